Context: an optimization exercise on an open-source flow, tuned for small area, a short achievable clock period and few clock cycles per item. The choices shown serve that exercise and are no tape-out recipe. Only simulation tests tie the RTL to the original design; equivalence was not proved. The runs stand in the order in which they began. Some may have run side by side, so a run need not build on the results above it, and the first need not be the original design. Not every run is shown, and edits may drop behaviour that the tests do not exercise. Power and IR drop assume default switching activity.

--- flow/run.sh ---
#!/bin/bash
# synth_recipe.tcl (not shown) runs the flow's synth.tcl, then flattens the netlist and writes it again
# the make line also repeats each setting of config.mk as NAME=value (left out here)
make -C /OpenROAD-flow-scripts/flow DESIGN_CONFIG=/design/flow/config.mk WORK_HOME=/design/flow/orfs CLKGATE_MAP_FILE= SYNTH_SCRIPT=/design/flow/synth_recipe.tcl finish
--- flow/config.mk ---
export PLATFORM = sky130hd
export DESIGN_NAME = pid_filtered_derivative_deadband_top
export DESIGN_NICKNAME = pid_filtered_derivative_deadband_top
export VERILOG_FILES = /design/flow/design.v
export SDC_FILE = /design/flow/constraint.sdc
export NUM_CORES = 4
export LEC_CHECK = 0
export CAP_MARGIN = 20
export CORE_MARGIN = 2
export CORE_UTILIZATION = 40
export SLEW_MARGIN = 20
--- flow/constraint.sdc ---
create_clock -name core_clock -period 10.0 [get_ports {i_clk}]
set_input_delay 2.0000 -clock core_clock [delete_from_list [all_inputs] [get_ports {i_clk}]]
set_output_delay 2.0000 -clock core_clock [all_outputs]
set_load 0.01 [all_outputs]
--- flow/design.v ---
package pfdd_pkg;
    localparam int DATA_WIDTH = 16;
    localparam int ERR_W      = DATA_WIDTH + 1;
    localparam int DIFF_W     = DATA_WIDTH + 2;
    localparam int GAIN_W     = 16;
    localparam int LIM_W      = 15;
    localparam int FRAC_BITS  = 8;
    localparam int MUL_A_W    = GAIN_W + 2;
    localparam int MUL_B_W    = 36;
    localparam int PROD_W     = MUL_A_W + MUL_B_W;
    localparam int INTEG_W    = LIM_W + FRAC_BITS + 2;
    localparam int ISUM_W     = 35;
    localparam int ACC_W      = 36;
    localparam int FILT_W     = 32;
    localparam int RES_W      = ACC_W - FRAC_BITS;
    localparam int CFG_ADDR_W = 3;
    localparam int CFG_DATA_W = 16;
    localparam int STEP_W     = 4;
    typedef logic [CFG_ADDR_W-1:0] t_cfg_addr;
    localparam t_cfg_addr CFG_GAIN_P     = 3'd0;
    localparam t_cfg_addr CFG_GAIN_I     = 3'd1;
    localparam t_cfg_addr CFG_GAIN_D     = 3'd2;
    localparam t_cfg_addr CFG_OUT_LIMIT  = 3'd3;
    localparam t_cfg_addr CFG_INT_LIMIT  = 3'd4;
    localparam t_cfg_addr CFG_DEADBAND   = 3'd5;
    localparam t_cfg_addr CFG_FILTER     = 3'd6;
    typedef logic [STEP_W-1:0] t_step;
    localparam t_step STEP_WAIT     = 4'd0;
    localparam t_step STEP_MUL_P    = 4'd1;
    localparam t_step STEP_MUL_I    = 4'd2;
    localparam t_step STEP_MUL_D    = 4'd3;
    localparam t_step STEP_MUL_NEW  = 4'd4;
    localparam t_step STEP_MUL_OLD  = 4'd5;
    localparam t_step STEP_FILTER   = 4'd6;
    localparam t_step STEP_SUM      = 4'd7;
    localparam t_step STEP_OUT      = 4'd8;
    typedef enum logic [2:0] {
        A_GP,
        A_GI,
        A_GD,
        A_COEF,
        A_COEFC
    } t_asel;
    typedef enum logic [1:0] {
        B_ERR,
        B_DIFF,
        B_PROD,
        B_FILT
    } t_bsel;
    typedef enum logic [1:0] {
        ACC_HOLD,
        ACC_LOAD_PROD,
        ACC_ADD_INTEG,
        ACC_ADD_FILT
    } t_accop;
    typedef enum logic [1:0] {
        J_NEXT,
        J_WAIT_IN,
        J_WAIT_OUT,
        J_HOME
    } t_jmp;
    typedef struct packed {
        t_asel  a_sel;
        t_bsel  b_sel;
        logic   mul_en;
        t_accop acc_op;
        logic   integ_en;
        logic   facc_en;
        logic   filt_en;
        t_jmp   jmp;
    } t_ucode;
endpackage
import pfdd_pkg::*;
module pid_filtered_derivative_deadband_top
(
    input  logic                     i_clk,
    input  logic                     i_rst_n,
    input  logic                     i_cfg_we,
    input  logic [CFG_ADDR_W-1:0]    i_cfg_addr,
    input  logic [CFG_DATA_W-1:0]    i_cfg_wdata,
    input  logic                     s_axis_tvalid,
    output logic                     s_axis_tready,
    input  logic [2*DATA_WIDTH-1:0]  s_axis_tdata,    
    input  logic                     s_axis_tuser,    
    output logic                     m_axis_tvalid,
    input  logic                     m_axis_tready,
    output logic [DATA_WIDTH-1:0]    m_axis_tdata,    
    output logic                     m_axis_tuser     
);
    logic [GAIN_W-1:0]          r_gain_p, r_gain_i, r_gain_d, r_coef;
    logic [LIM_W-1:0]           r_out_lim, r_int_lim, r_deadband;
    pfdd_pkg::t_step            r_step, n_step;
    pfdd_pkg::t_ucode           uc;
    logic signed [ERR_W-1:0]    r_err, r_last, err_in;
    logic signed [DIFF_W-1:0]   r_diff;
    logic                       r_clr;
    logic signed [PROD_W-1:0]   r_prod, r_facc;
    logic signed [INTEG_W-1:0]  r_integ;
    logic signed [ACC_W-1:0]    r_acc;
    logic signed [FILT_W-1:0]   r_filt;
    logic                       r_m_tvalid;
    logic [DATA_WIDTH-1:0]      r_drive;
    logic                       r_sat;
    logic                       in_acc, out_free;
    logic [MUL_A_W-2:0]         a_u;
    logic signed [MUL_A_W-1:0]  mul_a;
    logic signed [MUL_B_W-1:0]  mul_b;
    logic signed [ISUM_W-1:0]   isum, ilim;
    logic signed [PROD_W-1:0]   fsum;
    logic signed [PROD_W-17:0]  fsh;
    logic [ERR_W-1:0]           aerr;
    logic signed [RES_W-1:0]    res, olim;
    logic [DATA_WIDTH-1:0]      n_drive;
    logic                       n_sat;
    function automatic pfdd_pkg::t_ucode ucode_rom(input pfdd_pkg::t_step step);
        pfdd_pkg::t_ucode w;
        w.a_sel    = A_GP;
        w.b_sel    = B_ERR;
        w.mul_en   = 1'b0;
        w.acc_op   = ACC_HOLD;
        w.integ_en = 1'b0;
        w.facc_en  = 1'b0;
        w.filt_en  = 1'b0;
        w.jmp      = J_HOME;
        case (step)
            STEP_WAIT: begin
                w.jmp = J_WAIT_IN;
            end
            STEP_MUL_P: begin
                w.a_sel  = A_GP;
                w.b_sel  = B_ERR;
                w.mul_en = 1'b1;
                w.jmp    = J_NEXT;
            end
            STEP_MUL_I: begin
                w.a_sel  = A_GI;
                w.b_sel  = B_ERR;
                w.mul_en = 1'b1;
                w.acc_op = ACC_LOAD_PROD;
                w.jmp    = J_NEXT;
            end
            STEP_MUL_D: begin
                w.a_sel    = A_GD;
                w.b_sel    = B_DIFF;
                w.mul_en   = 1'b1;
                w.integ_en = 1'b1;
                w.jmp      = J_NEXT;
            end
            STEP_MUL_NEW: begin
                w.a_sel  = A_COEF;
                w.b_sel  = B_PROD;
                w.mul_en = 1'b1;
                w.acc_op = ACC_ADD_INTEG;
                w.jmp    = J_NEXT;
            end
            STEP_MUL_OLD: begin
                w.a_sel   = A_COEFC;
                w.b_sel   = B_FILT;
                w.mul_en  = 1'b1;
                w.facc_en = 1'b1;
                w.jmp     = J_NEXT;
            end
            STEP_FILTER: begin
                w.filt_en = 1'b1;
                w.jmp     = J_NEXT;
            end
            STEP_SUM: begin
                w.acc_op = ACC_ADD_FILT;
                w.jmp    = J_NEXT;
            end
            STEP_OUT: begin
                w.jmp = J_WAIT_OUT;
            end
            default: begin
                w.jmp = J_HOME;
            end
        endcase
        ucode_rom = w;
    endfunction
    assign uc            = ucode_rom(r_step);
    assign s_axis_tready = (r_step == STEP_WAIT);
    assign in_acc        = s_axis_tvalid && s_axis_tready;
    assign out_free      = !r_m_tvalid || m_axis_tready;
    assign m_axis_tvalid = r_m_tvalid;
    assign m_axis_tdata  = r_drive;
    assign m_axis_tuser  = r_sat;
    assign err_in = $signed({s_axis_tdata[DATA_WIDTH-1], s_axis_tdata[DATA_WIDTH-1:0]})
                  - $signed({s_axis_tdata[2*DATA_WIDTH-1],
                             s_axis_tdata[2*DATA_WIDTH-1:DATA_WIDTH]});
    always_ff @(posedge i_clk) begin
        if (!i_rst_n) begin
            r_gain_p   <= '0;
            r_gain_i   <= '0;
            r_gain_d   <= '0;
            r_out_lim  <= '1;
            r_int_lim  <= '1;
            r_deadband <= '0;
            r_coef     <= '1;
        end else if (i_cfg_we) begin
            case (i_cfg_addr)
                CFG_GAIN_P:    r_gain_p   <= i_cfg_wdata;
                CFG_GAIN_I:    r_gain_i   <= i_cfg_wdata;
                CFG_GAIN_D:    r_gain_d   <= i_cfg_wdata;
                CFG_OUT_LIMIT: r_out_lim  <= i_cfg_wdata[LIM_W-1:0];
                CFG_INT_LIMIT: r_int_lim  <= i_cfg_wdata[LIM_W-1:0];
                CFG_DEADBAND:  r_deadband <= i_cfg_wdata[LIM_W-1:0];
                CFG_FILTER:    r_coef     <= i_cfg_wdata;
                default: ;
            endcase
        end
    end
    always_comb begin
        n_step = r_step;
        case (uc.jmp)
            J_NEXT:     n_step = r_step + 1'b1;
            J_WAIT_IN: begin
                if (in_acc) begin
                    n_step = s_axis_tuser ? STEP_OUT : STEP_MUL_P;
                end
            end
            J_WAIT_OUT: begin
                if (out_free) begin
                    n_step = STEP_WAIT;
                end
            end
            J_HOME:     n_step = STEP_WAIT;
            default:    n_step = STEP_WAIT;
        endcase
    end
    always_ff @(posedge i_clk) begin
        if (!i_rst_n) begin
            r_step <= STEP_WAIT;
        end else begin
            r_step <= n_step;
        end
    end
    always_comb begin
        case (uc.a_sel)
            A_GP:    a_u = {1'b0, r_gain_p};
            A_GI:    a_u = {1'b0, r_gain_i};
            A_GD:    a_u = {1'b0, r_gain_d};
            A_COEF:  a_u = {1'b0, r_coef};
            A_COEFC: a_u = {1'b1, {GAIN_W{1'b0}}} - {1'b0, r_coef};
            default: a_u = '0;
        endcase
        mul_a = $signed({1'b0, a_u});
        case (uc.b_sel)
            B_ERR:   mul_b = MUL_B_W'(r_err);
            B_DIFF:  mul_b = MUL_B_W'(r_diff);
            B_PROD:  mul_b = r_prod[MUL_B_W-1:0];
            B_FILT:  mul_b = MUL_B_W'(r_filt);
            default: mul_b = '0;
        endcase
    end
    always_comb begin
        isum = ISUM_W'(r_integ) + r_prod[ISUM_W-1:0];
        ilim = $signed({{(ISUM_W-LIM_W-FRAC_BITS){1'b0}}, r_int_lim, {FRAC_BITS{1'b0}}});
        fsum = r_facc + r_prod;
        fsh  = fsum[PROD_W-1:16];
    end
    always_comb begin
        aerr    = r_err[ERR_W-1] ? ERR_W'(-r_err) : ERR_W'(r_err);
        olim    = $signed({{(RES_W-LIM_W){1'b0}}, r_out_lim});
        res     = (aerr < {{(ERR_W-LIM_W){1'b0}}, r_deadband}) ? '0 : r_acc[ACC_W-1:FRAC_BITS];
        n_sat   = 1'b0;
        n_drive = res[DATA_WIDTH-1:0];
        if (res > olim) begin
            n_drive = olim[DATA_WIDTH-1:0];
            n_sat   = 1'b1;
        end else if (res < -olim) begin
            n_drive = DATA_WIDTH'(-olim);
            n_sat   = 1'b1;
        end
        if (r_clr) begin
            n_drive = '0;
            n_sat   = 1'b0;
        end
    end
    always_ff @(posedge i_clk) begin
        if (!i_rst_n) begin
            r_last  <= '0;
            r_integ <= '0;
            r_filt  <= '0;
        end else begin
            if (in_acc && s_axis_tuser) begin
                r_last  <= '0;
                r_integ <= '0;
                r_filt  <= '0;
            end
            if (uc.integ_en) begin
                if (isum > ilim) begin
                    r_integ <= ilim[INTEG_W-1:0];
                end else if (isum < -ilim) begin
                    r_integ <= INTEG_W'(-ilim);
                end else begin
                    r_integ <= isum[INTEG_W-1:0];
                end
            end
            if (uc.filt_en) begin
                r_last <= r_err;
                if (fsh > $signed(38'sh007FFFFFFF)) begin
                    r_filt <= 32'sh7FFFFFFF;
                end else if (fsh < $signed(38'sh3F80000000)) begin
                    r_filt <= 32'sh80000000;
                end else begin
                    r_filt <= fsh[FILT_W-1:0];
                end
            end
        end
    end
    always_ff @(posedge i_clk) begin
        if (in_acc) begin
            r_err  <= err_in;
            r_diff <= DIFF_W'(err_in) - DIFF_W'(r_last);
            r_clr  <= s_axis_tuser;
        end
        if (uc.mul_en) begin
            r_prod <= mul_a * mul_b;
        end
        if (uc.facc_en) begin
            r_facc <= r_prod;
        end
        case (uc.acc_op)
            ACC_LOAD_PROD: r_acc <= r_prod[ACC_W-1:0];
            ACC_ADD_INTEG: r_acc <= r_acc + ACC_W'(r_integ);
            ACC_ADD_FILT:  r_acc <= r_acc + ACC_W'(r_filt);
            default: ;
        endcase
    end
    always_ff @(posedge i_clk) begin
        if (!i_rst_n) begin
            r_m_tvalid <= 1'b0;
        end else if (r_step == STEP_OUT && out_free) begin
            r_m_tvalid <= 1'b1;
        end else if (m_axis_tready) begin
            r_m_tvalid <= 1'b0;
        end
    end
    always_ff @(posedge i_clk) begin
        if (r_step == STEP_OUT && out_free) begin
            r_drive <= n_drive;
            r_sat   <= n_sat;
        end
    end
endmodule
==> flow_metrics.tcl, run 1 <==
set metrics [dict create \
    final-instance-count-excl-fill 7145 \
    yosysSeqAreaShare 0.2042 \
    post-place-cells 7052 \
    filler_cell_count 11767 \
    fin_setup_tns_ns 0 \
    global_route.usage.total 0.2375 \
    postCtsHoldBufs 0 \
    hpwlAfterDp_mm 117.9 \
    leading_register_cell_type_out_of_synthesis "dfxtp_1" \
    timing.clock.skew_ns 0.09260 \
    number_of_global_route_vias_before_repair 39868 \
    drt_iter0_markers 3393 \
    max-vdd-ir-drop_uv 135.6 \
    sequential_cell_area_sq_um 9926 \
    timing.reg2reg.worst_path_depth 28 \
    final.min_clock_period_ns 9.445 \
    clockBufferDepth 3 \
    clk-insertion-delay-late_ns 0.65 \
    length_of_the_first_detailed_routing_pass_in_iterations 6 \
    h-tree-depth 2 \
    vias 39126 \
    max-slew-margin-rel 0.2641 \
    avgRoutedWirePerCell_um 20.64 \
    whs_ns 0.4205 \
    worst_setup_ep_type "register" \
    clk_pin_slew_worst_paths_ns 0.06 \
    leakage_power_nw 24.30 \
    die-width_um 352.5 \
    share_of_final_layout_standard_cells_stronger_than_drive_strength_1 0.05333 \
    syn2layout_area_growth_pct 8.776 \
    grt_start_max_net_pins 83 \
    synth.ff_latch_count 397 \
    r2r_setup_slack_ns 0.55 \
    route.detailed.drc 0 \
    synth_warnings 1 \
    remaining_number_of_nets_flagged_by_the_antenna_check_after_routing 0 \
    min_from "r_prod[48]$_DFFE_PP_" \
    power.density_nw_per_um2 136.1 \
    layout_worst_path_cycle_share 0.9445 \
    dieHeight_um 352.5 \
    worst_hold_path_type "register to register" \
    grt_pass1_wl_mm 233.1 \
    slowest_delay_ns 0.78 \
    final_routed_wirelength_across_all_metal_layers_mm 147.5 \
    post_synth_edffs 197 \
    finalSetupViolCount 0 \
    share_seq_of_total_power 0.302 \
    timing_worst_setup_path_type "register to register" \
    synth.cell_area_sq_um 48590 \
    p_comb_frac 0.434 \
    placement_rows 127 \
    net-switching-power_mw 2.975 \
    postSynthCellCount 5539 \
    crit-reg2reg-launch "r_coef[4]$_SDFFE_PN1P_" \
    viasPerCell 5.476 \
    worst-slew-pin-transition_ns 1.104 \
    clk_root_buffer_cell "clkbuf_16" \
    switching_portion_of_total_power 0.4135 \
    worstHoldEndpoint "r_facc[48]$_DFFE_PP_" \
    start_util 0.4039 \
    placement.io_buffers 75 \
    power.clock.fraction 0.264 \
    critical_path.max_fanout 19 \
    worst_hold_depth 0 \
    cap_violations 0 \
    tritoncts.num_buffers 49 \
    synth_cell_type_count 88 \
    data_arrival_critical_path_ns 9.76 \
    dieArea_sq_um 124300 \
    multi_input_area_sq_um 34670 \
    grt.overflow.total 0 \
    grt_setup_unrepaired "no" \
    timing.critical_path.mode_cell "fa_1" \
    internal_power_mw 4.219 \
    cts_tree "built" \
    core_area_sq_um 120300 \
    outcome "no timing/DRC/antenna violations" \
    final_critical_path_setup_slack_ns 0.5546 \
    tritoncts_num_sinks 397 \
    async_flop_share 0 \
    final_net_count 6523 \
    worstReg2RegEnd "r_prod[48]$_DFFE_PP_" \
    i_o_pins 76 \
    timing.critical_path.required_ns 10.31 \
    maxClockFrequency_mhz 105.9 \
    postSynthAreaPerCell_sq_um 8.772 \
    slowest_stage "a22o_1" \
    slew_violations 0 \
    critPathLaunchType "register" \
    antenna_found_initial 8 \
    total_count_of_hold_check_failures_in_the_final_report 0 \
    place_worst_setup_slack_ns 0.6603 \
    place_congestion 0.9367 \
]
==> worst max-delay path: cells and delay by family (launching register included) <==
family          cells  cell delay, ns
fa+ha+maj           7            3.45
compound gates      9            2.88
simple gates        5            1.58
buf+inv             5            0.45
flops               1            0.38
xor+xnor            2            0.34
==> state kept, by name, indices dropped and copies added (netlist names) <==
register	count
r_acc	36
r_clr	1
r_coef	16
r_deadband	15
r_diff	18
r_drive	16
r_err	17
r_facc	54
r_filt	32
r_gain_d	16
r_gain_i	16
r_gain_p	16
r_int_lim	15
r_integ	25
r_last	17
r_m_tvalid	1
r_out_lim	15
r_prod	54
r_sat	1
r_step	4
uc	12
==> cells by family after synthesis <==
kind of cell             Yosys count  synth area share
AND/OR/NAND/NOR                 1725            0.1597
buffers and inverters           1089           0.08459
AO/OA/AOI/OAI                   1023            0.1423
multiplexers                     118           0.02967
adder cells (fa/ha/maj)          974            0.3412
flip-flops                       397            0.2042
XOR/XNOR                         213           0.03840
==> layout by cell type, fill, tap and decap left out, drive strengths merged, types with 67 or more instances in the layout <==
cell type,n
a21o,124
nor2b,115
dfxtp,200
nand2,779
ha,389
nand3,98
fa,585
inv,849
nor3,80
o21ai,175
buf,74
a21oi,240
mux2,68
clkdlybuf4s50,74
xnor2,171
a21boi,77
edfxtp,197
nor2,384
clkbuf,67
==> synthesized netlist by cell type, drive strengths merged (21+ instances only) <==
master / n / share of area
dfxtp: 200 / 0.082
and3: 33 / 0.0042
edfxtp: 197 / 0.12
o211ai: 60 / 0.0094
a31oi: 23 / 0.0030
ha: 389 / 0.10
a21o: 124 / 0.019
nor3: 80 / 0.0084
a21oi: 240 / 0.025
xor2: 42 / 0.0076
xnor2: 171 / 0.031
clkbuf: 213 / 0.016
nand2b: 58 / 0.0075
nor2b: 115 / 0.015
mux2: 68 / 0.016
a22oi: 40 / 0.0062
nand4: 30 / 0.0039
nand2: 779 / 0.060
a221o: 40 / 0.0082
and2: 63 / 0.0081
o31ai: 23 / 0.0036
nor2: 384 / 0.030
nand3: 98 / 0.010
inv: 842 / 0.065
o21bai: 34 / 0.0053
o21ai: 175 / 0.018
a21boi: 77 / 0.012
buf: 33 / 0.0030
or3: 21 / 0.0027
mux2i: 36 / 0.0074
fa: 585 / 0.24
o21a: 47 / 0.0073
==> layer usage <==
metal | part of all wire | wire length (um) | vias up | track usage
met5 | 0.00087 | 128 | - | 0
met4 | 0.029 | 4282 | 16 | 0.06479
met3 | 0.079 | 11700 | 256 | 0.04781
met2 | 0.44 | 64990 | 1315 | 0.3717
met1 | 0.45 | 66410 | 19339 | 0.3334
li1 | - | - | 18200 | -
==> how the worst max path moves through the flow <==
| stage | startpoint | end | slack, ns | cells after the start |
|---|---|---|---|---|
| 3_5_place_dp | r_coef[4]$_SDFFE_PN1P_ | r_prod[48]$_DFFE_PP_ | 0.66 | 29 |
| 5_1_grt | r_coef[4]$_SDFFE_PN1P_ | r_prod[50]$_DFFE_PP_ | 0.04 | 28 |
| 6_report | r_coef[4]$_SDFFE_PN1P_ | r_prod[48]$_DFFE_PP_ | 0.55 | 28 |
| 2_1_floorplan | uc[12]$_SDFF_PP0_ | r_prod[48]$_DFFE_PP_ | 0.70 | 28 |
| 4_1_cts | r_coef[4]$_SDFFE_PN1P_ | r_prod[48]$_DFFE_PP_ | 0.55 | 29 |
| 3_3_place_gp | r_coef[4]$_SDFFE_PN1P_ | r_prod[48]$_DFFE_PP_ | 0.76 | 29 |
==> power by group through the flow <==
stage / Combinational [mW] / Sequential [mW] / Clock, mW
final: 3.12 / 2.17 / 1.90
after global routing: 3.47 / 2.19 / 2.00
after CTS: 3.11 / 2.17 / 1.93
after detailed placement: 3.09 / 2.20 / 0
after global placement: 3.05 / 2.20 / 0
after floorplan: 2.17 / 2.10 / 0
==> layout make-up <==
type | count | share of cell area
clock buffers | 67 | 0.02758
repair buffers | 148 | 0.02490
diodes | 1 | 0.00004735
flip-flops and latches | 397 | 0.1878
clock inverters | 24 | 0.005587
well taps | 1612 | 0.03816
multi-input cells | 4053 | 0.6560
inverters | 843 | 0.05987
==> through the flow <==
step                area (sq um)  utilization  total power [mW]
CTS                        52830       0.4392             7.209
global route               52850       0.4394             7.661
finish                     52850       0.4394             7.194
floorplan                  48590            -             4.275
global placement           51080       0.4246             5.252
detailed placement         51080       0.4246             5.288
==> repair_timing <==
item | in CTS | in global routing
setup endpoints to repair | 0 | 3
hold endpoints to repair | 0 | 0
setup buffers | 0 | 0
gates resized for setup | 0 | 2
Testbench counts, summed over its fixed seeds: cycles 14,408, items 1,600.
--- run 2: outline of the changes from run 1 ---
flow/design.v: 345 -> 5357 lines; modules unchanged: 0
  pid_filtered_derivative_deadband_top: edited, 272 -> 5333 lines, shown in part
  code outside the modules changed too, not shown
==> module pid_filtered_derivative_deadband_top, changes in run 2, first 44 of 5491 lines <==
@@ -18,97 +18,5187 @@
     logic [LIM_W-1:0]           r_out_lim, r_int_lim, r_deadband;
-    pfdd_pkg::t_step            r_step, n_step;
-    pfdd_pkg::t_ucode           uc;
-    logic signed [ERR_W-1:0]    r_err, r_last, err_in;
+    logic                       adv, in_acc;
+    logic                       r_va, r_vb, r_vc;
+    logic                       r_clr_a, r_clr_b, r_clr_c;
+    logic                       r_db_c;
+    logic signed [ERR_W-1:0]    err_in, r_err, r_err_b;
     logic signed [DIFF_W-1:0]   r_diff;
-    logic                       r_clr;
-    logic signed [PROD_W-1:0]   r_prod, r_facc;
+    logic signed [RAW_W-1:0]    r_raw;
     logic signed [INTEG_W-1:0]  r_integ;
-    logic signed [ACC_W-1:0]    r_acc;
     logic signed [FILT_W-1:0]   r_filt;
-    logic                       r_m_tvalid;
-    logic [DATA_WIDTH-1:0]      r_drive;
-    logic                       r_sat;
-    logic                       in_acc, out_free;
-    logic [MUL_A_W-2:0]         a_u;
-    logic signed [MUL_A_W-1:0]  mul_a;
-    logic signed [MUL_B_W-1:0]  mul_b;
-    logic signed [ISUM_W-1:0]   isum, ilim;
-    logic signed [PROD_W-1:0]   fsum;
-    logic signed [PROD_W-17:0]  fsh;
-    logic [ERR_W-1:0]           aerr;
-    logic signed [RES_W-1:0]    res, olim;
-    logic [DATA_WIDTH-1:0]      n_drive;
-    logic                       n_sat;
-    function automatic pfdd_pkg::t_ucode ucode_rom(input pfdd_pkg::t_step step);
-        pfdd_pkg::t_ucode w;
-        w.a_sel    = A_GP;
-        w.b_sel    = B_ERR;
-        w.mul_en   = 1'b0;
-        w.acc_op   = ACC_HOLD;
-        w.integ_en = 1'b0;
-        w.facc_en  = 1'b0;
-        w.filt_en  = 1'b0;
-        w.jmp      = J_HOME;
-        case (step)
-            STEP_WAIT: begin
-                w.jmp = J_WAIT_IN;
==> flow_metrics.tcl, run 2 <==
set metrics [dict create \
    place_congestion 1.000 \
    start_util 0.4021 \
    i_o_pins 76 \
    syn2layout_area_growth_pct 5.508 \
    synthTopCellsByArea "fa_1 18%, ha_1 7.8%, a21oi_1 7.7%" \
    synth.ff_latch_count 292 \
    worst_hold_depth 2 \
    dieHeight_um 427.0 \
    critical_path.max_fanout 18 \
    grt.overflow.total 0 \
    r2r_setup_slack_ns 0.47 \
    slowest_delay_ns 0.62 \
    async_flop_share 0 \
    synth_largest_area_cell "fa_1" \
    reg_top3 "r_psum (34), r_raw (34), r_filt (32)" \
    outcome "no timing/DRC/antenna violations" \
    hpwlAfterDp_mm 203.6 \
    share_of_final_layout_standard_cells_stronger_than_drive_strength_1 0.05606 \
    tritoncts.num_buffers 40 \
    grt_start_max_net_pins 156 \
    placement_rows 155 \
    viasPerCell 6.201 \
    timing_worst_setup_path_type "register to register" \
    avgRoutedWirePerCell_um 22.91 \
    worst_setup_ep_type "register" \
    leading_cell_type_in_the_layout_fill_and_taps_excluded "a21oi_1" \
    synth_most_common_cell "a21oi_1" \
    final.min_clock_period_ns 9.531 \
    yosysSeqAreaShare 0.09663 \
    route.detailed.drc 0 \
    length_of_the_first_detailed_routing_pass_in_iterations 7 \
    slew_violations 0 \
    worst-slew-pin-transition_ns 1.131 \
    cap_violations 0 \
    postCtsHoldBufs 0 \
    launching_instance_or_port_of_the_critical_path "r_gain_i[1]$_SDFFE_PN0P_" \
    cts_tree "built" \
    clk_root_buffer_cell "clkbuf_16" \
    clk-insertion-delay-late_ns 0.62 \
    fraction_of_synthesized_cell_area_taken_by_the_top_area_cell_type 0.1804 \
    leading_register_cell_type_out_of_synthesis "dfxtp_1" \
    slowest_stage "fa_1" \
    synth.cell_area_sq_um 71580 \
    finalInstanceArea_sq_um 75520 \
    min_from "r_integ[12]$_SDFFE_PN0P_" \
    remaining_number_of_nets_flagged_by_the_antenna_check_after_routing 0 \
    grt_pass1_wl_mm 417.9 \
    vias 74020 \
    timing.clock.skew_ns 0.03320 \
    crit-reg2reg-launch "r_gain_i[1]$_SDFFE_PN0P_" \
    total_count_of_hold_check_failures_in_the_final_report 0 \
    timing.critical_path.mode_cell "fa_1" \
    worstHoldEndpoint "r_integ[12]$_SDFFE_PN0P_" \
    finalSetupViolCount 0 \
    postSynthCellCount 10191 \
    drt_iter0_markers 8373 \
    dieArea_sq_um 182400 \
    critPathLaunchType "register" \
    number_of_global_route_vias_before_repair 68056 \
    worst_hold_path_type "register to register" \
    data_arrival_critical_path_ns 10.06 \
    placement.io_buffers 75 \
    timing.reg2reg.worst_path_depth 31 \
    synth_cell_type_count 89 \
    max-slew-margin-rel 0.2433 \
    final_net_count 10693 \
    clk_pin_slew_worst_paths_ns 0.06 \
    post_synth_edffs 107 \
    synth_top_cells_by_count "1107 x a21oi_1, 1005 x nand2_1, 945 x inv_1, 931 x nor2_1, 910 x clkbuf_1" \
    worstReg2RegEnd "r_integ[23]$_SDFFE_PN0P_" \
    layout_common_cells "1102 x a21oi_1, 1005 x nand2_1, 936 x inv_1" \
    global_route.usage.total 0.2921 \
    layout_worst_path_cycle_share 0.9531 \
    antenna_found_initial 6 \
    clockBufferDepth 3 \
    core_area_sq_um 178000 \
    timing.critical_path.required_ns 10.53 \
    final_routed_wirelength_across_all_metal_layers_mm 273.5 \
    postSynthAreaPerCell_sq_um 7.024 \
    h-tree-depth 2 \
    die-width_um 427.0 \
    maxClockFrequency_mhz 104.9 \
    synth_warnings 1 \
    tritoncts_num_sinks 292 \
    dpl-instance-area_sq_um 74010 \
]
run 2: changes by cell type in the layout (fill, tap and decap cells not counted), sizes merged, moves of 90 or more:
cell,change
edfxtp,-90
nor2,+548
nand2,+226
a221oi,+117
inv,+103
a311oi,+98
a21oi,+870
o21ai,+637
o22ai,+320
nand3,+151
o211ai,+125
buf,+236
maj3,+180
run 2: worst max-delay path by stage:
stage / end / slack, ns / depth (start not counted)
2_1_floorplan: r_filt[10]$_SDFFE_PN0P_ / 0.90 / 39
3_3_place_gp: r_filt[0]$_SDFFE_PN0P_ / 0.28 / 39
3_5_place_dp: r_filt[0]$_SDFFE_PN0P_ / 0.21 / 38
4_1_cts: r_filt[24]$_SDFFE_PN0P_ / 0.15 / 38
5_1_grt: r_filt[2]$_SDFFE_PN0P_ / -0.006 / 39
6_report: r_integ[23]$_SDFFE_PN0P_ / 0.47 / 31
run 2: layer usage:
metal / up-vias / GRT usage / wire length (um)
met3: 634 / 0.03330 / 21370
li1: 34265 / - / -
met4: 4 / 0.1480 / 15940
met5: - / 0 / 26
met1: 35560 / 0.3801 / 110500
met2: 3557 / 0.4780 / 125600
run 2: layout make-up:
| cell class | instances | area [sq um] |
|---|---|---|
| diodes | 2 | 5.005 |
| clock buffers | 48 | 1094 |
| clock inverters | 26 | 276.5 |
| fillers | 18132 | 102500 |
| inverters | 973 | 3659 |
| multi-input cells | 7856 | 57340 |
| flip-flops and latches | 292 | 7020 |
| well taps | 2355 | 2947 |
| repair buffers | 384 | 3182 |
run 2: per-stage QoR:
step	setup slack [ns]	std cells	utilization	TNS, ns	hold WS, ns
after floorplan	0.8979	10191	-	0	0.4064
after global placement	0.2796	11851	0.4157	0	0.4407
after detailed placement	0.2090	11851	0.4157	0	0.4415
after CTS	0.1506	11925	0.4234	0	0.4553
after global routing	-0.006452	11936	0.4242	-0.009285	0.4768
final	0.4690	11936	0.4242	0	0.4544
run 2: logic make-up (layout without fill, tap and decap cells):
group	count (synthesis)	count (layout)	synth area share
adder cells (fa/ha/maj)	1269	1269	0.2832
other	0	2	0
multiplexers	39	39	0.005524
XOR/XNOR	357	357	0.04379
AND/OR/NAND/NOR	2689	2689	0.1610
AO/OA/AOI/OAI	3502	3502	0.3025
buffers and inverters	2043	1431	0.1074
flip-flops	292	292	0.09663
run 2: critical path: cells and delay by family, from the launching register on:
family / cells / cell delay [ns]
AO/OA/AOI/OAI: 6 / 1.53
XOR/XNOR: 1 / 0.35
adder cells (fa/ha/maj): 7 / 3.35
buffers and inverters: 5 / 0.48
flip-flops: 1 / 0.56
AND/OR/NAND/NOR: 12 / 3.18
run 2: repair_timing:
| action | 4_1_cts | 5_1_grt |
|---|---|---|
| setup buffers | 0 | 9 |
| hold endpoints to repair | 0 | 0 |
| setup endpoints to repair | 0 | 56 |
| resized for setup | 0 | 18 |
Testbench counts for the RTL of run 2, summed over its fixed seeds: cycles 1,624, items 1,600.
Power of run 2 is not shown: default switching activity piles up to over one toggle a cycle in this logic, so the estimate is an artifact.
--- run 3: outline of the changes from run 2 ---
flow/design.v: 5357 -> 9123 lines; modules unchanged: 0
  pid_filtered_derivative_deadband_top: edited, 5333 -> 9099 lines, shown in part
  code outside the modules changed too, not shown
==> module pid_filtered_derivative_deadband_top, changes in run 3, first 50 of 12849 lines <==
@@ -16,599 +16,18 @@
 );
-    logic [GAIN_W-1:0]          r_gain_p, r_gain_i, r_gain_d, r_coef;
+    logic [GAIN_W-1:0]          r_gain_p, r_gain_i, r_gain_d;
+    logic [GAIN_W:0]            r_coefc;             
     logic [LIM_W-1:0]           r_out_lim, r_int_lim, r_deadband;
-    logic                       adv, in_acc;
-    logic                       r_va, r_vb, r_vc;
-    logic                       r_clr_a, r_clr_b, r_clr_c;
-    logic                       r_db_c;
-    logic signed [ERR_W-1:0]    err_in, r_err, r_err_b;
+    logic                       adv, adv_in, hold;
+    logic                       r_va, r_vb, r_vl, r_vc, r_vo;
+    logic                       r_clr_a, r_clr_b, r_clr_l, r_clr_c;
+    logic                       r_db_l, r_db_c, r_big_b;
+    logic signed [ERR_W-1:0]    err_in, r_err, r_err_b, r_err_l;
     logic signed [DIFF_W-1:0]   r_diff;
-    logic signed [RAW_W-1:0]    r_raw;
+    logic signed [RAW_W-1:0]    r_raw_b, r_rl, raw_a;
+    logic signed [IE_W-1:0]     r_ie_b;
     logic signed [INTEG_W-1:0]  r_integ;
-    logic signed [FILT_W-1:0]   r_filt;
-    logic signed [SUM_W-1:0]    r_psum;
-    logic signed [DLT_W-1:0]    dlt;
-    logic signed [DLT_W+15:0]   fprod;
-    logic signed [DLT_W-1:0]    fnew;
-    logic signed [INTEG_W+10:0] isum;
-    logic signed [INTEG_W+10:0] ilim;
-    logic bp_one0;
-    logic bp_two0;
-    logic bp_neg0;
-    logic bp_one1;
-    logic bp_two1;
-    logic bp_neg1;
-    logic bp_one2;
-    logic bp_two2;
-    logic bp_neg2;
-    logic bp_one3;
-    logic bp_two3;
-    logic bp_neg3;
-    logic bp_one4;
-    logic bp_two4;
-    logic bp_neg4;
-    logic bp_one5;
-    logic bp_two5;
-    logic bp_neg5;
-    logic bp_one6;
-    logic bp_two6;
-    logic bp_neg6;
-    logic bp_one7;
--- a/flow/config.mk
+++ b/flow/config.mk
@@ -10,2 +10,3 @@
 export CORE_UTILIZATION = 40
+export SETUP_SLACK_MARGIN = 3
 export SLEW_MARGIN = 20
==> flow_metrics.tcl, run 3 <==
set metrics [dict create \
    outcome "no timing/DRC/antenna violations" \
    min_from "r_db_l$_DFFE_PN_" \
    die-width_um 435.8 \
    clk_pin_slew_worst_paths_ns 0.07 \
    power.clock.fraction 0.090 \
    final_critical_path_setup_slack_ns 3.021 \
    antenna_found_initial 8 \
    share_of_final_layout_standard_cells_stronger_than_drive_strength_1 0.07677 \
    p_comb_frac 0.778 \
    postCtsHoldBufs 0 \
    filler_cell_count 18133 \
    power.density_nw_per_um2 251.7 \
    slew_violations 0 \
    layout_common_cells "1640 x inv_1, 1297 x fa_1, 1064 x nand2_1" \
    leading_cell_type_in_the_layout_fill_and_taps_excluded "inv_1" \
    finalSetupViolCount 0 \
    crit-reg2reg-launch "r_raw_b[3]$_SDFFCE_PP0P_" \
    global_route.usage.total 0.2581 \
    multi_input_area_sq_um 58130 \
    clk-insertion-delay-late_ns 0.66 \
    largest_register_ffs 35 \
    number_of_global_route_vias_before_repair 62868 \
    synthTopCellsByArea "fa_1 35%, ha_1 9.1%, inv_1 8.4%" \
    topRoutingLayerUsed "met5" \
    place_worst_setup_slack_ns 1.381 \
    internal_power_mw 9.737 \
    critical_path.max_fanout 5 \
    dpl-instance-area_sq_um 78110 \
    worst-slew-pin-transition_ns 1.091 \
    postSynthAreaPerCell_sq_um 8.745 \
    net-switching-power_mw 11.05 \
    viasPerCell 5.379 \
    worst_hold_path_type "register to register" \
    grt_pass1_wl_mm 378.0 \
    syn2layout_area_growth_pct 10.72 \
    hpwlAfterDp_mm 188.1 \
    yosysSeqAreaShare 0.1316 \
    avgRoutedWirePerCell_um 22.04 \
    final.min_clock_period_ns 6.979 \
    dieHeight_um 435.8 \
    sequential_cell_area_sq_um 10030 \
    synth_largest_area_cell "fa_1" \
    synth_most_common_cell "inv_1" \
    tritoncts.num_buffers 49 \
    cap_violations 0 \
    grt_setup_unrepaired "yes" \
    r2r_setup_slack_ns 3.02 \
    finish.utilization 0.4454 \
    slowest_delay_ns 0.59 \
    synth.ff_latch_count 402 \
    post_synth_edffs 177 \
    share_seq_of_total_power 0.132 \
    worstHoldEndpoint "r_db_c$_DFFE_PN_" \
    maxClockFrequency_mhz 143.3 \
    leading_register_cell_type_out_of_synthesis "dfxtp_1" \
    dieArea_sq_um 189900 \
    final_net_count 10489 \
    timing_worst_setup_path_type "register to register" \
    finalInstanceArea_sq_um 82590 \
    drt_iter0_markers 4702 \
    worst_setup_ep_type "register" \
    final_routed_wirelength_across_all_metal_layers_mm 244.7 \
    clk_root_buffer_cell "clkbuf_16" \
    fraction_of_synthesized_cell_area_taken_by_the_top_area_cell_type 0.3502 \
    place_congestion 0.9541 \
    path_buf_inv 5 \
    vias 59732 \
    tritoncts_num_sinks 402 \
    critPathLaunchType "register" \
    switching_portion_of_total_power 0.5316 \
    timing.clock.skew_ns 0.04266 \
    slowest_stage "fa_1" \
    start_util 0.4023 \
    timing.reg2reg.worst_path_depth 25 \
    timing.critical_path.mode_cell "fa_1" \
    met1_length_mm 101.2 \
    met2RoutedLength_mm 116.0 \
    worst_hold_depth 0 \
    core_area_sq_um 185400 \
    synth_top_cells_by_count "1661 x inv_1, 1305 x fa_1, 1066 x nand2_1, 837 x and2_1, 545 x ha_1" \
    layout_worst_path_cycle_share 0.6979 \
    remaining_number_of_nets_flagged_by_the_antenna_check_after_routing 0 \
    length_of_the_first_detailed_routing_pass_in_iterations 7 \
    fin_setup_tns_ns 0 \
    placement.io_buffers 75 \
    clockBufferDepth 3 \
    h-tree-depth 2 \
    leakage_power_nw 38.66 \
    synth_cell_type_count 88 \
    total_count_of_hold_check_failures_in_the_final_report 0 \
    grt_start_max_net_pins 107 \
    worstReg2RegEnd "r_dl[34]$_SDFFE_PN0N_" \
    timing.critical_path.required_ns 10.55 \
    async_flop_share 0 \
    data_arrival_critical_path_ns 7.53 \
    largest-register "r_dl" \
    grt.overflow.total 0 \
    met3_wire_length_mm 14.53 \
    timing.critical_path.max_delay_family "adder cells" \
    cts_tree "built" \
    max-vdd-ir-drop_uv 371.2 \
    route.detailed.drc 0 \
    placement_rows 158 \
    synth_warnings 1 \
    synth.cell_area_sq_um 74590 \
    i_o_pins 76 \
    postSynthCellCount 8530 \
    max-slew-margin-rel 0.2541 \
]
==> run 3: area by class of cell <==
class,count,share of cell area
flip-flops and latches,402,0.1214
multi-input cells,6094,0.7038
clock buffers,63,0.01598
inverters,1663,0.07570
clock inverters,29,0.003727
diodes,2,0.00006060
well taps,2480,0.03757
repair buffers,372,0.04174
==> run 3: worst max-delay path by stage <==
stage                            endpoint  slack, ns                startpoint  cells after the start
finish              r_dl[34]$_SDFFE_PN0N_       3.02  r_raw_b[3]$_SDFFCE_PP0P_                     25
global route        r_dl[33]$_SDFFE_PN0N_       2.88   r_coefc[9]$_SDFFE_PN0P_                     24
CTS                     r_big_b$_DFFE_PP_       3.01      r_diff[10]$_DFFE_PP_                     23
detailed placement  r_dl[28]$_SDFFE_PN0N_       1.38   r_coefc[9]$_SDFFE_PN0P_                     23
global placement    r_dl[28]$_SDFFE_PN0N_       1.44   r_coefc[9]$_SDFFE_PN0P_                     23
floorplan                   s_axis_tready       3.00             m_axis_tready                      2
==> run 3: logic make-up after synthesis <==
group,count (synthesis),synth area share
compound gates,1229,0.1056
fa+ha+maj,1850,0.4417
buf+inv,2036,0.1029
mux,42,0.005821
flops,402,0.1316
xor+xnor,297,0.03487
simple gates,2674,0.1775
==> run 3: power groups by stage <==
stage	Sequential [mW]	Clock (mW)	Combinational, mW
after floorplan	2.38	0	10.3
after global placement	2.97	0	13.9
after detailed placement	2.98	0	14.0
after CTS	2.76	1.91	15.3
after global routing	2.75	1.95	17.8
final	2.74	1.87	16.2
==> run 3: per-layer routing <==
layer,vias up,GRT usage
met4,2,0.1157
met3,456,0.02716
met2,2007,0.4318
met5,-,0
li1,26914,-
met1,30353,0.3374
==> run 3: worst register-to-register path: cells and delay by family (launching register included) <==
family	cells	cell delay, ns
AND/OR/NAND/NOR	4	0.81
flip-flops	1	0.53
adder cells (fa/ha/maj)	8	3.60
AO/OA/AOI/OAI	8	1.61
buffers and inverters	5	0.32
==> run 3: stage by stage <==
| step | hold slack [ns] | cells | total power [mW] |
|---|---|---|---|
| 2_1_floorplan | 0.4003 | 8530 | 12.66 |
| 6_report | 0.4292 | 11105 | 20.79 |
| 3_5_place_dp | 0.4190 | 10845 | 16.96 |
| 5_1_grt | 0.4317 | 11103 | 22.52 |
| 4_1_cts | 0.4323 | 11033 | 19.93 |
| 3_3_place_gp | 0.4138 | 10844 | 16.89 |
==> run 3: what timing repair did <==
item | CTS | global route
hold endpoints to repair | 0 | 0
endpoints found under the setup margin | 53 | 45
cloned | 1 | 2
resized for setup | 188 | 163
setup buffers | 95 | 68
pin swaps | 52 | 114
Testbench counts for the RTL of run 3, summed over its fixed seeds: cycles 1,640, items 1,600.
--- run 4: outline of the changes from run 3 ---
flow/design.v: 9123 -> 7548 lines; modules unchanged: 0
  pid_filtered_derivative_deadband_top: edited, 9099 -> 7493 lines, shown in part
  pfdd_fa: new, 11 lines
  pfdd_ha: new, 10 lines
  pfdd_hai: new, 10 lines
==> module pid_filtered_derivative_deadband_top, changes in run 4, first 84 of 8375 lines <==
@@ -30,4 +30,3 @@
     logic signed [SUM_W-1:0]    r_psum_c;
-    logic [DATA_WIDTH-1:0]      r_drive;
-    logic                       r_sat;
+    logic signed [SUM_W-1:0]    r_sum_o;
     logic tr_pp0_0;
@@ -798,2 +797,34 @@
     logic tr_c238;
+    logic tr_s239;
+    logic tr_c239;
+    logic tr_s240;
+    logic tr_c240;
+    logic tr_s241;
+    logic tr_c241;
+    logic tr_s242;
+    logic tr_c242;
+    logic tr_s243;
+    logic tr_c243;
+    logic tr_s244;
+    logic tr_c244;
+    logic tr_s245;
+    logic tr_c245;
+    logic tr_s246;
+    logic tr_c246;
+    logic tr_s247;
+    logic tr_c247;
+    logic tr_s248;
+    logic tr_c248;
+    logic tr_s249;
+    logic tr_c249;
+    logic tr_s250;
+    logic tr_c250;
+    logic tr_s251;
+    logic tr_c251;
+    logic tr_s252;
+    logic tr_c252;
+    logic tr_s253;
+    logic tr_c253;
+    logic tr_s254;
+    logic tr_c254;
     logic [33:0] tr_vs;
@@ -1072,34 +1103,2 @@
     logic ti_pp15_16;
-    logic ti_s239;
-    logic ti_c239;
-    logic ti_s240;
-    logic ti_c240;
-    logic ti_s241;
-    logic ti_c241;
-    logic ti_s242;
-    logic ti_c242;
-    logic ti_s243;
-    logic ti_c243;
-    logic ti_s244;
-    logic ti_c244;
-    logic ti_s245;
-    logic ti_c245;
-    logic ti_s246;
-    logic ti_c246;
-    logic ti_s247;
-    logic ti_c247;
-    logic ti_s248;
-    logic ti_c248;
-    logic ti_s249;
-    logic ti_c249;
-    logic ti_s250;
-    logic ti_c250;
-    logic ti_s251;
-    logic ti_c251;
-    logic ti_s252;
-    logic ti_c252;
-    logic ti_s253;
-    logic ti_c253;
-    logic ti_s254;
-    logic ti_c254;
     logic ti_s255;
@@ -1522,2 +1521,64 @@
     logic ti_c463;
+    logic ti_s464;
+    logic ti_c464;
+    logic ti_s465;
+    logic ti_c465;
+    logic ti_s466;
+    logic ti_c466;
==> module pfdd_fa as of run 4 <==
module pfdd_fa
(
    input  logic a,
    input  logic b,
    input  logic c,
    output logic s,
    output logic co
);
    assign s  = a ^ b ^ c;
    assign co = (a & b) | (a & c) | (b & c);
endmodule
==> module pfdd_ha as of run 4 <==
module pfdd_ha
(
    input  logic a,
    input  logic b,
    output logic s,
    output logic co
);
    assign s  = a ^ b;
    assign co = a & b;
endmodule
==> module pfdd_hai as of run 4 <==
module pfdd_hai
(
    input  logic a,
    input  logic b,
    output logic s,
    output logic co
);
    assign s  = ~(a ^ b);
    assign co = a | b;
endmodule
--- a/flow/config.mk
+++ b/flow/config.mk
@@ -12 +12,2 @@
 export SLEW_MARGIN = 20
+export SYNTH_HIERARCHICAL = 1
==> flow_metrics.tcl, run 4 <==
set metrics [dict create \
    max-slew-margin-rel 0.2758 \
    internal_power_mw 10.30 \
    post_synth_edffs 186 \
    i_o_pins 76 \
    fraction_of_synthesized_cell_area_taken_by_the_top_area_cell_type 0.3829 \
    data_arrival_critical_path_ns 4.92 \
    vias 56215 \
    finalSetupViolCount 0 \
    postSynthCellCount 7594 \
    syn2layout_area_growth_pct 10.37 \
    synth.ff_latch_count 411 \
    grt_start_max_net_pins 91 \
    layout_worst_path_cycle_share 0.6924 \
    antenna_cells 0 \
    leading_register_cell_type_out_of_synthesis "dfxtp_1" \
    clk_root_buffer_cell "clkbuf_16" \
    clk_pin_slew_worst_paths_ns 0.06 \
    final-instance-count-excl-fill 9969 \
    critPathLaunchType "register" \
    grt.overflow.total 0 \
    share_seq_of_total_power 0.133 \
    global_route.usage.total 0.2545 \
    timing_worst_setup_path_type "register to primary output" \
    worst-slew-pin-transition_ns 1.079 \
    outcome "no timing/DRC/antenna violations" \
    placement_rows 153 \
    clk-insertion-delay-late_ns 0.68 \
    hpwlAfterDp_mm 171.7 \
    leakage_power_nw 25.57 \
    largest-register "r_dl" \
    cap_violations 0 \
    max-vdd-ir-drop_uv 379.3 \
    synth_most_common_cell "nand2_1" \
    worst_hold_path_type "register to register" \
    timing.clock.skew_ns 0.05037 \
    power.clock.fraction 0.098 \
    number_of_global_route_vias_before_repair 59436 \
    maxClockFrequency_mhz 144.4 \
    r2r_setup_slack_ns 3.16 \
    net-switching-power_mw 11.44 \
    tritoncts_num_sinks 411 \
    switching_portion_of_total_power 0.5263 \
    remaining_number_of_nets_flagged_by_the_antenna_check_after_routing 0 \
    route.detailed.drc 0 \
    total_count_of_hold_check_failures_in_the_final_report 0 \
    avgRoutedWirePerCell_um 22.85 \
    clockBufferDepth 3 \
    tritoncts.num_buffers 54 \
    layout_common_cells "1779 x nand2_1, 1332 x fa_1, 686 x inv_1" \
    dieHeight_um 421.7 \
    post-place-cells 9738 \
    sequential_cell_area_sq_um 10240 \
    critical_path.max_fanout 8 \
    synth.cell_area_sq_um 69800 \
    drt_iter0_markers 4292 \
    synth_largest_area_cell "fa_1" \
    dieArea_sq_um 177800 \
    yosysSeqAreaShare 0.1446 \
    share_of_final_layout_standard_cells_stronger_than_drive_strength_1 0.07522 \
    viasPerCell 5.639 \
    leading_cell_type_in_the_layout_fill_and_taps_excluded "nand2_1" \
    die-width_um 421.7 \
    timing.critical_path.required_ns 8.00 \
    synth_top_cells_by_count "1779 x nand2_1, 1335 x fa_1, 695 x inv_1, 491 x ha_1, 420 x clkbuf_1" \
    worst_setup_ep_type "primary output" \
    final.min_clock_period_ns 6.924 \
    async_flop_share 0 \
    postSynthAreaPerCell_sq_um 9.191 \
    grt_setup_unrepaired "yes" \
    grt_pass1_wl_mm 351.0 \
    final_net_count 9481 \
    place_congestion 0.9678 \
    fin_setup_tns_ns 0 \
    antenna_found_initial 3 \
    final_routed_wirelength_across_all_metal_layers_mm 227.8 \
    start_util 0.4020 \
    length_of_the_first_detailed_routing_pass_in_iterations 6 \
    synthTopCellsByArea "fa_1 38%, nand2_1 9.6%, ha_1 8.8%" \
    synth_cell_type_count 93 \
    largest_register_ffs 35 \
    filler_cell_count 16731 \
    cts_tree "built" \
    synth_warnings 7 \
    h-tree-depth 2 \
    power.density_nw_per_um2 282.3 \
    core_area_sq_um 173600 \
    multi_input_area_sq_um 56050 \
    p_comb_frac 0.768 \
    placement.io_buffers 75 \
    slew_violations 0 \
]
run 4: critical path, stage by stage, from the launching register on:
cell and delay (ns):
dfxtp_2 0.33, inv_2 0.07, nand3_4 0.08, or3_4 0.35, or2_4 0.24, or3_4 0.35
or3_4 0.41, xnor2_2 0.16, ha_1 0.31, and3_4 0.17, nand3_2 0.06, a21oi_2 0.13
o21ai_1 0.09, a211o_2 0.36, a41oi_4 0.32, buf_6 0.15, buf_6 0.09, buf_4 0.10
buf_4 0.09, mux2i_1 0.17, o21ai_1 0.08, buf_4 0.18
run 4: power groups by stage:
stage               clock, mW  combinational [mW]  sequential (mW)
finish                   2.14                16.7             2.90
global route             2.25                18.3             2.92
CTS                      2.18                16.0             2.95
detailed placement          0                15.5             3.07
global placement            0                15.4             3.06
floorplan                   0                11.5             2.50
run 4: kinds of logic after synthesis:
logic type | synth area share
other | 0.00005373
AO/OA/AOI/OAI | 0.1168
buffers and inverters | 0.06378
XOR/XNOR | 0.03677
multiplexers | 0.002528
adder cells (fa/ha/maj) | 0.4709
flip-flops | 0.1446
AND/OR/NAND/NOR | 0.1646
run 4: worst paths after layout:
kind / from / to / cells past startpoint
max reg2reg: r_coefc[6]$_SDFFE_PN0P_ / r_dl[13]$_SDFFE_PN0N_ / 20
min: r_db_l$_DFFE_PN_ / r_db_c$_DFFE_PN_ / 0
min reg2reg: r_db_l$_DFFE_PN_ / r_db_c$_DFFE_PN_ / 0
max: r_out_lim[0]$_SDFFE_PN1P_ / m_axis_tdata[1] / 21
run 4: through the flow:
| stage | power, mW | hold WS (ns) | util | setup WS [ns] | cell area [sq um] |
|---|---|---|---|---|---|
| after floorplan | 14.05 | 0.4003 | - | 3.157 | 70080 |
| after global placement | 18.42 | 0.4076 | 0.4209 | 1.999 | 73080 |
| after detailed placement | 18.55 | 0.4057 | 0.4210 | 1.886 | 73100 |
| after CTS | 21.12 | 0.3865 | 0.4376 | 2.869 | 75980 |
| after global routing | 23.43 | 0.3893 | 0.4437 | 2.919 | 77040 |
| final | 21.75 | 0.3982 | 0.4437 | 3.076 | 77040 |
run 4: metal layers:
layer | global-route usage | wire length, um | vias to the layer above | part of all wire
met3 | 0.03247 | 15250 | 561 | 0.067
li1 | - | - | 24673 | -
met2 | 0.4356 | 110500 | 2314 | 0.48
met1 | 0.3196 | 90350 | 28665 | 0.40
met4 | 0.1182 | 11730 | 2 | 0.051
met5 | 0 | 10 | - | 0.000044
run 4: what timing repair did:
action / in CTS / in global routing
endpoints found under the setup margin: 58 / 46
gates resized for setup: 161 / 145
pin swaps: 19 / 22
setup buffers: 66 / 58
cloned: 3 / 2
hold buffers: 0 / 0
run 4: modules after synthesis, one instance, submodules excluded:
module	flip-flops and latches	area (sq um)	cells inside	copies in the design
pfdd_fa	0	20.02	1	1295
pfdd_hai	0	27.53	5	75
pid_filtered_derivative_deadband_top	411	41810	5924	1
run 4: area by class of cell:
cell class,count,area share
inverters,696,0.03406
clock inverters,44,0.007016
flip-flops and latches,411,0.1330
clock buffers,58,0.01814
well taps,2325,0.03776
multi-input cells,6086,0.7275
repair buffers,349,0.04254
Testbench counts for the RTL of run 4, summed over its fixed seeds: cycles 1,640, items 1,600.
--- run 5: outline of the changes from run 4 ---
flow/design.v: 7548 -> 4931 lines; modules unchanged: 3
  pid_filtered_derivative_deadband_top: edited, 7493 -> 4876 lines, shown in part
==> module pid_filtered_derivative_deadband_top, changes in run 5, first 59 of 9434 lines <==
@@ -16,4 +16,10 @@
 );
-    logic [GAIN_W-1:0]          r_gain_p, r_gain_i, r_gain_d;
-    logic [GAIN_W:0]            r_coefc;             
+    logic [GAIN_W/2:0]          r_bp_one, r_bp_two, r_bp_neg;
+    logic [GAIN_W/2:0]          r_bi_one, r_bi_two, r_bi_neg;
+    logic [GAIN_W/2:0]          r_bd_one, r_bd_two, r_bd_neg;
+    logic [GAIN_W/2:0]          cfg_one, cfg_two, cfg_neg;
+    logic [GAIN_W/2:0]          r_bc_one, r_bc_two, r_bc_neg;
+    logic                       r_coef0;
+    logic [GAIN_W:0]            coefc_w;
+    logic [GAIN_W+1:0]          coefc_x;
     logic [LIM_W-1:0]           r_out_lim, r_int_lim, r_deadband;
@@ -22,3 +28,3 @@
     logic                       r_clr_a, r_clr_b, r_clr_l, r_clr_c;
-    logic                       r_db_l, r_db_c, r_big_b;
+    logic                       r_db_l, r_db_c, r_big_b, r_fz;
     logic signed [ERR_W-1:0]    err_in, r_err, r_err_b, r_err_l;
@@ -49,2 +55,3 @@
     logic tr_pp0_17;
+    logic tr_pp0_18;
     logic tr_pp1_0;
@@ -67,2 +74,3 @@
     logic tr_pp1_17;
+    logic tr_pp1_18;
     logic tr_pp2_0;
@@ -85,2 +93,3 @@
     logic tr_pp2_17;
+    logic tr_pp2_18;
     logic tr_pp3_0;
@@ -103,2 +112,3 @@
     logic tr_pp3_17;
+    logic tr_pp3_18;
     logic tr_pp4_0;
@@ -121,2 +131,3 @@
     logic tr_pp4_17;
+    logic tr_pp4_18;
     logic tr_pp5_0;
@@ -139,2 +150,3 @@
     logic tr_pp5_17;
+    logic tr_pp5_18;
     logic tr_pp6_0;
@@ -157,2 +169,3 @@
     logic tr_pp6_17;
+    logic tr_pp6_18;
     logic tr_pp7_0;
@@ -175,2 +188,3 @@
     logic tr_pp7_17;
+    logic tr_pp7_18;
     logic tr_pp8_0;
@@ -193,128 +207,2 @@
     logic tr_pp8_17;
-    logic tr_pp9_0;
-    logic tr_pp9_1;
-    logic tr_pp9_2;
-    logic tr_pp9_3;
-    logic tr_pp9_4;
-    logic tr_pp9_5;
-    logic tr_pp9_6;
--- a/flow/config.mk
+++ b/flow/config.mk
@@ -9,4 +9,5 @@
 export CORE_MARGIN = 2
-export CORE_UTILIZATION = 40
-export SETUP_SLACK_MARGIN = 3
+export CORE_UTILIZATION = 55
+export PLACE_DENSITY = 0.68
+export SETUP_SLACK_MARGIN = 3.8
 export SLEW_MARGIN = 20
==> flow_metrics.tcl, run 5 <==
set metrics [dict create \
    worst_setup_ep_type "primary output" \
    fin_setup_tns_ns 0 \
    avgRoutedWirePerCell_um 24.74 \
    i_o_pins 76 \
    final_net_count 8770 \
    multi_input_area_sq_um 52710 \
    place_congestion 0.9799 \
    crit-reg2reg-launch "r_raw_b[0]$_SDFFCE_PP0P_" \
    h-tree-depth 2 \
    share_of_final_layout_standard_cells_stronger_than_drive_strength_1 0.1103 \
    grt_start_max_net_pins 80 \
    grt.overflow.total 0 \
    hpwlAfterDp_mm 162.7 \
    clk-insertion-delay-late_ns 0.70 \
    slowest_delay_ns 0.39 \
    core_area_sq_um 121700 \
    critical_path.max_fanout 8 \
    total_count_of_hold_check_failures_in_the_final_report 0 \
    antenna_found_initial 6 \
    r2r_setup_slack_ns 3.68 \
    clk_root_buffer_cell "clkbuf_16" \
    number_of_global_route_vias_before_repair 57033 \
    syn2layout_area_growth_pct 11.92 \
    placement_rows 128 \
    global_route.usage.total 0.3520 \
    data_arrival_critical_path_ns 4.46 \
    layout_worst_path_cycle_share 0.6461 \
    timing_worst_setup_path_type "register to primary output" \
    remaining_number_of_nets_flagged_by_the_antenna_check_after_routing 0 \
    worstHoldEndpoint "r_db_c$_DFFE_PN_" \
    start_util 0.5546 \
    min_from "r_db_l$_DFFE_PN_" \
    dieArea_sq_um 125600 \
    drt_iter0_markers 6229 \
    outcome "no timing/DRC/antenna violations" \
    timing.clock.skew_ns 0.04824 \
    path_cells "inv_4 -> nand3_4 -> nor3_4 -> nand2b_4 -> or3_4 -> or3_4 -> xnor2_2 -> ha_1 -> o21ai_1 -> nand2b_1 -> a21oi_2 -> nand2b_1 -> o21ai_2 -> a211o_1 -> a41oi_4 -> buf_6 -> buf_6 -> buf_16 -> or2_4 -> a21oi_2 -> buf_2" \
    max-slew-margin-rel 0.1587 \
    whs_ns 0.4336 \
    critPathLaunchType "register" \
    length_of_the_first_detailed_routing_pass_in_iterations 8 \
    slowest_stage "or3_4" \
    tritoncts.num_buffers 54 \
    clockBufferDepth 3 \
    timing.reg2reg.worst_path_depth 19 \
    largest-register "r_dl" \
    dpl-instance-area_sq_um 69640 \
    viasPerCell 6.341 \
    tritoncts_num_sinks 444 \
    final.min_clock_period_ns 6.461 \
    synth_warnings 13 \
    slew_violations 0 \
    clk_pin_slew_worst_paths_ns 0.06 \
    grt_setup_unrepaired "yes" \
    layout_common_cells "896 x xnor2_1, 779 x inv_1, 776 x fa_1" \
    timing.critical_path.required_ns 8.00 \
    synth.cell_area_sq_um 67500 \
    final_routed_wirelength_across_all_metal_layers_mm 224.2 \
    placement.io_buffers 75 \
    postSynthCellCount 7327 \
    leading_cell_type_in_the_layout_fill_and_taps_excluded "xnor2_1" \
    filler_cell_count 10270 \
    worstReg2RegEnd "r_dl[28]$_DFFE_PN_" \
    worst_hold_path_type "register to register" \
    largest_register_ffs 35 \
    die-width_um 354.3 \
    postSynthAreaPerCell_sq_um 9.213 \
    cap_violations 0 \
    finalSetupViolCount 0 \
    sequential_cell_area_sq_um 11560 \
    maxClockFrequency_mhz 154.8 \
    cts_tree "built" \
    vias 57463 \
    route.detailed.drc 0 \
    grt_pass1_wl_mm 342.0 \
    worst-slew-pin-transition_ns 1.253 \
    worst_hold_depth 0 \
    finalInstanceArea_sq_um 75550 \
    dieHeight_um 354.3 \
]
run 5: cell types whose count changed in the layout (fill, tap and decap cells not counted), moves of 40 or more:
cell	change
edfxtp_1	+69
inv_1	+93
a22oi_2	+40
dfxtp_1	-40
nor2_1	+147
and2_1	-83
nand2_1	-1393
fa_1	-556
a21boi_0	-101
buf_4	+52
a211oi_1	+49
a22oi_1	+606
xnor2_1	+697
run 5: repair_timing:
action | CTS | global route
cloned | 4 | 1
setup endpoints to repair | 99 | 86
setup buffers | 169 | 62
hold buffers | 0 | 0
pin swaps | 75 | 161
hold endpoints to repair | 0 | 0
resized for setup | 253 | 267
run 5: final cells by class:
type                            instances  share of cell area
Antenna cell                            2          0.00006624
Multi-Input combinational cell       5632              0.6977
Clock buffer                           80             0.02227
Tap cell                             1625             0.02691
Timing Repair Buffer                  434             0.05510
Sequential cell                       444              0.1530
Clock inverter                         22            0.003229
Inverter                              823             0.04173
run 5: critical path: cells and delay by family (launching register included):
kind	cells	cell delay, ns
fa+ha+maj	1	0.32
compound gates	6	0.85
buf+inv	5	0.62
xor+xnor	1	0.15
simple gates	8	1.47
flops	1	0.34
run 5: stage by stage:
| step | cells | utilization | setup WS [ns] |
|---|---|---|---|
| after floorplan | 7425 | - | 3.808 |
| after global placement | 8721 | 0.5721 | 2.220 |
| after global routing | 9062 | 0.6207 | 3.339 |
| final | 9062 | 0.6207 | 3.539 |
| after detailed placement | 8721 | 0.5721 | 2.280 |
| after CTS | 8996 | 0.6067 | 3.386 |
run 5: worst max-delay path by stage:
stage,start,to,slack (ns),cells past startpoint
5_1_grt,r_out_lim[1]$_SDFFE_PN1P_,m_axis_tdata[15],3.34,23
6_report,r_out_lim[1]$_SDFFE_PN1P_,m_axis_tdata[15],3.54,21
2_1_floorplan,r_dl[18]$_DFFE_PN_,r_dl[26]$_DFFE_PN_,3.81,21
3_5_place_dp,r_dl[11]$_DFFE_PN_,r_dl[28]$_DFFE_PN_,2.28,19
4_1_cts,r_out_lim[2]$_SDFFE_PN1P_,m_axis_tdata[13],3.39,20
3_3_place_gp,r_dl[8]$_DFFE_PN_,r_dl[28]$_DFFE_PN_,2.22,19
run 5: metal layers:
layer / vias up / GRT usage / wire (um)
li1: 25241 / - / -
met1: 28257 / 0.4638 / 86630
met2: 3257 / 0.5443 / 99960
met3: 704 / 0.08314 / 24760
met4: 4 / 0.1750 / 12810
met5: - / 0 / 23
Testbench counts for the RTL of run 5, summed over its fixed seeds: cycles 1,640, items 1,600.
Power of run 5 is not shown: the default activity estimate is doubtful for this run.
==> inputs of run 6 (changes only) <==
--- a/flow/design.v
+++ b/flow/design.v
@@ -46,2 +46,3 @@
     logic                       r_coef0;
+    logic [1:0]                 r_kd_hi;             
     logic [GAIN_W:0]            coefc_w;
@@ -49,9 +50,9 @@
     logic [LIM_W-1:0]           r_out_lim, r_int_lim, r_deadband;
-    logic                       adv, adv_in, hold;
+    logic                       adv, adv_in, hold, stall_c;
     logic                       r_va, r_vb, r_vl, r_vc, r_vo;
     logic                       r_clr_a, r_clr_b, r_clr_l, r_clr_c;
-    logic                       r_db_l, r_db_c, r_big_b, r_fz;
+    logic                       r_db_l, r_db_c, r_big_b, r_big_l, r_big_c, r_fz;
     logic signed [ERR_W-1:0]    err_in, r_err, r_err_b, r_err_l;
     logic signed [DIFF_W-1:0]   r_diff;
-    logic signed [RAW_W-1:0]    r_raw_b, r_rl, raw_a;
+    logic signed [RAW_W-1:0]    r_raw_b, r_rl, raw_a, raw_eff;
     logic signed [IE_W-1:0]     r_ie_b;
@@ -2791,4 +2792,4 @@
     pfdd_hai u_tr_s1 (.a(1'b0), .b(tr_pp0_15), .s(tr_s1), .co(tr_c1));
-    pfdd_fa u_tr_s2 (.a(1'b0), .b(tr_pp0_16), .c(tr_pp1_14), .s(tr_s2), .co(tr_c2));
-    pfdd_fa u_tr_s3 (.a(1'b0), .b(tr_pp0_17), .c(tr_pp1_15), .s(tr_s3), .co(tr_c3));
+    pfdd_ha u_tr_s2 (.a(tr_pp0_16), .b(tr_pp1_14), .s(tr_s2), .co(tr_c2));
+    pfdd_ha u_tr_s3 (.a(tr_pp0_17), .b(tr_pp1_15), .s(tr_s3), .co(tr_c3));
     pfdd_hai u_tr_s4 (.a(tr_pp0_18), .b(tr_pp1_16), .s(tr_s4), .co(tr_c4));
@@ -2797,10 +2798,10 @@
     pfdd_hai u_tr_s7 (.a(1'b0), .b(tr_pp0_9), .s(tr_s7), .co(tr_c7));
-    pfdd_fa u_tr_s8 (.a(1'b0), .b((~r_bd_neg[5])), .c(tr_pp0_10), .s(tr_s8), .co(tr_c8));
+    pfdd_ha u_tr_s8 (.a((~r_bd_neg[5])), .b(tr_pp0_10), .s(tr_s8), .co(tr_c8));
     pfdd_hai u_tr_s9 (.a(tr_pp1_8), .b(tr_pp2_6), .s(tr_s9), .co(tr_c9));
-    pfdd_fa u_tr_s10 (.a(1'b0), .b(tr_pp0_11), .c(tr_pp1_9), .s(tr_s10), .co(tr_c10));
+    pfdd_ha u_tr_s10 (.a(tr_pp0_11), .b(tr_pp1_9), .s(tr_s10), .co(tr_c10));
     pfdd_hai u_tr_s11 (.a(tr_pp2_7), .b(tr_pp3_5), .s(tr_s11), .co(tr_c11));
-    pfdd_fa u_tr_s12 (.a(1'b0), .b((~r_bd_neg[6])), .c(tr_pp0_12), .s(tr_s12), .co(tr_c12));
+    pfdd_ha u_tr_s12 (.a((~r_bd_neg[6])), .b(tr_pp0_12), .s(tr_s12), .co(tr_c12));
     pfdd_fa u_tr_s13 (.a(tr_pp1_10), .b(tr_pp2_8), .c(tr_pp3_6), .s(tr_s13), .co(tr_c13));
     pfdd_hai u_tr_s14 (.a(tr_pp4_4), .b(tr_pp5_2), .s(tr_s14), .co(tr_c14));
-    pfdd_fa u_tr_s15 (.a(1'b0), .b(tr_pp0_13), .c(tr_pp1_11), .s(tr_s15), .co(tr_c15));
+    pfdd_ha u_tr_s15 (.a(tr_pp0_13), .b(tr_pp1_11), .s(tr_s15), .co(tr_c15));
     pfdd_fa u_tr_s16 (.a(tr_pp2_9), .b(tr_pp3_7), .c(tr_pp4_5), .s(tr_s16), .co(tr_c16));
@@ -2828,3 +2829,3 @@
     pfdd_fa u_tr_s38 (.a(tr_pp7_6), .b(tr_pp8_4), .c(tr_c5), .s(tr_s38), .co(tr_c38));
-    pfdd_fa u_tr_s39 (.a(1'b0), .b(tr_pp2_17), .c(tr_pp3_15), .s(tr_s39), .co(tr_c39));
+    pfdd_ha u_tr_s39 (.a(tr_pp2_17), .b(tr_pp3_15), .s(tr_s39), .co(tr_c39));
     pfdd_fa u_tr_s40 (.a(tr_pp4_13), .b(tr_pp5_11), .c(tr_pp6_9), .s(tr_s40), .co(tr_c40));
@@ -2833,3 +2834,3 @@
     pfdd_fa u_tr_s43 (.a(tr_pp5_12), .b(tr_pp6_10), .c(tr_pp7_8), .s(tr_s43), .co(tr_c43));
-    pfdd_fa u_tr_s44 (.a(1'b0), .b(tr_pp3_17), .c(tr_pp4_15), .s(tr_s44), .co(tr_c44));
+    pfdd_ha u_tr_s44 (.a(tr_pp3_17), .b(tr_pp4_15), .s(tr_s44), .co(tr_c44));
     pfdd_hai u_tr_s45 (.a(tr_pp5_13), .b(tr_pp6_11), .s(tr_s45), .co(tr_c45));
@@ -2839,5 +2840,5 @@
     pfdd_hai u_tr_s49 (.a(1'b0), .b(tr_pp0_5), .s(tr_s49), .co(tr_c49));
-    pfdd_fa u_tr_s50 (.a(1'b0), .b((~r_bd_neg[3])), .c(tr_pp0_6), .s(tr_s50), .co(tr_c50));
+    pfdd_ha u_tr_s50 (.a((~r_bd_neg[3])), .b(tr_pp0_6), .s(tr_s50), .co(tr_c50));
     pfdd_hai u_tr_s51 (.a(tr_pp1_4), .b(tr_pp2_2), .s(tr_s51), .co(tr_c51));
-    pfdd_fa u_tr_s52 (.a(1'b0), .b(tr_pp0_7), .c(tr_pp1_5), .s(tr_s52), .co(tr_c52));
+    pfdd_ha u_tr_s52 (.a(tr_pp0_7), .b(tr_pp1_5), .s(tr_s52), .co(tr_c52));
     pfdd_hai u_tr_s53 (.a(tr_pp2_3), .b(tr_pp3_1), .s(tr_s53), .co(tr_c53));
@@ -2881,3 +2882,3 @@
     pfdd_fa u_tr_s91 (.a(tr_pp7_12), .b(tr_pp8_10), .c(tr_c47), .s(tr_s91), .co(tr_c91));
-    pfdd_fa u_tr_s92 (.a(1'b0), .b(tr_pp5_17), .c(tr_pp6_15), .s(tr_s92), .co(tr_c92));
+    pfdd_ha u_tr_s92 (.a(tr_pp5_17), .b(tr_pp6_15), .s(tr_s92), .co(tr_c92));
     pfdd_hai u_tr_s93 (.a(tr_pp7_13), .b(tr_pp8_11), .s(tr_s93), .co(tr_c93));
@@ -3180,3 +3181,3 @@
     pfdd_hai u_ti_s161 (.a(1'b0), .b(ti_pp0_15), .s(ti_s161), .co(ti_c161));
-    pfdd_fa u_ti_s162 (.a(1'b0), .b(ti_pp0_16), .c(ti_pp1_14), .s(ti_s162), .co(ti_c162));
+    pfdd_ha u_ti_s162 (.a(ti_pp0_16), .b(ti_pp1_14), .s(ti_s162), .co(ti_c162));
     pfdd_hai u_ti_s163 (.a(ti_pp0_17), .b(ti_pp1_15), .s(ti_s163), .co(ti_c163));
@@ -3185,10 +3186,10 @@
     pfdd_hai u_ti_s166 (.a(1'b0), .b(ti_pp0_9), .s(ti_s166), .co(ti_c166));
-    pfdd_fa u_ti_s167 (.a(1'b0), .b((~r_bi_neg[5])), .c(ti_pp0_10), .s(ti_s167), .co(ti_c167));
+    pfdd_ha u_ti_s167 (.a((~r_bi_neg[5])), .b(ti_pp0_10), .s(ti_s167), .co(ti_c167));
     pfdd_hai u_ti_s168 (.a(ti_pp1_8), .b(ti_pp2_6), .s(ti_s168), .co(ti_c168));
-    pfdd_fa u_ti_s169 (.a(1'b0), .b(ti_pp0_11), .c(ti_pp1_9), .s(ti_s169), .co(ti_c169));
+    pfdd_ha u_ti_s169 (.a(ti_pp0_11), .b(ti_pp1_9), .s(ti_s169), .co(ti_c169));
     pfdd_hai u_ti_s170 (.a(ti_pp2_7), .b(ti_pp3_5), .s(ti_s170), .co(ti_c170));
-    pfdd_fa u_ti_s171 (.a(1'b0), .b((~r_bi_neg[6])), .c(ti_pp0_12), .s(ti_s171), .co(ti_c171));
+    pfdd_ha u_ti_s171 (.a((~r_bi_neg[6])), .b(ti_pp0_12), .s(ti_s171), .co(ti_c171));
     pfdd_fa u_ti_s172 (.a(ti_pp1_10), .b(ti_pp2_8), .c(ti_pp3_6), .s(ti_s172), .co(ti_c172));
     pfdd_hai u_ti_s173 (.a(ti_pp4_4), .b(ti_pp5_2), .s(ti_s173), .co(ti_c173));
-    pfdd_fa u_ti_s174 (.a(1'b0), .b(ti_pp0_13), .c(ti_pp1_11), .s(ti_s174), .co(ti_c174));
+    pfdd_ha u_ti_s174 (.a(ti_pp0_13), .b(ti_pp1_11), .s(ti_s174), .co(ti_c174));
     pfdd_fa u_ti_s175 (.a(ti_pp2_9), .b(ti_pp3_7), .c(ti_pp4_5), .s(ti_s175), .co(ti_c175));
@@ -3213,3 +3214,3 @@
     pfdd_fa u_ti_s194 (.a(ti_pp7_5), .b(ti_pp8_3), .c(ti_c164), .s(ti_s194), .co(ti_c194));
-    pfdd_fa u_ti_s195 (.a(1'b0), .b(ti_pp2_16), .c(ti_pp3_14), .s(ti_s195), .co(ti_c195));
+    pfdd_ha u_ti_s195 (.a(ti_pp2_16), .b(ti_pp3_14), .s(ti_s195), .co(ti_c195));
     pfdd_fa u_ti_s196 (.a(ti_pp4_12), .b(ti_pp5_10), .c(ti_pp6_8), .s(ti_s196), .co(ti_c196));
@@ -3218,3 +3219,3 @@
     pfdd_fa u_ti_s199 (.a(ti_pp5_11), .b(ti_pp6_9), .c(ti_pp7_7), .s(ti_s199), .co(ti_c199));
-    pfdd_fa u_ti_s200 (.a(1'b0), .b(ti_pp3_16), .c(ti_pp4_14), .s(ti_s200), .co(ti_c200));
+    pfdd_ha u_ti_s200 (.a(ti_pp3_16), .b(ti_pp4_14), .s(ti_s200), .co(ti_c200));
     pfdd_hai u_ti_s201 (.a(ti_pp5_12), .b(ti_pp6_10), .s(ti_s201), .co(ti_c201));
@@ -3224,5 +3225,5 @@
     pfdd_hai u_ti_s205 (.a(1'b0), .b(ti_pp0_5), .s(ti_s205), .co(ti_c205));
-    pfdd_fa u_ti_s206 (.a(1'b0), .b((~r_bi_neg[3])), .c(ti_pp0_6), .s(ti_s206), .co(ti_c206));
+    pfdd_ha u_ti_s206 (.a((~r_bi_neg[3])), .b(ti_pp0_6), .s(ti_s206), .co(ti_c206));
     pfdd_hai u_ti_s207 (.a(ti_pp1_4), .b(ti_pp2_2), .s(ti_s207), .co(ti_c207));
-    pfdd_fa u_ti_s208 (.a(1'b0), .b(ti_pp0_7), .c(ti_pp1_5), .s(ti_s208), .co(ti_c208));
+    pfdd_ha u_ti_s208 (.a(ti_pp0_7), .b(ti_pp1_5), .s(ti_s208), .co(ti_c208));
     pfdd_hai u_ti_s209 (.a(ti_pp2_3), .b(ti_pp3_1), .s(ti_s209), .co(ti_c209));
@@ -3264,3 +3265,3 @@
     pfdd_fa u_ti_s245 (.a(ti_pp7_11), .b(ti_pp8_9), .c(ti_c203), .s(ti_s245), .co(ti_c245));
-    pfdd_fa u_ti_s246 (.a(1'b0), .b(ti_pp5_16), .c(ti_pp6_14), .s(ti_s246), .co(ti_c246));
+    pfdd_ha u_ti_s246 (.a(ti_pp5_16), .b(ti_pp6_14), .s(ti_s246), .co(ti_c246));
     pfdd_hai u_ti_s247 (.a(ti_pp7_12), .b(ti_pp8_10), .s(ti_s247), .co(ti_c247));
@@ -3560,7 +3561,7 @@
     pfdd_hai u_tp_s313 (.a(1'b0), .b((~r_integ[13])), .s(tp_s313), .co(tp_c313));
-    pfdd_fa u_tp_s314 (.a(1'b0), .b((~r_bp_neg[7])), .c((~r_integ[14])), .s(tp_s314), .co(tp_c314));
+    pfdd_ha u_tp_s314 (.a((~r_bp_neg[7])), .b((~r_integ[14])), .s(tp_s314), .co(tp_c314));
     pfdd_hai u_tp_s315 (.a(tp_pp0_14), .b(tp_pp1_12), .s(tp_s315), .co(tp_c315));
-    pfdd_fa u_tp_s316 (.a(1'b0), .b((~r_integ[15])), .c(tp_pp0_15), .s(tp_s316), .co(tp_c316));
+    pfdd_ha u_tp_s316 (.a((~r_integ[15])), .b(tp_pp0_15), .s(tp_s316), .co(tp_c316));
     pfdd_hai u_tp_s317 (.a(tp_pp1_13), .b(tp_pp2_11), .s(tp_s317), .co(tp_c317));
-    pfdd_fa u_tp_s318 (.a(1'b0), .b((~r_integ[16])), .c(tp_pp0_16), .s(tp_s318), .co(tp_c318));
+    pfdd_ha u_tp_s318 (.a((~r_integ[16])), .b(tp_pp0_16), .s(tp_s318), .co(tp_c318));
     pfdd_fa u_tp_s319 (.a(tp_pp1_14), .b(tp_pp2_12), .c(tp_pp3_10), .s(tp_s319), .co(tp_c319));
@@ -3568,3 +3569,3 @@
     pfdd_hai u_tp_s321 (.a(tp_pp2_13), .b(tp_pp3_11), .s(tp_s321), .co(tp_c321));
-    pfdd_fa u_tp_s322 (.a(1'b0), .b((~r_integ[18])), .c(tp_pp1_16), .s(tp_s322), .co(tp_c322));
+    pfdd_ha u_tp_s322 (.a((~r_integ[18])), .b(tp_pp1_16), .s(tp_s322), .co(tp_c322));
     pfdd_hai u_tp_s323 (.a(tp_pp2_14), .b(tp_pp3_12), .s(tp_s323), .co(tp_c323));
@@ -3574,10 +3575,10 @@
     pfdd_hai u_tp_s327 (.a(1'b0), .b((~r_integ[7])), .s(tp_s327), .co(tp_c327));
-    pfdd_fa u_tp_s328 (.a(1'b0), .b((~r_bp_neg[4])), .c((~r_integ[8])), .s(tp_s328), .co(tp_c328));
+    pfdd_ha u_tp_s328 (.a((~r_bp_neg[4])), .b((~r_integ[8])), .s(tp_s328), .co(tp_c328));
     pfdd_hai u_tp_s329 (.a(tp_pp0_8), .b(tp_pp1_6), .s(tp_s329), .co(tp_c329));
-    pfdd_fa u_tp_s330 (.a(1'b0), .b((~r_integ[9])), .c(tp_pp0_9), .s(tp_s330), .co(tp_c330));
+    pfdd_ha u_tp_s330 (.a((~r_integ[9])), .b(tp_pp0_9), .s(tp_s330), .co(tp_c330));
     pfdd_hai u_tp_s331 (.a(tp_pp1_7), .b(tp_pp2_5), .s(tp_s331), .co(tp_c331));
-    pfdd_fa u_tp_s332 (.a(1'b0), .b((~r_bp_neg[5])), .c((~r_integ[10])), .s(tp_s332), .co(tp_c332));
+    pfdd_ha u_tp_s332 (.a((~r_bp_neg[5])), .b((~r_integ[10])), .s(tp_s332), .co(tp_c332));
     pfdd_fa u_tp_s333 (.a(tp_pp0_10), .b(tp_pp1_8), .c(tp_pp2_6), .s(tp_s333), .co(tp_c333));
     pfdd_hai u_tp_s334 (.a(tp_pp3_4), .b(tp_pp4_2), .s(tp_s334), .co(tp_c334));
-    pfdd_fa u_tp_s335 (.a(1'b0), .b((~r_integ[11])), .c(tp_pp0_11), .s(tp_s335), .co(tp_c335));
+    pfdd_ha u_tp_s335 (.a((~r_integ[11])), .b(tp_pp0_11), .s(tp_s335), .co(tp_c335));
     pfdd_fa u_tp_s336 (.a(tp_pp1_9), .b(tp_pp2_7), .c(tp_pp3_5), .s(tp_s336), .co(tp_c336));
@@ -3614,6 +3615,6 @@
     pfdd_fa u_tp_s367 (.a(tp_pp7_7), .b(tp_pp8_5), .c(tp_c325), .s(tp_s367), .co(tp_c367));
-    pfdd_fa u_tp_s368 (.a(1'b0), .b((~r_integ[22])), .c(tp_pp3_16), .s(tp_s368), .co(tp_c368));
+    pfdd_ha u_tp_s368 (.a((~r_integ[22])), .b(tp_pp3_16), .s(tp_s368), .co(tp_c368));
     pfdd_fa u_tp_s369 (.a(tp_pp4_14), .b(tp_pp5_12), .c(tp_pp6_10), .s(tp_s369), .co(tp_c369));
     pfdd_hai u_tp_s370 (.a(tp_pp7_8), .b(tp_pp8_6), .s(tp_s370), .co(tp_c370));
-    pfdd_fa u_tp_s371 (.a(1'b0), .b(r_integ[23]), .c(tp_pp3_17), .s(tp_s371), .co(tp_c371));
+    pfdd_ha u_tp_s371 (.a(r_integ[23]), .b(tp_pp3_17), .s(tp_s371), .co(tp_c371));
     pfdd_fa u_tp_s372 (.a(tp_pp4_15), .b(tp_pp5_13), .c(tp_pp6_11), .s(tp_s372), .co(tp_c372));
@@ -3623,5 +3624,5 @@
     pfdd_hai u_tp_s376 (.a(1'b0), .b((~r_integ[3])), .s(tp_s376), .co(tp_c376));
-    pfdd_fa u_tp_s377 (.a(1'b0), .b((~r_bp_neg[2])), .c((~r_integ[4])), .s(tp_s377), .co(tp_c377));
+    pfdd_ha u_tp_s377 (.a((~r_bp_neg[2])), .b((~r_integ[4])), .s(tp_s377), .co(tp_c377));
     pfdd_hai u_tp_s378 (.a(tp_pp0_4), .b(tp_pp1_2), .s(tp_s378), .co(tp_c378));
-    pfdd_fa u_tp_s379 (.a(1'b0), .b((~r_integ[5])), .c(tp_pp0_5), .s(tp_s379), .co(tp_c379));
+    pfdd_ha u_tp_s379 (.a((~r_integ[5])), .b(tp_pp0_5), .s(tp_s379), .co(tp_c379));
     pfdd_hai u_tp_s380 (.a(tp_pp1_3), .b(tp_pp2_1), .s(tp_s380), .co(tp_c380));
@@ -3667,3 +3668,3 @@
     pfdd_fa u_tp_s420 (.a(tp_pp7_11), .b(tp_pp8_9), .c(tp_c374), .s(tp_s420), .co(tp_c420));
-    pfdd_fa u_tp_s421 (.a(1'b0), .b(tp_pp5_16), .c(tp_pp6_14), .s(tp_s421), .co(tp_c421));
+    pfdd_ha u_tp_s421 (.a(tp_pp5_16), .b(tp_pp6_14), .s(tp_s421), .co(tp_c421));
     pfdd_hai u_tp_s422 (.a(tp_pp7_12), .b(tp_pp8_10), .s(tp_s422), .co(tp_c422));
@@ -4128,62 +4129,62 @@
     pfdd_hai u_tf_s490 (.a(1'b0), .b(tf_pp0_15), .s(tf_s490), .co(tf_c490));
-    pfdd_fa u_tf_s491 (.a(1'b0), .b((~r_raw_b[0])), .c(r_rl[0]), .s(tf_s491), .co(tf_c491));
+    pfdd_ha u_tf_s491 (.a((~raw_eff[0])), .b(r_rl[0]), .s(tf_s491), .co(tf_c491));
     pfdd_fa u_tf_s492 (.a(tf_pp0_16), .b(tf_pp1_14), .c(tf_pp2_12), .s(tf_s492), .co(tf_c492));
-    pfdd_fa u_tf_s493 (.a((~r_raw_b[1])), .b(r_rl[1]), .c(tf_pp0_17), .s(tf_s493), .co(tf_c493));
+    pfdd_fa u_tf_s493 (.a((~raw_eff[1])), .b(r_rl[1]), .c(tf_pp0_17), .s(tf_s493), .co(tf_c493));
     pfdd_fa u_tf_s494 (.a(tf_pp1_15), .b(tf_pp2_13), .c(tf_pp3_11), .s(tf_s494), .co(tf_c494));
-    pfdd_fa u_tf_s495 (.a((~r_raw_b[2])), .b(r_rl[2]), .c(tf_pp0_18), .s(tf_s495), .co(tf_c495));
+    pfdd_fa u_tf_s495 (.a((~raw_eff[2])), .b(r_rl[2]), .c(tf_pp0_18), .s(tf_s495), .co(tf_c495));
     pfdd_fa u_tf_s496 (.a(tf_pp1_16), .b(tf_pp2_14), .c(tf_pp3_12), .s(tf_s496), .co(tf_c496));
-    pfdd_fa u_tf_s497 (.a((~r_raw_b[3])), .b(r_rl[3]), .c(tf_pp0_19), .s(tf_s497), .co(tf_c497));
+    pfdd_fa u_tf_s497 (.a((~raw_eff[3])), .b(r_rl[3]), .c(tf_pp0_19), .s(tf_s497), .co(tf_c497));
     pfdd_fa u_tf_s498 (.a(tf_pp1_17), .b(tf_pp2_15), .c(tf_pp3_13), .s(tf_s498), .co(tf_c498));
-    pfdd_fa u_tf_s499 (.a((~r_raw_b[4])), .b(r_rl[4]), .c(tf_pp0_20), .s(tf_s499), .co(tf_c499));
+    pfdd_fa u_tf_s499 (.a((~raw_eff[4])), .b(r_rl[4]), .c(tf_pp0_20), .s(tf_s499), .co(tf_c499));
     pfdd_fa u_tf_s500 (.a(tf_pp1_18), .b(tf_pp2_16), .c(tf_pp3_14), .s(tf_s500), .co(tf_c500));
-    pfdd_fa u_tf_s501 (.a((~r_raw_b[5])), .b(r_rl[5]), .c(tf_pp0_21), .s(tf_s501), .co(tf_c501));
+    pfdd_fa u_tf_s501 (.a((~raw_eff[5])), .b(r_rl[5]), .c(tf_pp0_21), .s(tf_s501), .co(tf_c501));
     pfdd_fa u_tf_s502 (.a(tf_pp1_19), .b(tf_pp2_17), .c(tf_pp3_15), .s(tf_s502), .co(tf_c502));
-    pfdd_fa u_tf_s503 (.a((~r_raw_b[6])), .b(r_rl[6]), .c(tf_pp0_22), .s(tf_s503), .co(tf_c503));
+    pfdd_fa u_tf_s503 (.a((~raw_eff[6])), .b(r_rl[6]), .c(tf_pp0_22), .s(tf_s503), .co(tf_c503));
     pfdd_fa u_tf_s504 (.a(tf_pp1_20), .b(tf_pp2_18), .c(tf_pp3_16), .s(tf_s504), .co(tf_c504));
-    pfdd_fa u_tf_s505 (.a((~r_raw_b[7])), .b(r_rl[7]), .c(tf_pp0_23), .s(tf_s505), .co(tf_c505));
+    pfdd_fa u_tf_s505 (.a((~raw_eff[7])), .b(r_rl[7]), .c(tf_pp0_23), .s(tf_s505), .co(tf_c505));
     pfdd_fa u_tf_s506 (.a(tf_pp1_21), .b(tf_pp2_19), .c(tf_pp3_17), .s(tf_s506), .co(tf_c506));
-    pfdd_fa u_tf_s507 (.a((~r_raw_b[8])), .b(r_rl[8]), .c(tf_pp0_24), .s(tf_s507), .co(tf_c507));
+    pfdd_fa u_tf_s507 (.a((~raw_eff[8])), .b(r_rl[8]), .c(tf_pp0_24), .s(tf_s507), .co(tf_c507));
     pfdd_fa u_tf_s508 (.a(tf_pp1_22), .b(tf_pp2_20), .c(tf_pp3_18), .s(tf_s508), .co(tf_c508));
-    pfdd_fa u_tf_s509 (.a((~r_raw_b[9])), .b(r_rl[9]), .c(tf_pp0_25), .s(tf_s509), .co(tf_c509));
+    pfdd_fa u_tf_s509 (.a((~raw_eff[9])), .b(r_rl[9]), .c(tf_pp0_25), .s(tf_s509), .co(tf_c509));
     pfdd_fa u_tf_s510 (.a(tf_pp1_23), .b(tf_pp2_21), .c(tf_pp3_19), .s(tf_s510), .co(tf_c510));
-    pfdd_fa u_tf_s511 (.a((~r_raw_b[10])), .b(r_rl[10]), .c(tf_pp0_26), .s(tf_s511), .co(tf_c511));
+    pfdd_fa u_tf_s511 (.a((~raw_eff[10])), .b(r_rl[10]), .c(tf_pp0_26), .s(tf_s511), .co(tf_c511));
     pfdd_fa u_tf_s512 (.a(tf_pp1_24), .b(tf_pp2_22), .c(tf_pp3_20), .s(tf_s512), .co(tf_c512));
-    pfdd_fa u_tf_s513 (.a((~r_raw_b[11])), .b(r_rl[11]), .c(tf_pp0_27), .s(tf_s513), .co(tf_c513));
+    pfdd_fa u_tf_s513 (.a((~raw_eff[11])), .b(r_rl[11]), .c(tf_pp0_27), .s(tf_s513), .co(tf_c513));
     pfdd_fa u_tf_s514 (.a(tf_pp1_25), .b(tf_pp2_23), .c(tf_pp3_21), .s(tf_s514), .co(tf_c514));
-    pfdd_fa u_tf_s515 (.a((~r_raw_b[12])), .b(r_rl[12]), .c(tf_pp0_28), .s(tf_s515), .co(tf_c515));
+    pfdd_fa u_tf_s515 (.a((~raw_eff[12])), .b(r_rl[12]), .c(tf_pp0_28), .s(tf_s515), .co(tf_c515));
     pfdd_fa u_tf_s516 (.a(tf_pp1_26), .b(tf_pp2_24), .c(tf_pp3_22), .s(tf_s516), .co(tf_c516));
-    pfdd_fa u_tf_s517 (.a((~r_raw_b[13])), .b(r_rl[13]), .c(tf_pp0_29), .s(tf_s517), .co(tf_c517));
+    pfdd_fa u_tf_s517 (.a((~raw_eff[13])), .b(r_rl[13]), .c(tf_pp0_29), .s(tf_s517), .co(tf_c517));
     pfdd_fa u_tf_s518 (.a(tf_pp1_27), .b(tf_pp2_25), .c(tf_pp3_23), .s(tf_s518), .co(tf_c518));
-    pfdd_fa u_tf_s519 (.a((~r_raw_b[14])), .b(r_rl[14]), .c(tf_pp0_30), .s(tf_s519), .co(tf_c519));
+    pfdd_fa u_tf_s519 (.a((~raw_eff[14])), .b(r_rl[14]), .c(tf_pp0_30), .s(tf_s519), .co(tf_c519));
     pfdd_fa u_tf_s520 (.a(tf_pp1_28), .b(tf_pp2_26), .c(tf_pp3_24), .s(tf_s520), .co(tf_c520));
-    pfdd_fa u_tf_s521 (.a((~r_raw_b[15])), .b(r_rl[15]), .c(tf_pp0_31), .s(tf_s521), .co(tf_c521));
+    pfdd_fa u_tf_s521 (.a((~raw_eff[15])), .b(r_rl[15]), .c(tf_pp0_31), .s(tf_s521), .co(tf_c521));
     pfdd_fa u_tf_s522 (.a(tf_pp1_29), .b(tf_pp2_27), .c(tf_pp3_25), .s(tf_s522), .co(tf_c522));
-    pfdd_fa u_tf_s523 (.a((~r_raw_b[16])), .b(r_rl[16]), .c(tf_pp0_32), .s(tf_s523), .co(tf_c523));
+    pfdd_fa u_tf_s523 (.a((~raw_eff[16])), .b(r_rl[16]), .c(tf_pp0_32), .s(tf_s523), .co(tf_c523));
     pfdd_fa u_tf_s524 (.a(tf_pp1_30), .b(tf_pp2_28), .c(tf_pp3_26), .s(tf_s524), .co(tf_c524));
-    pfdd_fa u_tf_s525 (.a((~r_raw_b[17])), .b(r_rl[17]), .c(tf_pp0_33), .s(tf_s525), .co(tf_c525));
+    pfdd_fa u_tf_s525 (.a((~raw_eff[17])), .b(r_rl[17]), .c(tf_pp0_33), .s(tf_s525), .co(tf_c525));
     pfdd_fa u_tf_s526 (.a(tf_pp1_31), .b(tf_pp2_29), .c(tf_pp3_27), .s(tf_s526), .co(tf_c526));
-    pfdd_fa u_tf_s527 (.a((~r_raw_b[18])), .b(r_rl[18]), .c(tf_pp0_34), .s(tf_s527), .co(tf_c527));
+    pfdd_fa u_tf_s527 (.a((~raw_eff[18])), .b(r_rl[18]), .c(tf_pp0_34), .s(tf_s527), .co(tf_c527));
     pfdd_fa u_tf_s528 (.a(tf_pp1_32), .b(tf_pp2_30), .c(tf_pp3_28), .s(tf_s528), .co(tf_c528));
-    pfdd_fa u_tf_s529 (.a(1'b0), .b((~r_raw_b[19])), .c(r_rl[19]), .s(tf_s529), .co(tf_c529));
+    pfdd_ha u_tf_s529 (.a((~raw_eff[19])), .b(r_rl[19]), .s(tf_s529), .co(tf_c529));
     pfdd_fa u_tf_s530 (.a(tf_pp0_35), .b(tf_pp1_33), .c(tf_pp2_31), .s(tf_s530), .co(tf_c530));
     pfdd_hai u_tf_s531 (.a(tf_pp3_29), .b(tf_pp4_27), .s(tf_s531), .co(tf_c531));
-    pfdd_fa u_tf_s532 (.a(1'b0), .b((~r_raw_b[20])), .c(r_rl[20]), .s(tf_s532), .co(tf_c532));
+    pfdd_ha u_tf_s532 (.a((~raw_eff[20])), .b(r_rl[20]), .s(tf_s532), .co(tf_c532));
     pfdd_fa u_tf_s533 (.a(tf_pp1_34), .b(tf_pp2_32), .c(tf_pp3_30), .s(tf_s533), .co(tf_c533));
     pfdd_hai u_tf_s534 (.a(tf_pp4_28), .b(tf_pp5_26), .s(tf_s534), .co(tf_c534));
-    pfdd_fa u_tf_s535 (.a((~r_raw_b[21])), .b(r_rl[21]), .c(tf_pp1_35), .s(tf_s535), .co(tf_c535));
+    pfdd_fa u_tf_s535 (.a((~raw_eff[21])), .b(r_rl[21]), .c(tf_pp1_35), .s(tf_s535), .co(tf_c535));
     pfdd_fa u_tf_s536 (.a(tf_pp2_33), .b(tf_pp3_31), .c(tf_pp4_29), .s(tf_s536), .co(tf_c536));
-    pfdd_fa u_tf_s537 (.a(1'b0), .b((~r_raw_b[22])), .c(r_rl[22]), .s(tf_s537), .co(tf_c537));
+    pfdd_ha u_tf_s537 (.a((~raw_eff[22])), .b(r_rl[22]), .s(tf_s537), .co(tf_c537));
     pfdd_hai u_tf_s538 (.a(tf_pp2_34), .b(tf_pp3_32), .s(tf_s538), .co(tf_c538));
-    pfdd_fa u_tf_s539 (.a((~r_raw_b[23])), .b(r_rl[23]), .c(tf_pp2_35), .s(tf_s539), .co(tf_c539));
-    pfdd_hai u_tf_s540 (.a(1'b0), .b((~r_raw_b[24])), .s(tf_s540), .co(tf_c540));
+    pfdd_fa u_tf_s539 (.a((~raw_eff[23])), .b(r_rl[23]), .c(tf_pp2_35), .s(tf_s539), .co(tf_c539));
+    pfdd_hai u_tf_s540 (.a(1'b0), .b((~raw_eff[24])), .s(tf_s540), .co(tf_c540));
     pfdd_hai u_tf_s541 (.a(1'b0), .b((~r_bc_neg[4])), .s(tf_s541), .co(tf_c541));
     pfdd_hai u_tf_s542 (.a(1'b0), .b(tf_pp0_9), .s(tf_s542), .co(tf_c542));
-    pfdd_fa u_tf_s543 (.a(1'b0), .b((~r_bc_neg[5])), .c(tf_pp0_10), .s(tf_s543), .co(tf_c543));
+    pfdd_ha u_tf_s543 (.a((~r_bc_neg[5])), .b(tf_pp0_10), .s(tf_s543), .co(tf_c543));
     pfdd_hai u_tf_s544 (.a(tf_pp1_8), .b(tf_pp2_6), .s(tf_s544), .co(tf_c544));
-    pfdd_fa u_tf_s545 (.a(1'b0), .b(tf_pp0_11), .c(tf_pp1_9), .s(tf_s545), .co(tf_c545));
+    pfdd_ha u_tf_s545 (.a(tf_pp0_11), .b(tf_pp1_9), .s(tf_s545), .co(tf_c545));
     pfdd_hai u_tf_s546 (.a(tf_pp2_7), .b(tf_pp3_5), .s(tf_s546), .co(tf_c546));
-    pfdd_fa u_tf_s547 (.a(1'b0), .b((~r_bc_neg[6])), .c(tf_pp0_12), .s(tf_s547), .co(tf_c547));
+    pfdd_ha u_tf_s547 (.a((~r_bc_neg[6])), .b(tf_pp0_12), .s(tf_s547), .co(tf_c547));
     pfdd_fa u_tf_s548 (.a(tf_pp1_10), .b(tf_pp2_8), .c(tf_pp3_6), .s(tf_s548), .co(tf_c548));
     pfdd_hai u_tf_s549 (.a(tf_pp4_4), .b(tf_pp5_2), .s(tf_s549), .co(tf_c549));
-    pfdd_fa u_tf_s550 (.a(1'b0), .b(tf_pp0_13), .c(tf_pp1_11), .s(tf_s550), .co(tf_c550));
+    pfdd_ha u_tf_s550 (.a(tf_pp0_13), .b(tf_pp1_11), .s(tf_s550), .co(tf_c550));
     pfdd_fa u_tf_s551 (.a(tf_pp2_9), .b(tf_pp3_7), .c(tf_pp4_5), .s(tf_s551), .co(tf_c551));
@@ -4271,19 +4272,19 @@
     pfdd_fa u_tf_s633 (.a(tf_pp8_24), .b(tf_s540), .c(tf_c539), .s(tf_s633), .co(tf_c633));
-    pfdd_fa u_tf_s634 (.a((~r_raw_b[25])), .b(r_rl[25]), .c(tf_pp3_35), .s(tf_s634), .co(tf_c634));
+    pfdd_fa u_tf_s634 (.a((~raw_eff[25])), .b(r_rl[25]), .c(tf_pp3_35), .s(tf_s634), .co(tf_c634));
     pfdd_fa u_tf_s635 (.a(tf_pp4_33), .b(tf_pp5_31), .c(tf_pp6_29), .s(tf_s635), .co(tf_c635));
     pfdd_fa u_tf_s636 (.a(tf_pp7_27), .b(tf_pp8_25), .c(tf_c540), .s(tf_s636), .co(tf_c636));
-    pfdd_fa u_tf_s637 (.a(1'b0), .b((~r_raw_b[26])), .c(r_rl[26]), .s(tf_s637), .co(tf_c637));
+    pfdd_ha u_tf_s637 (.a((~raw_eff[26])), .b(r_rl[26]), .s(tf_s637), .co(tf_c637));
     pfdd_fa u_tf_s638 (.a(tf_pp4_34), .b(tf_pp5_32), .c(tf_pp6_30), .s(tf_s638), .co(tf_c638));
     pfdd_hai u_tf_s639 (.a(tf_pp7_28), .b(tf_pp8_26), .s(tf_s639), .co(tf_c639));
-    pfdd_fa u_tf_s640 (.a((~r_raw_b[27])), .b(r_rl[27]), .c(tf_pp4_35), .s(tf_s640), .co(tf_c640));
+    pfdd_fa u_tf_s640 (.a((~raw_eff[27])), .b(r_rl[27]), .c(tf_pp4_35), .s(tf_s640), .co(tf_c640));
     pfdd_fa u_tf_s641 (.a(tf_pp5_33), .b(tf_pp6_31), .c(tf_pp7_29), .s(tf_s641), .co(tf_c641));
-    pfdd_fa u_tf_s642 (.a(1'b0), .b((~r_raw_b[28])), .c(r_rl[28]), .s(tf_s642), .co(tf_c642));
+    pfdd_ha u_tf_s642 (.a((~raw_eff[28])), .b(r_rl[28]), .s(tf_s642), .co(tf_c642));
     pfdd_hai u_tf_s643 (.a(tf_pp5_34), .b(tf_pp6_32), .s(tf_s643), .co(tf_c643));
-    pfdd_fa u_tf_s644 (.a((~r_raw_b[29])), .b(r_rl[29]), .c(tf_pp5_35), .s(tf_s644), .co(tf_c644));
-    pfdd_hai u_tf_s645 (.a(1'b0), .b((~r_raw_b[30])), .s(tf_s645), .co(tf_c645));
+    pfdd_fa u_tf_s644 (.a((~raw_eff[29])), .b(r_rl[29]), .c(tf_pp5_35), .s(tf_s644), .co(tf_c644));
+    pfdd_hai u_tf_s645 (.a(1'b0), .b((~raw_eff[30])), .s(tf_s645), .co(tf_c645));
     pfdd_hai u_tf_s646 (.a(1'b0), .b((~r_bc_neg[2])), .s(tf_s646), .co(tf_c646));
     pfdd_hai u_tf_s647 (.a(1'b0), .b(tf_pp0_5), .s(tf_s647), .co(tf_c647));
-    pfdd_fa u_tf_s648 (.a(1'b0), .b((~r_bc_neg[3])), .c(tf_pp0_6), .s(tf_s648), .co(tf_c648));
+    pfdd_ha u_tf_s648 (.a((~r_bc_neg[3])), .b(tf_pp0_6), .s(tf_s648), .co(tf_c648));
     pfdd_hai u_tf_s649 (.a(tf_pp1_4), .b(tf_pp2_2), .s(tf_s649), .co(tf_c649));
-    pfdd_fa u_tf_s650 (.a(1'b0), .b(tf_pp0_7), .c(tf_pp1_5), .s(tf_s650), .co(tf_c650));
+    pfdd_ha u_tf_s650 (.a(tf_pp0_7), .b(tf_pp1_5), .s(tf_s650), .co(tf_c650));
     pfdd_hai u_tf_s651 (.a(tf_pp2_3), .b(tf_pp3_1), .s(tf_s651), .co(tf_c651));
@@ -4367,7 +4368,7 @@
     pfdd_fa u_tf_s729 (.a(tf_pp8_30), .b(tf_s645), .c(tf_c644), .s(tf_s729), .co(tf_c729));
-    pfdd_fa u_tf_s730 (.a((~r_raw_b[31])), .b(r_rl[31]), .c(tf_pp6_35), .s(tf_s730), .co(tf_c730));
+    pfdd_fa u_tf_s730 (.a((~raw_eff[31])), .b(r_rl[31]), .c(tf_pp6_35), .s(tf_s730), .co(tf_c730));
     pfdd_fa u_tf_s731 (.a(tf_pp7_33), .b(tf_pp8_31), .c(tf_c645), .s(tf_s731), .co(tf_c731));
-    pfdd_fa u_tf_s732 (.a(1'b0), .b((~r_raw_b[32])), .c(r_rl[32]), .s(tf_s732), .co(tf_c732));
+    pfdd_ha u_tf_s732 (.a((~raw_eff[32])), .b(r_rl[32]), .s(tf_s732), .co(tf_c732));
     pfdd_hai u_tf_s733 (.a(tf_pp7_34), .b(tf_pp8_32), .s(tf_s733), .co(tf_c733));
-    pfdd_fa u_tf_s734 (.a(r_raw_b[33]), .b((~r_rl[33])), .c(tf_pp7_35), .s(tf_s734), .co(tf_c734));
+    pfdd_fa u_tf_s734 (.a(raw_eff[33]), .b((~r_rl[33])), .c(tf_pp7_35), .s(tf_s734), .co(tf_c734));
     pfdd_hai u_tf_s735 (.a(1'b0), .b((~r_bc_neg[1])), .s(tf_s735), .co(tf_c735));
@@ -4674,3 +4675,4 @@
     assign m_axis_tvalid = r_vo;
-    assign adv           = !r_vo || m_axis_tready;
+    assign stall_c       = r_vc && r_big_c;
+    assign adv           = (!r_vo || m_axis_tready) && !stall_c;
     assign hold          = r_vb && r_big_b;
@@ -4710,2 +4712,3 @@
             r_coef0    <= 1'b0;
+            r_kd_hi    <= '0;
         end else if (i_cfg_we) begin
@@ -4726,2 +4729,3 @@
                     r_bd_neg <= cfg_neg;
+                    r_kd_hi  <= i_cfg_wdata[GAIN_W-1:GAIN_W-2];
                 end
@@ -4753,3 +4757,3 @@
         if (adv_in) begin
-            r_diff  <= DIFF_W'(err_in) - DIFF_W'(r_err);
+            r_diff  <= s_axis_tuser ? '0 : DIFF_W'(err_in) - DIFF_W'(r_err);
             r_clr_a <= s_axis_tuser;
@@ -4764,4 +4768,7 @@
     end
+    logic diff_ge15, diff_ge16;
     always_comb begin
-        raw_a = ~(tr_vs + tr_vc);
+        raw_a     = ~(tr_vs + tr_vc);
+        diff_ge15 = (r_diff[DIFF_W-1:15] != '0) && (r_diff[DIFF_W-1:15] != '1);
+        diff_ge16 = (r_diff[DIFF_W-1:16] != '0) && (r_diff[DIFF_W-1:16] != '1);
     end
@@ -4769,5 +4776,4 @@
         if (adv_in) begin
-            r_raw_b <= r_clr_a ? '0 : raw_a;
-            r_big_b <= !r_clr_a && (raw_a[RAW_W-1:FILT_W-1] != '0)
-                                && (raw_a[RAW_W-1:FILT_W-1] != '1);
+            r_raw_b <= raw_a;
+            r_big_b <= (r_kd_hi != '0) && diff_ge15 && (r_kd_hi[1] || diff_ge16);
             r_ie_b  <= ~(ti_vs + ti_vc);
@@ -4810,2 +4816,3 @@
             r_clr_l <= r_clr_b;
+            r_big_l <= r_vb && r_big_b;
             r_db_l  <= (aerr_b < {{(ERR_W-LIM_W){1'b0}}, r_deadband});
@@ -4822,10 +4829,11 @@
         upd_l  = r_vl && !r_clr_l && !r_coef0;
+        raw_eff = r_vb ? r_raw_b : '0;
         if ((r_vl && r_clr_l) || r_fz) begin
-            dl_slow = DLT_W'(r_raw_b);
+            dl_slow = DLT_W'(raw_eff);
         end else if (f_ovf && fu[DLT_W-1]) begin
-            dl_slow = DLT_W'(r_raw_b) + DLT_W'(35'sh080000000);
+            dl_slow = DLT_W'(raw_eff) + DLT_W'(35'sh080000000);
         end else if (f_ovf) begin
-            dl_slow = DLT_W'(r_raw_b) - DLT_W'(35'sh07FFFFFFF);
+            dl_slow = DLT_W'(raw_eff) - DLT_W'(35'sh07FFFFFFF);
         end else begin
-            dl_slow = DLT_W'(r_raw_b) - DLT_W'(r_rl) + r_dl;
+            dl_slow = DLT_W'(raw_eff) - DLT_W'(r_rl) + r_dl;
         end
@@ -4842,4 +4850,4 @@
     always_ff @(posedge i_clk) begin
-        if (adv) begin
-            r_rl <= r_raw_b;
+        if (adv || stall_c) begin
+            r_rl <= raw_eff;
             r_dl <= upd_l ? dl_next : dl_slow;
@@ -4861,11 +4869,12 @@
     end
+    always_ff @(posedge i_clk) begin
+        if (adv) begin
+            r_big_c <= r_big_l;
+        end else if (stall_c) begin
+            r_big_c <= 1'b0;
+        end
+    end
     logic signed [SUM_W-1:0]           sum;
     always_comb begin
-        if (!f_ovf) begin
-            sum = ~(ts_vs + ts_vc);
-        end else if (fu[DLT_W-1]) begin
-            sum = r_psum_c - SUM_W'(35'sh080000000);
-        end else begin
-            sum = r_psum_c + SUM_W'(35'sh07FFFFFFF);
-        end
+        sum = ~(ts_vs + ts_vc);
     end
--- a/flow/config.mk
+++ b/flow/config.mk
@@ -11,3 +11,3 @@
 export PLACE_DENSITY = 0.68
-export SETUP_SLACK_MARGIN = 3.8
+export SETUP_SLACK_MARGIN = 3.5
 export SLEW_MARGIN = 20
==> flow_metrics.tcl, run 6 <==
set metrics [dict create \
    worst_setup_ep_type "primary output" \
    layout_worst_path_cycle_share 0.7056 \
    worst_hold_depth 0 \
    internal_power_mw 11.24 \
    drt_iter0_markers 6331 \
    net-switching-power_mw 11.03 \
    grt_setup_unrepaired "yes" \
    power.density_nw_per_um2 304.3 \
    syn2layout_area_growth_pct 9.922 \
    postCtsHoldBufs 0 \
    place_congestion 0.9800 \
    core_area_sq_um 120000 \
    tritoncts.num_buffers 53 \
    total_count_of_hold_check_failures_in_the_final_report 0 \
    leakage_power_nw 28.97 \
    postSynthAreaPerCell_sq_um 9.267 \
    place_worst_setup_slack_ns 2.275 \
    timing_worst_setup_path_type "register to primary output" \
    clk_root_buffer_cell "clkbuf_16" \
    clockBufferDepth 3 \
    max-vdd-ir-drop_uv 571.8 \
    share_seq_of_total_power 0.138 \
    critPathLaunchType "register" \
    power.clock.fraction 0.092 \
    largest_register_ffs 35 \
    outcome "no timing/DRC/antenna violations" \
    dieHeight_um 352.0 \
    finalSetupViolCount 0 \
    sequential_cell_area_sq_um 11650 \
    p_comb_frac 0.770 \
    final_critical_path_setup_slack_ns 2.944 \
    largest-register "r_dl" \
    postSynthCellCount 7186 \
    number_of_global_route_vias_before_repair 54790 \
    switching_portion_of_total_power 0.4952 \
    worst_hold_path_type "register to register" \
    global_route.usage.total 0.3276 \
    placement_rows 127 \
    vias 55388 \
    fin_setup_tns_ns 0 \
    dieArea_sq_um 123900 \
    max-slew-margin-rel 0.2186 \
    worst-slew-pin-transition_ns 1.168 \
    start_util 0.5551 \
    hpwlAfterDp_mm 153.4 \
    timing.critical_path.required_ns 8.00 \
    layout_common_cells "866 x xnor2_1, 795 x inv_1, 750 x fa_1" \
    leading_cell_type_in_the_layout_fill_and_taps_excluded "xnor2_1" \
    clk_pin_slew_worst_paths_ns 0.06 \
    timing.reg2reg.worst_path_depth 23 \
    remaining_number_of_nets_flagged_by_the_antenna_check_after_routing 0 \
    synth.cell_area_sq_um 66590 \
    share_of_final_layout_standard_cells_stronger_than_drive_strength_1 0.09360 \
    data_arrival_critical_path_ns 5.06 \
    grt.overflow.total 0 \
    antenna_found_initial 12 \
    multi_input_area_sq_um 50850 \
    i_o_pins 76 \
    cts_tree "built" \
    critical_path.max_fanout 7 \
    length_of_the_first_detailed_routing_pass_in_iterations 7 \
    grt_start_max_net_pins 80 \
    final.min_clock_period_ns 7.056 \
    die-width_um 352.0 \
    viasPerCell 6.258 \
    timing.clock.skew_ns 0.04270 \
    final_net_count 8569 \
    synth_warnings 13 \
    h-tree-depth 2 \
    slew_violations 0 \
    avgRoutedWirePerCell_um 23.52 \
    filler_cell_count 10099 \
    route.detailed.drc 0 \
    tritoncts_num_sinks 448 \
    placement.io_buffers 75 \
    grt_pass1_wl_mm 320.2 \
    cap_violations 0 \
    maxClockFrequency_mhz 141.7 \
    clk-insertion-delay-late_ns 0.68 \
    final_routed_wirelength_across_all_metal_layers_mm 208.2 \
]
## run 6: power by group through the flow
stage / registers (mW) / logic, mW / clock network, mW
after global placement: 3.34 / 14.7 / 0
after global routing: 3.10 / 18.8 / 2.14
after floorplan: 2.81 / 11.6 / 0
after CTS: 3.16 / 15.8 / 2.07
final: 3.08 / 17.1 / 2.05
after detailed placement: 3.35 / 15.0 / 0
## run 6: worst paths after layout
kind	start	slack, ns	endpoint
worst max register to register	r_dl[16]$_DFFE_PP_	3.61	r_dl[27]$_DFFE_PP_
worst min register to register	r_clr_a$_DFFE_PP_	0.42	r_clr_b$_DFFE_PP_
worst min-delay path	r_clr_a$_DFFE_PP_	0.42	r_clr_b$_DFFE_PP_
worst max-delay path	r_out_lim[2]$_SDFFE_PN1P_	2.94	m_axis_tdata[15]
## run 6: per-layer routing
metal / GRT usage / share of wire / up-vias
li1: - / - / 24570
met5: 0 / 0.00019 / -
met2: 0.5154 / 0.45 / 2982
met4: 0.1370 / 0.047 / 6
met1: 0.4406 / 0.40 / 27287
met3: 0.06601 / 0.10 / 543
## run 6: critical path, stage by stage, from the launching register on
cell and delay (ns):
dfxtp_4 0.35, inv_4 0.06, nand3_4 0.08, or3_4 0.34, or3_4 0.34, nand2b_4 0.16
or4_4 0.47, xnor2_2 0.16, ha_1 0.30, a21o_1 0.20, a21oi_2 0.11, nor2b_1 0.05
o21ai_1 0.12, nand2b_1 0.08, a31oi_1 0.14, a211oi_1 0.06, o31ai_1 0.29, a41oi_2 0.18
buf_4 0.19, clkbuf_16 0.16, or2_2 0.28, a21oi_2 0.13, buf_2 0.13
## run 6: metrics by stage
step / utilization / hold slack (ns) / cell area, sq um / cells / power, mW
global route: 0.6100 / 0.4155 / 73190 / 8845 / 24.03
floorplan: - / 0.4003 / 66800 / 7237 / 14.37
CTS: 0.5971 / 0.4134 / 71630 / 8746 / 21.00
finish: 0.6101 / 0.4208 / 73200 / 8851 / 22.27
detailed placement: 0.5704 / 0.4062 / 68430 / 8514 / 18.34
global placement: 0.5702 / 0.4033 / 68410 / 8513 / 18.07
## run 6: area by class of cell
type / count / share of cell area
tap: 1612 / 0.02755
timing repair buffer: 405 / 0.05061
inverter: 831 / 0.04324
sequential: 448 / 0.1592
antenna: 6 / 0.0002051
clock inverter: 33 / 0.004393
multi-input combinational: 5451 / 0.6947
clock buffer: 65 / 0.02015
## run 6: repair_timing
action                     in CTS  in global routing
gates cloned                    2                  0
setup endpoints to repair      52                 56
pin swaps                      18                 74
resized for setup             152                171
setup buffers                 132                 99
Testbench counts for the RTL of run 6, summed over its fixed seeds: cycles 1,640, items 1,600.
==> inputs of run 7 (changes only) <==
--- a/flow/design.v
+++ b/flow/design.v
@@ -50,6 +50,6 @@
     logic [LIM_W-1:0]           r_out_lim, r_int_lim, r_deadband;
-    logic                       adv, adv_in, hold, stall_c;
+    logic                       adv, adv_in, hold;
     logic                       r_va, r_vb, r_vl, r_vc, r_vo;
     logic                       r_clr_a, r_clr_b, r_clr_l, r_clr_c;
-    logic                       r_db_l, r_db_c, r_big_b, r_big_l, r_big_c, r_fz;
+    logic                       r_db_l, r_db_c, r_big_b, r_fz;
     logic signed [ERR_W-1:0]    err_in, r_err, r_err_b, r_err_l;
@@ -4675,4 +4675,3 @@
     assign m_axis_tvalid = r_vo;
-    assign stall_c       = r_vc && r_big_c;
-    assign adv           = (!r_vo || m_axis_tready) && !stall_c;
+    assign adv           = !r_vo || m_axis_tready;
     assign hold          = r_vb && r_big_b;
@@ -4816,3 +4815,2 @@
             r_clr_l <= r_clr_b;
-            r_big_l <= r_vb && r_big_b;
             r_db_l  <= (aerr_b < {{(ERR_W-LIM_W){1'b0}}, r_deadband});
@@ -4850,3 +4848,3 @@
     always_ff @(posedge i_clk) begin
-        if (adv || stall_c) begin
+        if (adv) begin
             r_rl <= raw_eff;
@@ -4869,12 +4867,11 @@
     end
-    always_ff @(posedge i_clk) begin
-        if (adv) begin
-            r_big_c <= r_big_l;
-        end else if (stall_c) begin
-            r_big_c <= 1'b0;
-        end
-    end
     logic signed [SUM_W-1:0]           sum;
     always_comb begin
-        sum = ~(ts_vs + ts_vc);
+        if (!f_ovf) begin
+            sum = ~(ts_vs + ts_vc);
+        end else if (fu[DLT_W-1]) begin
+            sum = r_psum_c - SUM_W'(35'sh080000000);
+        end else begin
+            sum = r_psum_c + SUM_W'(35'sh07FFFFFFF);
+        end
     end
--- a/flow/config.mk
+++ b/flow/config.mk
@@ -11,3 +11,3 @@
 export PLACE_DENSITY = 0.68
-export SETUP_SLACK_MARGIN = 3.5
+export SETUP_SLACK_MARGIN = 3.8
 export SLEW_MARGIN = 20
==> flow_metrics.tcl, run 7 <==
set metrics [dict create \
    die-width_um 353.3 \
    power.density_nw_per_um2 325.2 \
    grt_setup_unrepaired "yes" \
    worstHoldEndpoint "r_clr_b$_DFFE_PP_" \
    cts_tree "built" \
    final-instance-count-excl-fill 8974 \
    clk-insertion-delay-late_ns 0.72 \
    dieArea_sq_um 124800 \
    max-vdd-ir-drop_uv 418.0 \
    outcome "no timing/DRC/antenna violations" \
    critPathLaunchType "register" \
    worst_hold_path_type "register to register" \
    worst-slew-pin-transition_ns 1.210 \
    layout_worst_path_cycle_share 0.6634 \
    r2r_setup_slack_ns 3.37 \
    postCtsHoldBufs 0 \
    timing.reg2reg.worst_path_depth 24 \
    tritoncts_num_sinks 446 \
    viasPerCell 6.314 \
    worst_setup_ep_type "register" \
    final_routed_wirelength_across_all_metal_layers_mm 215.0 \
    final.min_clock_period_ns 6.634 \
    synth_warnings 13 \
    placement_rows 128 \
    worstReg2RegEnd "r_dl[22]$_DFFE_PN_" \
    finalSetupViolCount 0 \
    leading_cell_type_in_the_layout_fill_and_taps_excluded "xnor2_1" \
    largest_register_ffs 35 \
    final_net_count 8681 \
    final_critical_path_setup_slack_ns 3.366 \
    post-place-cells 8664 \
    h-tree-depth 2 \
    grt.overflow.total 0 \
    tritoncts.num_buffers 56 \
    clk_pin_slew_worst_paths_ns 0.06 \
    cap_violations 0 \
    slew_violations 0 \
    avgRoutedWirePerCell_um 23.96 \
    worst_hold_depth 0 \
    drt_iter0_markers 5988 \
    synth.cell_area_sq_um 67100 \
    dpl-instance-area_sq_um 69150 \
    share_of_final_layout_standard_cells_stronger_than_drive_strength_1 0.1003 \
    syn2layout_area_growth_pct 10.83 \
    route.detailed.drc 0 \
    start_util 0.5527 \
    antenna_found_initial 4 \
    max-slew-margin-rel 0.1936 \
    hpwlAfterDp_mm 154.8 \
    length_of_the_first_detailed_routing_pass_in_iterations 8 \
    place_worst_setup_slack_ns 2.613 \
    critical_path.max_fanout 5 \
    leakage_power_nw 28.30 \
    timing.critical_path.required_ns 10.42 \
    fin_setup_tns_ns 0 \
    vias 56665 \
    total_count_of_hold_check_failures_in_the_final_report 0 \
    layout_common_cells "924 x xnor2_1, 804 x inv_1, 756 x fa_1" \
    timing.clock.skew_ns 0.05579 \
    postSynthCellCount 7315 \
    global_route.usage.total 0.3371 \
    place_congestion 0.9346 \
    grt_start_max_net_pins 70 \
    data_arrival_critical_path_ns 7.05 \
    min_from "r_clr_a$_DFFE_PP_" \
    dieHeight_um 353.3 \
    number_of_global_route_vias_before_repair 56134 \
    remaining_number_of_nets_flagged_by_the_antenna_check_after_routing 0 \
    whs_ns 0.3887 \
    crit-reg2reg-launch "r_dl[14]$_DFFE_PN_" \
    postSynthAreaPerCell_sq_um 9.173 \
    i_o_pins 76 \
    filler_cell_count 10336 \
    finalInstanceArea_sq_um 74370 \
    maxClockFrequency_mhz 150.7 \
    core_area_sq_um 121400 \
    placement.io_buffers 75 \
    largest-register "r_dl" \
    grt_pass1_wl_mm 329.3 \
    clk_root_buffer_cell "clkbuf_16" \
    clockBufferDepth 3 \
    timing_worst_setup_path_type "register to register" \
]
==> run 7: changes by cell type in the layout (fill, tap and decap cells not counted), sizes merged, moves of 28 or more <==
cell and change:
nor2b -35, o211a -82, a21o +28, nor2 +84, a211oi +107, a21boi -35
nand2 -69, xnor2 +63, a21oi +46
==> run 7: area by class of cell <==
class	instances	area, sq um	share of cell area
multi-input cells	5560	51840	0.6971
flip-flops and latches	446	11620	0.1563
repair buffers	394	3699	0.04973
inverters	842	3224	0.04336
well taps	1625	2033	0.02734
clock buffers	69	1501	0.02019
clock inverters	36	439.2	0.005905
diodes	2	5.005	0.00006730
==> run 7: repair_timing <==
| item | in CTS | in global routing |
|---|---|---|
| pin swaps | 64 | 110 |
| setup endpoints to repair | 84 | 82 |
| setup buffers | 153 | 47 |
| endpoints found under the hold margin | 0 | 0 |
| gates resized for setup | 275 | 183 |
| gates cloned | 2 | 1 |
==> run 7: through the flow <==
stage,utilization,power (mW)
2_1_floorplan,-,14.90
3_3_place_gp,0.5695,18.64
3_5_place_dp,0.5696,18.93
4_1_cts,0.6031,22.47
5_1_grt,0.6126,25.97
6_report,0.6126,24.19
==> run 7: power breakdown <==
group | switching, mW | total (mW) | internal [mW]
sequential | 0.470 | 3.10 | 2.63
clock | 0.957 | 2.18 | 1.22
combinational | 10.6 | 18.9 | 8.31
total | 12.0 | 24.2 | 12.2
==> run 7: metal layers <==
layer  share of wire  vias up  wire, um  GRT usage
met4           0.044        8      9491     0.1361
met1            0.40    27824     86050     0.4525
met2            0.45     3114     96520     0.5272
met5         0.00016        -        34          0
met3            0.11      575     22910    0.07695
li1                -    25144         -          -
==> run 7: how the worst max path moves through the flow <==
stage                                    startpoint                 end  slack (ns)  depth (start not counted)
after global placement    r_out_lim[2]$_SDFFE_PN1P_    m_axis_tdata[13]        2.63                         18
final                            r_dl[14]$_DFFE_PN_  r_dl[22]$_DFFE_PN_        3.37                         24
after global routing       r_bc_two[3]$_SDFFE_PN0P_  r_dl[28]$_DFFE_PN_        3.20                         21
after floorplan                  r_dl[11]$_DFFE_PN_  r_dl[28]$_DFFE_PN_        3.77                         22
after detailed placement  r_out_lim[2]$_SDFFE_PN1P_    m_axis_tdata[12]        2.61                         18
after CTS                        r_dl[14]$_DFFE_PN_  r_dl[28]$_DFFE_PN_        3.55                         21
==> run 7: critical path, cell delays in order (launching register included) <==
cell and delay (ns):
edfxtp_1 0.42, buf_12 0.17, buf_6 0.11, a22oi_2 0.20, xnor2_2 0.11, fa_1 0.56
fa_1 0.44, fa_1 0.58, fa_1 0.45, fa_1 0.51, ha_4 0.30, and4_4 0.21
o2111a_1 0.22, nand4_1 0.13, a211oi_2 0.22, nor2_2 0.11, a31oi_4 0.46, buf_6 0.16
buf_6 0.08, buf_6 0.11, or2_4 0.14, a21oi_4 0.07, o41ai_4 0.32, xor2_1 0.17
a21oi_1 0.08
Testbench counts for the RTL of run 7, summed over its fixed seeds: cycles 1,640, items 1,600.
==> inputs of run 8 (changes only) <==
--- a/flow/config.mk
+++ b/flow/config.mk
@@ -11,3 +11,3 @@
 export PLACE_DENSITY = 0.68
-export SETUP_SLACK_MARGIN = 3.8
+export SETUP_SLACK_MARGIN = 4.1
 export SLEW_MARGIN = 20
==> flow_metrics.tcl, run 8 <==
set metrics [dict create \
    whs_ns 0.4251 \
    vias 57003 \
    timing.critical_path.required_ns 10.39 \
    clockBufferDepth 3 \
    final.min_clock_period_ns 6.451 \
    filler_cell_count 10245 \
    sequential_cell_area_sq_um 11640 \
    layout_common_cells "920 x xnor2_1, 802 x inv_1, 746 x fa_1" \
    place_congestion 0.9547 \
    max-vdd-ir-drop_uv 460.6 \
    h-tree-depth 2 \
    worst_setup_ep_type "register" \
    core_area_sq_um 121400 \
    leakage_power_nw 28.85 \
    remaining_number_of_nets_flagged_by_the_antenna_check_after_routing 0 \
    die-width_um 353.3 \
    share_of_final_layout_standard_cells_stronger_than_drive_strength_1 0.1227 \
    worst-slew-pin-transition_ns 1.241 \
    placement_rows 128 \
    placement.io_buffers 75 \
    route.detailed.drc 0 \
    critPathLaunchType "register" \
    postSynthAreaPerCell_sq_um 9.173 \
    hpwlAfterDp_mm 155.2 \
    power.density_nw_per_um2 323.0 \
    grt_pass1_wl_mm 330.1 \
    largest_register_ffs 35 \
    slew_violations 0 \
    synth.cell_area_sq_um 67100 \
    clk_root_buffer_cell "clkbuf_16" \
    tritoncts_num_sinks 446 \
    grt.overflow.total 0 \
    finalSetupViolCount 0 \
    synth_warnings 13 \
    grt_start_max_net_pins 79 \
    multi_input_area_sq_um 52310 \
    outcome "no timing/DRC/antenna violations" \
    syn2layout_area_growth_pct 12.85 \
    timing.clock.skew_ns 0.04343 \
    final_routed_wirelength_across_all_metal_layers_mm 216.8 \
    cts_tree "built" \
    layout_worst_path_cycle_share 0.6451 \
    dieArea_sq_um 124800 \
    cap_violations 0 \
    maxClockFrequency_mhz 155.0 \
    i_o_pins 76 \
    avgRoutedWirePerCell_um 23.91 \
    clk_pin_slew_worst_paths_ns 0.07 \
    timing_worst_setup_path_type "register to register" \
    postCtsHoldBufs 0 \
    antenna_found_initial 7 \
    worst_hold_path_type "register to register" \
    start_util 0.5527 \
    number_of_global_route_vias_before_repair 56066 \
    dieHeight_um 353.3 \
    fin_setup_tns_ns 0 \
    viasPerCell 6.287 \
    clk-insertion-delay-late_ns 0.69 \
    length_of_the_first_detailed_routing_pass_in_iterations 6 \
    total_count_of_hold_check_failures_in_the_final_report 0 \
    largest-register "r_dl" \
    tritoncts.num_buffers 54 \
    critical_path.max_fanout 6 \
    finish.utilization 0.6237 \
    grt_setup_unrepaired "yes" \
    data_arrival_critical_path_ns 6.84 \
    leading_cell_type_in_the_layout_fill_and_taps_excluded "xnor2_1" \
    drt_iter0_markers 6265 \
    final_net_count 8776 \
    postSynthCellCount 7315 \
    global_route.usage.total 0.3387 \
    max-slew-margin-rel 0.1725 \
]
[run 8: repair_timing]
item                       in CTS  in global routing
setup buffers                 187                100
setup endpoints to repair      98                 89
gates resized for setup       405                211
pin swaps                     107                147
cloned                          3                  1
[run 8: stage by stage]
stage                     setup WS [ns]  instance area, sq um  power (mW)  std cells
final                             3.549                 75720       24.46       9067
after global placement            2.766                 69220       18.79       8672
after floorplan                   3.771                 67590       14.97       7366
after CTS                         3.550                 73960       22.93       8964
after global routing              3.375                 75720       26.33       9066
after detailed placement          2.731                 69240       19.03       8673
[run 8: power by group]
part,switching (mW),internal (mW),leakage [nW]
sequential,0.467,2.63,4.48
clock,0.915,1.20,0.914
combinational,10.6,8.59,23.5
total,12.0,12.4,28.9
[run 8: final cells by class]
| type | count | share of cell area |
|---|---|---|
| clock buffers | 72 | 0.02042 |
| inverters | 842 | 0.04321 |
| diodes | 2 | 0.00006610 |
| multi-input cells | 5560 | 0.6909 |
| flip-flops and latches | 446 | 0.1538 |
| clock inverters | 29 | 0.004296 |
| repair buffers | 491 | 0.06051 |
| well taps | 1625 | 0.02685 |
[run 8: metal layers]
metal  track usage  part of all wire
met3       0.07297              0.10
met2        0.5245              0.44
met5      0.003774           0.00049
met1        0.4518              0.40
met4        0.1616             0.054
[run 8: critical path: stages (launching register included)]
cell and delay [ns]:
edfxtp_1 0.42, buf_12 0.17, a22oi_2 0.21, xnor2_2 0.11
fa_1 0.57, fa_1 0.44, fa_1 0.52, fa_1 0.43
fa_1 0.54, ha_4 0.21, a21o_1 0.17, a21o_1 0.18
a2111oi_4 0.40, o32ai_4 0.14, nor2_4 0.20, a31oi_4 0.14
buf_12 0.16, a221oi_4 0.30, o21bai_2 0.09, a41o_1 0.27
a221oi_2 0.26, xnor2_1 0.15, mux2i_1 0.09
[run 8: final timing paths]
check,cells after the start,slack [ns],endpoint,startpoint
setup / recovery,22,3.55,r_dl[28]$_DFFE_PN_,r_dl[14]$_DFFE_PN_
hold / removal,0,0.43,r_clr_b$_DFFE_PP_,r_clr_a$_DFFE_PP_
setup reg to reg,22,3.55,r_dl[28]$_DFFE_PN_,r_dl[14]$_DFFE_PN_
hold reg to reg,0,0.43,r_clr_b$_DFFE_PP_,r_clr_a$_DFFE_PP_
==> inputs of run 9 (changes only) <==
==> flow/design.v: back to that of run 5 <==
==> flow_metrics.tcl, run 9 <==
set metrics [dict create \
    antenna_found_initial 4 \
    worst_setup_ep_type "primary output" \
    slew_violations 0 \
    multi_input_area_sq_um 53280 \
    data_arrival_critical_path_ns 4.45 \
    layout_worst_path_cycle_share 0.6448 \
    max-slew-margin-rel 0.1506 \
    crit-reg2reg-launch "r_dl[6]$_DFFE_PN_" \
    largest_register_ffs 35 \
    total_count_of_hold_check_failures_in_the_final_report 0 \
    r2r_setup_slack_ns 3.73 \
    maxClockFrequency_mhz 155.1 \
    grt.overflow.total 0 \
    syn2layout_area_growth_pct 13.69 \
    length_of_the_first_detailed_routing_pass_in_iterations 7 \
    drt_iter0_markers 6200 \
    viasPerCell 6.331 \
    hpwlAfterDp_mm 157.8 \
    final_net_count 8818 \
    synth_warnings 13 \
    fin_setup_tns_ns 0 \
    tritoncts.num_buffers 52 \
    global_route.usage.total 0.3415 \
    sequential_cell_area_sq_um 11600 \
    clockBufferDepth 3 \
    slowest_stage "or3_4" \
    min_from "r_db_l$_DFFE_PN_" \
    placement.io_buffers 75 \
    placement_rows 128 \
    path_cells "inv_1 -> nand4_1 -> nand2b_1 -> or3_4 -> or3_4 -> xnor2_2 -> ha_1 -> and3_1 -> nand3_1 -> a21oi_1 -> o21ai_1 -> a211o_1 -> a41oi_4 -> buf_12 -> buf_8 -> mux2i_1 -> o2bb2ai_1 -> buf_2" \
    vias 57653 \
    filler_cell_count 10029 \
    largest-register "r_dl" \
    leading_cell_type_in_the_layout_fill_and_taps_excluded "xnor2_1" \
    timing_worst_setup_path_type "register to primary output" \
    postCtsHoldBufs 0 \
    worst_hold_path_type "register to register" \
    remaining_number_of_nets_flagged_by_the_antenna_check_after_routing 0 \
    worstReg2RegEnd "r_dl[28]$_DFFE_PN_" \
    outcome "no timing/DRC/antenna violations" \
    final_routed_wirelength_across_all_metal_layers_mm 219.3 \
    postSynthCellCount 7327 \
    dieArea_sq_um 125600 \
    route.detailed.drc 0 \
    worst-slew-pin-transition_ns 1.263 \
    critPathLaunchType "register" \
    timing.critical_path.mode_cell "or3_4" \
    finalSetupViolCount 0 \
    launching_instance_or_port_of_the_critical_path "r_out_lim[7]$_SDFFE_PN1P_" \
    slowest_delay_ns 0.40 \
    i_o_pins 76 \
    start_util 0.5546 \
    grt_pass1_wl_mm 335.7 \
    share_of_final_layout_standard_cells_stronger_than_drive_strength_1 0.1287 \
    layout_common_cells "889 x xnor2_1, 780 x inv_1, 767 x fa_1" \
    tritoncts_num_sinks 444 \
    place_congestion 0.9582 \
    cts_tree "built" \
    final-instance-count-excl-fill 9107 \
    post-place-cells 8730 \
    synth.cell_area_sq_um 67500 \
    timing.critical_path.required_ns 8.00 \
    avgRoutedWirePerCell_um 24.08 \
    timing.critical_path.to "m_axis_tdata[11]" \
    clk_root_buffer_cell "clkbuf_16" \
    clk_pin_slew_worst_paths_ns 0.06 \
    postSynthAreaPerCell_sq_um 9.213 \
    timing.clock.skew_ns 0.06943 \
    die-width_um 354.3 \
    h-tree-depth 2 \
    dieHeight_um 354.3 \
    core_area_sq_um 121700 \
    critical_path.max_fanout 6 \
    clk-insertion-delay-late_ns 0.69 \
    grt_setup_unrepaired "yes" \
    grt_start_max_net_pins 84 \
    cap_violations 0 \
    timing.reg2reg.worst_path_depth 22 \
    number_of_global_route_vias_before_repair 57217 \
    final.min_clock_period_ns 6.448 \
]
## run 9: what timing repair did
| action | CTS | global route |
|---|---|---|
| endpoints found under the setup margin | 107 | 91 |
| pin swaps | 180 | 184 |
| gates resized for setup | 444 | 269 |
| cloned | 7 | 2 |
| setup buffers | 199 | 69 |
## run 9: layer usage
metal | up-vias | GRT usage | wire length, um
li1 | 25358 | - | -
met1 | 28315 | 0.4567 | 87000
met2 | 3250 | 0.5327 | 97900
met3 | 720 | 0.07388 | 22660
met4 | 10 | 0.1496 | 11410
met5 | - | 0.01623 | 324
## run 9: how the worst min path moves through the flow
stage                        to  slack [ns]  cells after the start
2_1_floorplan  r_db_c$_DFFE_PN_        0.40                      0
3_3_place_gp   r_db_c$_DFFE_PN_        0.42                      0
3_5_place_dp   r_db_c$_DFFE_PN_        0.42                      0
5_1_grt        r_db_c$_DFFE_PN_        0.44                      0
4_1_cts        r_db_c$_DFFE_PN_        0.44                      0
6_report       r_db_c$_DFFE_PN_        0.44                      0
## run 9: worst max-delay path: cells and delay by family (launching register included)
family | cells | cell delay [ns]
flip-flops | 1 | 0.36
AO/OA/AOI/OAI | 5 | 0.92
adder cells (fa/ha/maj) | 1 | 0.30
buffers and inverters | 4 | 0.58
AND/OR/NAND/NOR | 6 | 1.31
XOR/XNOR | 1 | 0.15
multiplexers | 1 | 0.18
## run 9: cell type report
cell class	count	area share
Clock buffer	68	0.01881
Multi-Input combinational cell	5632	0.6942
Tap cell	1625	0.02649
Antenna cell	1	0.00003261
Clock inverter	30	0.004060
Timing Repair Buffer	484	0.06383
Sequential cell	444	0.1511
Inverter	823	0.04143
## run 9: through the flow
step                hold WS (ns)  setup WS [ns]  instance area [sq um]    util
floorplan                 0.4003          3.956                  68110       -
global placement          0.4166          2.849                  69780  0.5733
detailed placement        0.4228          2.803                  69790  0.5734
CTS                       0.4368          3.417                  74980  0.6160
global route              0.4432          3.349                  76740  0.6305
finish                    0.4361          3.552                  76740  0.6305
Testbench counts for the RTL of run 9, summed over its fixed seeds: cycles 1,640, items 1,600.
Power of run 9 is not shown: the default activity estimate is doubtful for this run.

## what the ideal ports hide
The flow's constraints put no driver on any port. The routed layouts listed below were extracted and timed again, unchanged, in two steps. Step 1 (the two cells are an assumption about what drives the block):
set clk [get_ports {i_clk}]
set_driving_cell -lib_cell sky130_fd_sc_hd__clkbuf_16 $clk
set_driving_cell -lib_cell sky130_fd_sc_hd__buf_2 [delete_from_list [all_inputs] $clk]
Step 2 moves the port delays by t, midway between the first and last clock arrival at a register: inputs arrive t later, outputs are due t later. That takes back most of the time a late clock gives input paths. Three values: ideal, step 1, step 2; two values: the first two.
run | t, ns | setup WS [ns] | worst register clock-pin slew, ns | pins driven straight from the clock port
run 1 | 0.684 | 0.555 / 0.555 / 0.555 | 0.06 / 0.06 | 1
run 2 | 0.674 | 0.469 / 0.441 / 0.469 | 0.07 / 0.07 | 1
run 3 | 0.712 | 3.021 / 3.021 / 2.839 | 0.07 / 0.07 | 1
run 4 | 0.738 | 3.076 / 2.996 / 3.156 | 0.08 / 0.08 | 1
run 5 | 0.742 | 3.539 / 3.468 / 3.451 | 0.07 / 0.07 | 1
run 6 | 0.728 | 2.944 / 2.877 / 3.344 | 0.07 / 0.07 | 1
run 7 | 0.762 | 3.366 / 3.366 / 3.366 | 0.07 / 0.07 | 1
run 8 | 0.740 | 3.549 / 3.549 / 3.414 | 0.07 / 0.07 | 1
run 9 | 0.724 | 3.552 / 3.482 / 3.705 | 0.07 / 0.07 | 1
After both steps setup and hold are still met in every run listed. The setup slack of run 3, which loses most, moves by 0.000 ns with the drivers and by -0.182 ns with both steps.
